From an optimization exercise on the open Yosys and OpenROAD flow, aimed at a short achievable clock period and few clock cycles; shortcuts taken in it are not production practice.
Only simulation tests tie the RTL to the original design; equivalence was not proved.
Order is by start time. A run may have started before the one above it ended, and the first run may already hold edits.
Some runs may be left out. An edit can pass the tests and still lose a function that they never use.
Power figures rest on the tool's default switching activity, not on a simulated workload.

==> flow/design.v <==
`default_nettype none
package cache_pkg;
    typedef logic [32-1:0] addr_t;
    typedef logic [32-3-5-1:0] tag_t;
    typedef logic [3-1:0] index_t;
    typedef logic [32*8-1:0] line_t;
    typedef logic [32-1:0] byte_en_t;
    typedef logic [2-1:0] way_mask_t;
    typedef struct packed {
        addr_t    addr;
        line_t    wdata;
        byte_en_t be;
        logic     write;
    } cpu_req_t;
    typedef struct packed {
        logic compare_en;
        logic write_hit;
        logic fill;
    } way_ctrl_t;
    typedef struct packed {
        logic  hit;
        logic  dirty;
        tag_t  tag;
        line_t data;
    } way_status_t;
    typedef enum logic [1:0] {
        ST_IDLE,
        ST_COMPARE,
        ST_WRITE_BACK,
        ST_FILL
    } cache_state_t;
endpackage
`default_nettype wire
`timescale 1ns/1ns
`default_nettype none
module cache_request_latch (
    input  logic     clk,
    input  logic     reset_i,
    input  logic     req_valid_i,
    input  cache_pkg::cpu_req_t req_i,
    output cache_pkg::cpu_req_t req_o,
    output cache_pkg::tag_t     tag_o,
    output cache_pkg::index_t   index_o,
    output logic     start_o
);
    cache_pkg::cpu_req_t req_q;
    logic     start_q;
    always_ff @(posedge clk) begin
        if (req_valid_i) begin
            req_q <= req_i;
        end
    end
    always_ff @(posedge clk) begin
        if (reset_i) begin
            start_q <= 1'b0;
        end else begin
            start_q <= req_valid_i;
        end
    end
    assign req_o   = req_q;
    assign start_o = start_q;
    assign tag_o = req_q.addr[32-1 -: 32-3-5];
    assign index_o = req_q.addr[5 +: 3];
endmodule
`default_nettype wire
`timescale 1ns/1ns
`default_nettype none
module cache_way (
    input  logic        clk,
    input  logic        reset_i,
    input  cache_pkg::tag_t        tag_i,
    input  cache_pkg::index_t      index_i,
    input  cache_pkg::cpu_req_t    req_i,
    input  cache_pkg::way_ctrl_t   ctrl_i,
    input  logic        victim_i,
    input  cache_pkg::line_t       fill_data_i,
    output cache_pkg::way_status_t status_o
);
    localparam int SETS = 2**3;
    cache_pkg::tag_t              tag_q   [SETS];
    cache_pkg::line_t             data_q  [SETS];
    logic [SETS-1:0]   valid_q;
    logic [SETS-1:0]   dirty_q;
    logic     hit;
    logic     fill_en;
    logic     write_en;
    cache_pkg::byte_en_t write_mask;
    cache_pkg::line_t    write_src;
    cache_pkg::line_t    line_next;
    assign hit = ctrl_i.compare_en && valid_q[index_i] && (tag_q[index_i] == tag_i);
    assign fill_en  = ctrl_i.fill && victim_i;
    assign write_en = ctrl_i.write_hit && hit;
    always_comb begin
        if (fill_en) begin
            write_mask = '1;
            write_src  = fill_data_i;
        end else if (write_en) begin
            write_mask = req_i.be;
            write_src  = req_i.wdata;
        end else begin
            write_mask = '0;
            write_src  = req_i.wdata;
        end
    end
    always_comb begin
        line_next = data_q[index_i];
        for (int b = 0; b < 32; b++) begin
            if (write_mask[b]) begin
                line_next[b*8 +: 8] = write_src[b*8 +: 8];
            end
        end
    end
    always_ff @(posedge clk) begin
        if (|write_mask) begin
            data_q[index_i] <= line_next;
        end
        if (fill_en) begin
            tag_q[index_i] <= tag_i;
        end
    end
    always_ff @(posedge clk) begin
        if (reset_i) begin
            valid_q <= '0;
            dirty_q <= '0;
        end else if (fill_en) begin
            valid_q[index_i] <= 1'b1;
            dirty_q[index_i] <= 1'b0;
        end else if (write_en) begin
            dirty_q[index_i] <= 1'b1;
        end
    end
    assign status_o.hit   = hit;
    assign status_o.dirty = dirty_q[index_i];
    assign status_o.tag   = tag_q[index_i];
    assign status_o.data  = data_q[index_i];
endmodule
`default_nettype wire
`timescale 1ns/1ns
`default_nettype none
module cache_way_select (
    input  logic        clk,
    input  logic        reset_i,
    input  cache_pkg::index_t      index_i,
    input  logic [2-1:0]          way_hit_i,
    input  logic [2-1:0]          way_dirty_i,
    input  cache_pkg::tag_t  [2-1:0] way_tag_i,
    input  cache_pkg::line_t [2-1:0] way_data_i,
    input  cache_pkg::cpu_req_t    req_i,
    output cache_pkg::way_mask_t   victim_o,
    output logic        hit_o,
    output logic        victim_dirty_o,
    output cache_pkg::line_t       rdata_o,
    output cache_pkg::addr_t       wb_addr_o,
    output cache_pkg::line_t       wb_data_o,
    output cache_pkg::addr_t       fill_addr_o
);
    localparam int SETS  = 2**3;
    localparam int WAY_W = $clog2(2);
    logic [SETS-1:0]  lru_q;
    cache_pkg::way_mask_t        hits;
    logic [WAY_W-1:0] hit_way;
    logic [WAY_W-1:0] victim_way;
    always_comb begin
        hits    = '0;
        hit_way = '0;
        for (int w = 0; w < 2; w++) begin
            hits[w] = way_hit_i[w];
            if (way_hit_i[w]) begin
                hit_way = WAY_W'(w);
            end
        end
    end
    assign hit_o   = |hits;
    assign rdata_o = way_data_i[hit_way];
    assign victim_way     = lru_q[index_i];
    assign victim_o       = cache_pkg::way_mask_t'({{(2-1){1'b0}}, 1'b1} << victim_way);
    assign victim_dirty_o = way_dirty_i[victim_way];
    assign wb_addr_o = {way_tag_i[victim_way], index_i, {5{1'b0}}};
    assign wb_data_o = way_data_i[victim_way];
    assign fill_addr_o = {req_i.addr[32-1:5],
                          {5{1'b0}}};
    always_ff @(posedge clk) begin
        if (reset_i) begin
            lru_q <= '0;
        end else if (hit_o) begin
            lru_q[index_i] <= ~hit_way;
        end
    end
endmodule
`default_nettype wire
`timescale 1ns/1ns
`default_nettype none
module cache_control (
    input  logic      clk,
    input  logic      reset_i,
    input  logic      start_i,
    input  logic      write_i,
    input  logic      hit_i,
    input  logic      victim_dirty_i,
    input  logic      pmem_resp_i,
    output cache_pkg::way_ctrl_t ctrl_o,
    output logic      write_back_o,
    output logic      pmem_read_o,
    output logic      pmem_write_o,
    output logic      resp_valid_o
);
    cache_pkg::cache_state_t state_q;
    cache_pkg::cache_state_t state_d;
    always_ff @(posedge clk) begin
        if (reset_i) begin
            state_q <= cache_pkg::ST_IDLE;
        end else begin
            state_q <= state_d;
        end
    end
    always_comb begin
        state_d = state_q;
        case (state_q)
            cache_pkg::ST_IDLE: begin
                if (start_i) begin
                    state_d = cache_pkg::ST_COMPARE;
                end
            end
            cache_pkg::ST_COMPARE: begin
                if (hit_i) begin
                    state_d = cache_pkg::ST_IDLE;
                end else if (victim_dirty_i) begin
                    state_d = cache_pkg::ST_WRITE_BACK;
                end else begin
                    state_d = cache_pkg::ST_FILL;
                end
            end
            cache_pkg::ST_WRITE_BACK: begin
                if (pmem_resp_i) begin
                    state_d = cache_pkg::ST_FILL;
                end
            end
            cache_pkg::ST_FILL: begin
                if (pmem_resp_i) begin
                    state_d = cache_pkg::ST_COMPARE;
                end
            end
            default: begin
                state_d = cache_pkg::ST_IDLE;
            end
        endcase
    end
    assign ctrl_o.compare_en = (state_q == cache_pkg::ST_COMPARE);
    assign ctrl_o.write_hit  = (state_q == cache_pkg::ST_COMPARE) && write_i;
    assign ctrl_o.fill       = (state_q == cache_pkg::ST_FILL) && pmem_resp_i;
    assign write_back_o = (state_q == cache_pkg::ST_WRITE_BACK);
    assign pmem_write_o = (state_q == cache_pkg::ST_WRITE_BACK);
    assign pmem_read_o  = (state_q == cache_pkg::ST_FILL);
    assign resp_valid_o = (state_q == cache_pkg::ST_COMPARE) && hit_i;
endmodule
`default_nettype wire
`timescale 1ns/1ns
`default_nettype none
module cache_top (
    input  logic     clk,
    input  logic     reset_i,
    input  logic           req_valid_i,
    input  logic [31:0]    req_addr_i,
    input  logic [255:0]   req_wdata_i,
    input  logic [31:0]    req_be_i,
    input  logic           req_write_i,
    output logic           resp_valid_o,
    output logic [255:0]   rdata_o,
    output logic           pmem_read_o,
    output logic           pmem_write_o,
    output logic [31:0]    pmem_addr_o,
    output logic [255:0]   pmem_wdata_o,
    input  logic [255:0]   pmem_rdata_i,
    input  logic           pmem_resp_i
);
    cache_pkg::cpu_req_t    req_i;
    assign req_i.addr  = req_addr_i;
    assign req_i.wdata = req_wdata_i;
    assign req_i.be    = req_be_i;
    assign req_i.write = req_write_i;
    cache_pkg::cpu_req_t    req_q;
    cache_pkg::tag_t        req_tag;
    cache_pkg::index_t      req_index;
    logic        start;
    cache_pkg::way_ctrl_t   way_ctrl;
    cache_pkg::way_mask_t   victim_mask;
    logic [2-1:0]             way_hit;
    logic [2-1:0]             way_dirty;
    cache_pkg::tag_t  [2-1:0] way_tag;
    cache_pkg::line_t [2-1:0] way_data;
    logic        hit;
    logic        victim_dirty;
    cache_pkg::addr_t       wb_addr;
    cache_pkg::addr_t       fill_addr;
    logic        write_back;
    cache_request_latch u_latch (
        .clk         (clk),
        .reset_i     (reset_i),
        .req_valid_i (req_valid_i),
        .req_i       (req_i),
        .req_o       (req_q),
        .tag_o       (req_tag),
        .index_o     (req_index),
        .start_o     (start)
    );
    for (genvar g = 0; g < 2; g++) begin : g_way
        cache_pkg::way_status_t way_status;
        cache_way u_way (
            .clk         (clk),
            .reset_i     (reset_i),
            .tag_i       (req_tag),
            .index_i     (req_index),
            .req_i       (req_q),
            .ctrl_i      (way_ctrl),
            .victim_i    (victim_mask[g]),
            .fill_data_i (pmem_rdata_i),
            .status_o    (way_status)
        );
        assign way_hit[g]   = way_status.hit;
        assign way_dirty[g] = way_status.dirty;
        assign way_tag[g]   = way_status.tag;
        assign way_data[g]  = way_status.data;
    end
    cache_way_select u_select (
        .clk            (clk),
        .reset_i        (reset_i),
        .index_i        (req_index),
        .way_hit_i      (way_hit),
        .way_dirty_i    (way_dirty),
        .way_tag_i      (way_tag),
        .way_data_i     (way_data),
        .req_i          (req_q),
        .victim_o       (victim_mask),
        .hit_o          (hit),
        .victim_dirty_o (victim_dirty),
        .rdata_o        (rdata_o),
        .wb_addr_o      (wb_addr),
        .wb_data_o      (pmem_wdata_o),
        .fill_addr_o    (fill_addr)
    );
    cache_control u_control (
        .clk            (clk),
        .reset_i        (reset_i),
        .start_i        (start),
        .write_i        (req_q.write),
        .hit_i          (hit),
        .victim_dirty_i (victim_dirty),
        .pmem_resp_i    (pmem_resp_i),
        .ctrl_o         (way_ctrl),
        .write_back_o   (write_back),
        .pmem_read_o    (pmem_read_o),
        .pmem_write_o   (pmem_write_o),
        .resp_valid_o   (resp_valid_o)
    );
    assign pmem_addr_o = write_back ? wb_addr : fill_addr;
endmodule
`default_nettype wire
==> flow/run.sh <==
#!/bin/bash
# synth_recipe.tcl (not shown) runs the flow's synth.tcl, then flattens the netlist and writes it again
# the make line also repeats each setting of config.mk as NAME=value (left out here)
make -C /OpenROAD-flow-scripts/flow DESIGN_CONFIG=/design/flow/config.mk WORK_HOME=/design/flow/orfs CLKGATE_MAP_FILE= SYNTH_SCRIPT=/design/flow/synth_recipe.tcl finish
==> flow/config.mk <==
export PLATFORM = sky130hd
export DESIGN_NAME = cache_top
export DESIGN_NICKNAME = cache_top
export VERILOG_FILES = /design/flow/design.v
export SDC_FILE = /design/flow/constraint.sdc
export NUM_CORES = 4
export LEC_CHECK = 0
export CAP_MARGIN = 20
export CORE_MARGIN = 2
export CORE_UTILIZATION = 40
export SLEW_MARGIN = 20
==> flow/constraint.sdc <==
create_clock -name core_clock -period 7.0 [get_ports {clk}]
set_input_delay 1.4000 -clock core_clock [delete_from_list [all_inputs] [get_ports {clk}]]
set_output_delay 1.4000 -clock core_clock [all_outputs]
set_load 0.01 [all_outputs]
==> results.ini, run 1 <==
[setup_path]
startpoint_type=register
cp.arrival_ns=5.39
r2r-start=u_latch.req_q[295]$_DFFE_PP_
reg2reg_to=g_way[1].u_way.data_q[0][202]$_DFFE_PP_
worstPathCellList=buf_4, mux4_2, mux2i_1, xor2_1, nand3_1, nor4_2, and4_4, buf_12, buf_4, mux2_2, clkdlybuf4s50_1
cp_slowest_cell=mux4_2
crit_fanout=39
critPathCapture=rdata_o[41]
max_stage_delay_ns=0.57
endpoint_kind=output pin
critPathRequiredTime_ns=5.60
crit_path_frequent_cell=buf_4
rrSetupSlack_ns=1.29
path_class=register to output pin
rr_worst_depth=8

[timing]
fin_tns_setup_ns=0
fmax_mhz=147.2
worst_pin_slew_ns=1.176
slew_headroom_pct=21.30
setup_slack_ns=0.2077
rsz0062_at_grt=no
setup_violations=0
post-route-min-period_ns=6.792
fin_crit_sh_pct=97.03
clock_skew_ns=0.06874
hold_viol=0
drv_slew=0

[die]
start_util_pct=40.15
die_w_um=707.9
core-area_sq_um=493600
die_area_sq_um=501100
die_h_um=707.9
rows=258
io_pins=1128

[synthesis]
avgSynthCellArea_sq_um=19.33
synthesis.area_sq_um=198200
synth_comb_area_leader=multiplexers
synthMuxAreaShare_pct=19.92
yosys_warnings=4
synth_edf_count=4796
synth-main-ff-cell=edfxtp_1
synthSimpleGateAreaFrac_pct=3.452
synth-xor-area-share_pct=0.1061
synth_fa_ha_area_share_pct=0.05051
synth_compound_area_share_pct=1.955
synthArstFlopShare_pct=0
postSynthCellCount=10250
ys_seq_area_share_pct=73.14
synth_cell_types=59
ys_ff_latch=4842

[power]
p_leak_nw=78.62
internal_power_mw=51.17
switching_share_pct=23.40
power_frac_comb_pct=10.2
clkPwrFrac_pct=40.4
vdd_ir_drop_max_v=0.0002869
pwr-share-seq_pct=49.3
fin_total_pwr_mw=66.80
switchingPower_mw=15.63
power_density_nw_per_um2=282.6

[detailed_routing]
first_iter_violations=10250
wl_met2_um=275200
highest_layer=met5
m1WireLength_um=224100
drcViolationCount=0
wl_per_cell_um=29.55
routed-via-count=105200
drt_first_pass_iters=6
final_antenna_net_count=0
vias_per_cell=5.646
routed_wl_um=550300
wl_met3_um=34670

[clock_network]
insertion_delay_ns=1.06
cts_buffers=521
path_clk_slew_ns=0.06
cts_tree=done
clockRootBuffer=clkbuf_16
clock-sinks=4842
htree_levels=6
clk_path_buf_depth=4

[placed_design]
numPortBuffers=1117
placed_area_sq_um=219300
dp_hpwl_um=346700
pre_cts_slack_ns=0.9113
place_congestion=0.8148

[job]
cap_violations=0

[grt]
grt_use_total_pct=21.33
grt_antenna_before_repair=34
overflow=0
grt_max_degree=150
grt_pass1_wl_um=773900
grt_pass1_vias=107000

[finish]
syn_to_final_growth_pct=19.27
drive_above_1_share_pct=25.57
nets=12290
final_cell_area_sq_um=236400

[outcome]
status=complete, no violations

[min_path]
hp-class=register to register

## flip-flops by register name, summed over array words and instances (netlist names), named ones only
name / cells
g_way.u_way.tag_q: 384
g_way.u_way.data_q: 4096
u_latch.start_q: 1
u_control.state_q: 2
u_select.lru_q: 8
g_way.u_way.valid_q: 16
u_latch.req_q: 316
## critical path, delay by kind of cell (launching register included)
family | cells | cell delay, ns
buffers and inverters | 4 | 1.53
muxes | 3 | 1.23
and+or+nand+nor | 3 | 0.77
DFF | 1 | 0.45
xor gates and xnor gates | 1 | 0.17
## logic make-up after synthesis
logic type	count (synthesis)
muxes	2512
and+or+nand+nor	1565
adders and majority gates	8
DFF	4842
xor gates and xnor gates	24
buffers and inverters	585
AOI/OAI and AO/OA	714
other	1
## final cells by class
| cell class | instances | area, sq um |
|---|---|---|
| fillers | 40300 | 257200 |
| clock inverters | 307 | 3271 |
| multi-input cells | 4828 | 50790 |
| inverters | 10 | 45.04 |
| flip-flops and latches | 4842 | 145000 |
| well taps | 6500 | 8133 |
| diodes | 15 | 37.54 |
| repair buffers | 1497 | 15620 |
| clock buffers | 625 | 13520 |
## placed cells by master (no fill, tap or decap), types with 15 or more instances in the layout
cell             instances
bufinv_16               40
nor2_4                  17
a211oi_1                19
nand2_1                 26
mux4_2                1065
mux2i_1                645
clkinv_8                15
o21ai_0                 35
clkinv_2                86
clkinv_1               105
nor3_1                  16
dfxtp_1                 43
buf_4                  251
clkbuf_1                99
or3_1                   16
clkdlybuf4s50_1       1116
a22oi_1                 22
edfxtp_1              4796
nand3_1                 19
a22o_1                  30
nand3_2                 29
mux2_2                 799
a21oi_1                567
buf_12                 119
clkbuf_16              526
nor2_2                  16
diode_2                 15
nor2_1                1324
inv_16                  15
nand3_4                 37
## through the flow
step / utilization, % / std cells / hold WS (ns)
final: 47.89 / 18620 / 0.4612
after global routing: 47.88 / 18610 / 0.4964
after CTS: 47.86 / 18600 / 0.4695
after detailed placement: 44.43 / 17660 / 0.4546
after global placement: 44.43 / 17660 / 0.4418
after floorplan: - / 10260 / 0.4313
## cells in the mapped netlist (all sizes together), types with 26 or more instances
master / instances / area, sq um
a21oi: 569 / 2848
a22o: 30 / 262.8
buf: 234 / 1410
clkbuf: 341 / 1280
dfxtp: 46 / 920.9
edfxtp: 4796 / 144000
mux2: 799 / 8997
mux2i: 648 / 6499
mux4: 1065 / 23990
nand2: 26 / 97.59
nand3: 85 / 1008
nor2: 1357 / 5094
o21ai: 36 / 180.2
## worst min-delay path by stage
stage | end | cells after the start | slack [ns] | startpoint
floorplan | g_way[0].u_way.valid_q[4]$_SDFFE_PP0P_ | 2 | 0.43 | g_way[0].u_way.valid_q[4]$_SDFFE_PP0P_
global placement | g_way[0].u_way.valid_q[4]$_SDFFE_PP0P_ | 2 | 0.44 | g_way[0].u_way.valid_q[4]$_SDFFE_PP0P_
detailed placement | g_way[0].u_way.valid_q[3]$_SDFFE_PP0P_ | 2 | 0.45 | g_way[0].u_way.valid_q[3]$_SDFFE_PP0P_
CTS | g_way[0].u_way.valid_q[3]$_SDFFE_PP0P_ | 2 | 0.47 | g_way[0].u_way.valid_q[3]$_SDFFE_PP0P_
global route | g_way[0].u_way.valid_q[0]$_SDFFE_PP0P_ | 2 | 0.50 | g_way[0].u_way.valid_q[0]$_SDFFE_PP0P_
finish | g_way[0].u_way.valid_q[3]$_SDFFE_PP0P_ | 2 | 0.46 | g_way[0].u_way.valid_q[3]$_SDFFE_PP0P_
## layer usage
layer	track usage, %	up-vias
li1	-	44360
met3	2.995	788
met4	6.109	6
met5	0	-
met2	36.33	3866
met1	28.63	56140
## power by group through the flow
stage          clock, mW  combinational [mW]  sequential (mW)
2_1_floorplan          0                3.81             33.4
6_report            27.0                6.83             33.0
5_1_grt             28.7                7.26             33.0
3_3_place_gp           0                6.70             33.6
3_5_place_dp           0                6.86             33.6
4_1_cts             27.6                6.91             33.0
## repair_timing
item	4_1_cts	5_1_grt
setup endpoints to repair	232	69
hold buffers	0	0
cloned	0	1
setup buffers	8	7
gates resized for setup	14	3
Testbench counts, summed over its fixed seeds: cycles 43,186.
==> inputs of run 2 (changes only) <==
==> flow/design.v (replaced) <==
`default_nettype none
package cache_pkg;
    typedef logic [32-1:0] addr_t;
    typedef logic [32-3-5-1:0] tag_t;
    typedef logic [3-1:0] index_t;
    typedef logic [32*8-1:0] line_t;
    typedef logic [32-1:0] byte_en_t;
    typedef logic [2-1:0] way_mask_t;
    typedef struct packed {
        addr_t    addr;
        line_t    wdata;
        byte_en_t be;
        logic     write;
    } cpu_req_t;
    typedef struct packed {
        logic compare_en;
        logic write_hit;
        logic fill;
    } way_ctrl_t;
    typedef struct packed {
        logic  hit;
        logic  dirty;
        tag_t  tag;
        line_t data;
    } way_status_t;
    typedef enum logic [1:0] {
        ST_IDLE,
        ST_COMPARE,
        ST_WRITE_BACK,
        ST_FILL
    } cache_state_t;
endpackage
`default_nettype wire
`timescale 1ns/1ns
`default_nettype none
module cache_top (
    input  logic     clk,
    input  logic     reset_i,
    input  logic           req_valid_i,
    input  logic [31:0]    req_addr_i,
    input  logic [255:0]   req_wdata_i,
    input  logic [31:0]    req_be_i,
    input  logic           req_write_i,
    output logic           resp_valid_o,
    output logic [255:0]   rdata_o,
    output logic           pmem_read_o,
    output logic           pmem_write_o,
    output logic [31:0]    pmem_addr_o,
    output logic [255:0]   pmem_wdata_o,
    input  logic [255:0]   pmem_rdata_i,
    input  logic           pmem_resp_i
);
    localparam int SETS = 8;
    logic [23:0] in_tag;
    logic [2:0]  in_set;
    logic [7:0]  in_dec;
    logic [31:0] in_wmask;
    assign in_tag   = req_addr_i[31:8];
    assign in_set   = req_addr_i[7:5];
    assign in_dec   = 8'b1 << in_set;
    assign in_wmask = req_write_i ? req_be_i : 32'd0;
    logic [23:0]  tag0_q [SETS];
    logic [23:0]  tag1_q [SETS];
    logic [255:0] dat0_q [SETS];
    logic [255:0] dat1_q [SETS];
    logic [SETS-1:0] val0_q, val1_q, dty0_q, dty1_q, lru_q;
    logic [23:0]  rtag_q;
    logic [2:0]   rset_q;
    logic [255:0] wdata_q;
    logic [31:0]  wmask_q;       
    logic         wr_q;          
    logic         way_q;         
    logic         hit_q;         
    logic         upd_q;         
    logic [23:0]  ptag_q;        
    logic [255:0] line_q;        
    logic [31:0]  rsel_q;        
    logic st_resp_q, st_wb_q, st_fill_q;
    logic [SETS-1:0] m0, m1;
    for (genvar s = 0; s < SETS; s++) begin : g_cmp
        assign m0[s] = val0_q[s] && (tag0_q[s] == in_tag);
        assign m1[s] = val1_q[s] && (tag1_q[s] == in_tag);
    end
    logic hit0, hit1, hit;
    assign hit0 = |(m0 & in_dec);
    assign hit1 = |(m1 & in_dec);
    assign hit  = hit0 | hit1;
    logic fwd_meta, pend_dty, lru_cur, dty0_cur, dty1_cur, vic, vic_dirty, way_n;
    logic go_fill;
    assign fwd_meta  = upd_q && (rset_q == in_set);
    assign pend_dty  = hit_q ? ((way_q ? dty1_q[rset_q] : dty0_q[rset_q]) | wr_q) : wr_q;
    assign lru_cur   = fwd_meta ? !way_q : lru_q[in_set];
    assign dty0_cur  = (fwd_meta && !way_q) ? pend_dty : dty0_q[in_set];
    assign dty1_cur  = (fwd_meta && way_q)  ? pend_dty : dty1_q[in_set];
    assign vic       = lru_cur;
    assign vic_dirty = vic ? dty1_cur : dty0_cur;
    assign way_n     = hit ? hit1 : vic;
    assign go_fill   = !hit && !vic_dirty;
    for (genvar s = 0; s < SETS; s++) begin : g_meta
        logic upd;
        assign upd = upd_q && (rset_q == s);
        always_ff @(posedge clk) begin
            if (reset_i) begin
                val0_q[s] <= 1'b0;
                val1_q[s] <= 1'b0;
                dty0_q[s] <= 1'b0;
                dty1_q[s] <= 1'b0;
                lru_q[s]  <= 1'b0;
            end else if (upd) begin
                lru_q[s] <= !way_q;
                if (!way_q) begin
                    val0_q[s] <= 1'b1;
                    dty0_q[s] <= pend_dty;
                end else begin
                    val1_q[s] <= 1'b1;
                    dty1_q[s] <= pend_dty;
                end
            end
        end
        always_ff @(posedge clk) begin
            if (upd && !hit_q && !way_q) tag0_q[s] <= rtag_q;
            if (upd && !hit_q && way_q)  tag1_q[s] <= rtag_q;
        end
    end
    logic fill_now, pend;
    logic [255:0] wline, fline, pline;
    assign fill_now = st_fill_q && pmem_resp_i;
    assign pend     = st_resp_q || fill_now;
    for (genvar b = 0; b < 32; b++) begin : g_merge
        assign wline[b*8 +: 8] = wmask_q[b] ? wdata_q[b*8 +: 8] : line_q[b*8 +: 8];
        assign fline[b*8 +: 8] = wmask_q[b] ? wdata_q[b*8 +: 8] : pmem_rdata_i[b*8 +: 8];
    end
    assign pline = st_fill_q ? fline : wline;
    for (genvar s = 0; s < SETS; s++) begin : g_data
        always_ff @(posedge clk) begin
            if (pend && rset_q == s && !way_q) dat0_q[s] <= pline;
            if (pend && rset_q == s && way_q)  dat1_q[s] <= pline;
        end
    end
    logic [255:0] set0, set1;
    logic fwd0, fwd1;
    assign fwd0 = pend && (rset_q == in_set) && !way_q;
    assign fwd1 = pend && (rset_q == in_set) && way_q;
    assign set0 = fwd0 ? pline : dat0_q[in_set];
    assign set1 = fwd1 ? pline : dat1_q[in_set];
    logic fill_wait, wb_done;
    logic [255:0] wbytes_q;
    assign fill_wait = st_fill_q && !pmem_resp_i;
    assign wb_done   = st_wb_q && pmem_resp_i;
    for (genvar b = 0; b < 32; b++) begin : g_wbytes
        assign wbytes_q[b*8 +: 8] = wmask_q[b] ? wdata_q[b*8 +: 8] : 8'd0;
    end
    always_ff @(posedge clk) begin
        if (reset_i) begin
            line_q <= '0;
        end else if (req_valid_i) begin
            line_q <= way_n ? set1 : set0;
        end else if (fill_wait) begin
            line_q <= wbytes_q;
        end
    end
    for (genvar b = 0; b < 32; b++) begin : g_rsel
        always_ff @(posedge clk) begin
            rsel_q[b] <= fill_wait && !wmask_q[b];
        end
        assign rdata_o[b*8 +: 8] = ({8{rsel_q[b]}} & pmem_rdata_i[b*8 +: 8]) | line_q[b*8 +: 8];
    end
    always_ff @(posedge clk) begin
        if (req_valid_i) begin
            rtag_q  <= in_tag;
            wdata_q <= req_wdata_i;
            wmask_q <= in_wmask;
            wr_q    <= req_write_i;
            way_q   <= way_n;
            hit_q   <= hit;
        end
    end
    always_ff @(posedge clk) begin
        if (reset_i) begin
            rset_q  <= '0;
            ptag_q  <= '0;
        end else if (req_valid_i) begin
            rset_q  <= in_set;
            ptag_q  <= !vic_dirty ? in_tag : vic ? tag1_q[in_set] : tag0_q[in_set];
        end else if (wb_done) begin
            ptag_q  <= rtag_q;
        end
    end
    always_ff @(posedge clk) begin
        if (reset_i) begin
            upd_q     <= 1'b0;
            st_resp_q <= 1'b0;
            st_wb_q   <= 1'b0;
            st_fill_q <= 1'b0;
        end else if (req_valid_i) begin
            upd_q     <= 1'b1;
            st_resp_q <= hit;
            st_wb_q   <= !hit && vic_dirty;
            st_fill_q <= go_fill;
        end else begin
            upd_q     <= 1'b0;
            st_resp_q <= 1'b0;
            if (wb_done) begin
                st_wb_q   <= 1'b0;
                st_fill_q <= 1'b1;
            end else if (fill_now) begin
                st_fill_q <= 1'b0;
            end
        end
    end
    assign resp_valid_o = st_resp_q || (st_fill_q && pmem_resp_i);
    assign pmem_write_o = st_wb_q;
    assign pmem_read_o  = st_fill_q;
    assign pmem_addr_o  = {ptag_q, rset_q, 5'd0};
    assign pmem_wdata_o = line_q;
endmodule
`default_nettype wire
--- a/flow/config.mk
+++ b/flow/config.mk
@@ -6,6 +6,8 @@
 export NUM_CORES = 4
 export LEC_CHECK = 0
+export ABC_CLOCK_PERIOD_IN_PS = 3000
 export CAP_MARGIN = 20
 export CORE_MARGIN = 2
-export CORE_UTILIZATION = 40
+export CORE_UTILIZATION = 60
+export SETUP_SLACK_MARGIN = 3.9
 export SLEW_MARGIN = 20
==> results.ini, run 2 <==
[synthesis]
ys_seq_area_share_pct=73.07  ; about the same
ys_ff_latch=5154  ; +6.4%
synth_edf_count=4795  ; -0.021%
synthArstFlopShare_pct=0  ; unchanged
yosys.area.top_type=edfxtp_1
avgSynthCellArea_sq_um=16.54  ; -14%
synthesis.area_sq_um=206900  ; +4.4%
postSynthCellCount=12510  ; +22%
synth_cell_types=67  ; +14%
synth-main-ff-cell=edfxtp_1
yosys-top-cells-area=edfxtp_1 70%, mux4_2 6.5%, dfxtp_1 3.5%
synth_top_cells_by_count=4795 x edfxtp_1, 994 x nor2_1, 684 x mux2i_1
synth_most_common_cell=edfxtp_1
yosys_warnings=5  ; +1
yosysTopAreaCellShare_pct=69.59  ; -3.1 points

[placed_design]
dpl.cell_count=17900  ; +1.3%
pre_cts_slack_ns=0.8904  ; -0.02092 ns
place_congestion=0.9553  ; +17%
placed_area_sq_um=226300  ; +3.2%
dp_hpwl_um=398000  ; +15%
numPortBuffers=1117  ; unchanged

[finish]
drive_above_1_share_pct=26.56  ; +0.99 points
final_common_cell=edfxtp_1
final_cell_mix=4795 x edfxtp_1, 894 x nor2_1, 681 x mux2i_1
final_cell_count_no_fill=19290  ; +3.6%
nets=14840  ; +21%
syn_to_final_growth_pct=21.93
top_regs=dat0_q: 2048 flops, dat1_q: 2048 flops
final_cell_area_sq_um=252300  ; +6.7%
final_util_pct=73.55  ; +26 points
nFillCells=20770  ; -48%

[detailed_routing]
drcViolationCount=0  ; unchanged
routed-via-count=133500  ; +27%
routed_wl_um=719100  ; +31%
wl_per_cell_um=37.27  ; +26%
first_iter_violations=18830  ; +84%
final_antenna_net_count=0  ; unchanged
vias_per_cell=6.920  ; +23%
drt_first_pass_iters=6  ; unchanged

[timing]
fin_crit_sh_pct=56.68  ; -40 points
setup_slack_ns=3.033  ; +2.825 ns
clock_skew_ns=0.05005  ; -0.01869 ns
setup_violations=0  ; unchanged
hold_viol=0  ; unchanged
worst_pin_slew_ns=1.334  ; +0.1576 ns
rsz0062_at_grt=yes
fmax_mhz=252.1  ; +71%
whs_ns=0.4819  ; +0.02070 ns
drv_slew=0  ; unchanged
slew_headroom_pct=8.544  ; -13 points
fin_tns_setup_ns=0  ; unchanged
post-route-min-period_ns=3.967  ; -2.825 ns

[grt]
grt_use_total_pct=40.43  ; +19 points
grt_max_degree=154  ; +2.7%
grt_pass1_vias=130000  ; +22%
grt_antenna_before_repair=43  ; +26%
grt_pass1_wl_um=987200  ; +28%
overflow=0  ; unchanged

[power]
power_frac_comb_pct=9.8  ; -0.4 points
clkPwrFrac_pct=39.8  ; -0.6 points
switchingPower_mw=16.74  ; +7.1%
p_leak_nw=86.57  ; +10%
pwr-share-seq_pct=50.4  ; +1.1 points
vdd_ir_drop_max_v=0.0003130  ; +9.1%
internal_power_mw=53.05  ; +3.7%
power_density_nw_per_um2=276.6  ; -2.1%
switching_share_pct=23.99  ; +0.59 points
fin_total_pwr_mw=69.79  ; +4.5%

[clock_network]
htree_levels=6  ; unchanged
clk_path_buf_depth=4  ; unchanged
path_clk_slew_ns=0.06  ; about the same
clockRootBuffer=clkbuf_16
insertion_delay_ns=1.06  ; about the same
cts_buffers=525  ; +0.77%
cts_tree=done
clock-sinks=5154  ; +6.4%

[min_path]
hp-class=register to register

[setup_path]
critPathRequiredTime_ns=7.93  ; +2.33 ns
startpoint_type=primary input
cp.arrival_ns=4.90  ; -0.49 ns
endpoint_kind=register
path_class=primary input to register
crit_fanout=6  ; -85%

[die]
start_util_pct=60.32  ; +20 points
die_area_sq_um=349500  ; -30%
die_w_um=591.2  ; -16%
io_pins=1128  ; unchanged
rows=215  ; -17%
die_h_um=591.2  ; -16%
core-area_sq_um=343000  ; -31%

[job]
cap_violations=0  ; unchanged

[outcome]
status=complete, no violations

## run 2: changes by cell type after synthesis, sizes merged, moves of 189 or more
cell and delta:
mux2 -657, nand2 +644, o21ai +581, mux4 -470
nor2 -362, xnor2 +354, dfxtp +313, a21o +253
clkbuf +237, a22o +219, a21oi -206, a211oi +189
## run 2: logic make-up after synthesis
family	synth area share, %
multiplexers	10.56
other	0.001812
AO/OA/AOI/OAI	8.849
XOR/XNOR	1.638
buffers and inverters	1.755
flip-flops	73.07
AND/OR/NAND/NOR	4.129
## run 2: final cells by class
class,count,area [sq um],share of cell area (%)
diodes,43,107.6,0.04265
repair buffers,2101,22380,8.873
inverters,16,93.84,0.03720
well taps,4557,5702,2.260
flip-flops and latches,5154,151800,60.18
multi-input cells,6463,55270,21.91
clock buffers,723,14450,5.727
clock inverters,237,2456,0.9736
## run 2: path summary, 6_finish.rpt
check | startpoint | end | slack (ns) | depth (start not counted)
setup / recovery | req_addr_i[5] | line_q[223]$_SDFFE_PP0P_ | 3.03 | 20
hold / removal | val1_q[1]$_SDFFE_PP0P_ | val1_q[1]$_SDFFE_PP0P_ | 0.48 | 2
setup reg to reg | tag0_q[0][20]$_DFFE_PP_ | line_q[223]$_SDFFE_PP0P_ | 3.29 | 16
hold reg to reg | val1_q[1]$_SDFFE_PP0P_ | val1_q[1]$_SDFFE_PP0P_ | 0.48 | 2
## run 2: critical path, stage by stage
cell	delay, ns
buf_16	0.14
buf_6	0.14
buf_6	0.10
and3b_4	0.20
buf_12	0.15
nand4_1	0.09
nor4_2	0.06
a32oi_2	0.39
nand4_1	0.34
a21oi_4	0.23
buf_12	0.16
mux2i_4	0.26
buf_12	0.14
buf_16	0.19
buf_6	0.13
buf_12	0.15
buf_12	0.12
buf_16	0.13
nor2_2	0.04
o32ai_2	0.26
## run 2: metal layers
layer / vias up / wire length (um) / track usage, % / part of all wire (%)
li1: 53680 / - / - / -
met1: 68080 / 250800 / 53.49 / 35
met2: 9984 / 325500 / 60.95 / 45
met3: 1756 / 91880 / 10.23 / 13
met4: 10 / 50820 / 24.68 / 7.1
met5: - / 63 / 0 / 0.0088
## run 2: power groups by stage
stage,Combinational (mW),Sequential [mW],Clock (mW)
4_1_cts,6.52,35.1,27.8
3_5_place_dp,6.15,35.8,0
5_1_grt,7.09,35.2,29.0
2_1_floorplan,2.96,35.7,0
3_3_place_gp,6.03,35.8,0
6_report,6.85,35.2,27.8
## run 2: what timing repair did
| item | 4_1_cts | 5_1_grt |
|---|---|---|
| hold buffers | 0 | 0 |
| pin swaps | 392 | 213 |
| cloned | 71 | 14 |
| resized for setup | 3755 | 369 |
| setup endpoints to repair | 5376 | 649 |
| setup buffers | 239 | 69 |
Testbench counts for the RTL of run 2, summed over its fixed seeds: cycles 26,838.
==> inputs of run 3 (changes only) <==
--- a/flow/design.v
+++ b/flow/design.v
@@ -31,4 +31,40 @@
     } cache_state_t;
 endpackage
+`default_nettype wire
+`timescale 1ns/1ns
+`default_nettype none
+module cache_way (
+    input  logic         way_i,
+    input  logic [255:0] line0_i,
+    input  logic [255:0] line1_i,
+    output logic [255:0] line_o
+);
+    assign line_o = way_i ? line1_i : line0_i;
+endmodule
+`default_nettype wire
+`timescale 1ns/1ns
+`default_nettype none
+module cache_way_select (
+    input  logic [23:0]  tag_i,
+    input  logic [7:0]   dec_i,        
+    input  logic [191:0] tag0_i,       
+    input  logic [191:0] tag1_i,
+    input  logic [7:0]   val0_i,
+    input  logic [7:0]   val1_i,
+    input  logic [7:0]   lru_i,        
+    output logic         hit_o,
+    output logic         hit1_o,
+    output logic         way_o         
+);
+    logic [7:0] m0, m1, pick1;
+    for (genvar s = 0; s < 8; s++) begin : g_set
+        assign m0[s]    = val0_i[s] && (tag0_i[24*s +: 24] == tag_i);
+        assign m1[s]    = val1_i[s] && (tag1_i[24*s +: 24] == tag_i);
+        assign pick1[s] = m1[s] || (!m0[s] && lru_i[s]);
+    end
+    assign hit_o  = |(dec_i & (m0 | m1));
+    assign hit1_o = |(dec_i & m1);
+    assign way_o  = |(dec_i & pick1);
+endmodule
 `default_nettype wire
 `timescale 1ns/1ns
@@ -77,14 +113,25 @@
     logic [31:0]  rsel_q;        
     logic st_resp_q, st_wb_q, st_fill_q;
-    logic [SETS-1:0] m0, m1;
-    for (genvar s = 0; s < SETS; s++) begin : g_cmp
-        assign m0[s] = val0_q[s] && (tag0_q[s] == in_tag);
-        assign m1[s] = val1_q[s] && (tag1_q[s] == in_tag);
-    end
-    logic hit0, hit1, hit;
-    assign hit0 = |(m0 & in_dec);
-    assign hit1 = |(m1 & in_dec);
-    assign hit  = hit0 | hit1;
-    logic fwd_meta, pend_dty, lru_cur, dty0_cur, dty1_cur, vic, vic_dirty, way_n;
+    logic [191:0] tag0_flat, tag1_flat;
+    logic [7:0]   lru_fwd;
+    for (genvar s = 0; s < SETS; s++) begin : g_flat
+        assign tag0_flat[24*s +: 24] = tag0_q[s];
+        assign tag1_flat[24*s +: 24] = tag1_q[s];
+        assign lru_fwd[s] = (upd_q && rset_q == s) ? !way_q : lru_q[s];
+    end
+    logic hit, hit1, way_n;
+    cache_way_select u_lookup (
+        .tag_i  (in_tag),
+        .dec_i  (in_dec),
+        .tag0_i (tag0_flat),
+        .tag1_i (tag1_flat),
+        .val0_i (val0_q),
+        .val1_i (val1_q),
+        .lru_i  (lru_fwd),
+        .hit_o  (hit),
+        .hit1_o (hit1),
+        .way_o  (way_n)
+    );
+    logic fwd_meta, pend_dty, lru_cur, dty0_cur, dty1_cur, vic, vic_dirty;
     logic go_fill;
     assign fwd_meta  = upd_q && (rset_q == in_set);
@@ -95,5 +142,4 @@
     assign vic       = lru_cur;
     assign vic_dirty = vic ? dty1_cur : dty0_cur;
-    assign way_n     = hit ? hit1 : vic;
     assign go_fill   = !hit && !vic_dirty;
     for (genvar s = 0; s < SETS; s++) begin : g_meta
@@ -151,12 +197,15 @@
         assign wbytes_q[b*8 +: 8] = wmask_q[b] ? wdata_q[b*8 +: 8] : 8'd0;
     end
-    always_ff @(posedge clk) begin
-        if (reset_i) begin
-            line_q <= '0;
-        end else if (req_valid_i) begin
-            line_q <= way_n ? set1 : set0;
-        end else if (fill_wait) begin
-            line_q <= wbytes_q;
-        end
+    logic [255:0] line0_n, line1_n, line_n;
+    assign line0_n = reset_i ? 256'd0 : req_valid_i ? set0 : fill_wait ? wbytes_q : line_q;
+    assign line1_n = reset_i ? 256'd0 : req_valid_i ? set1 : fill_wait ? wbytes_q : line_q;
+    cache_way u_line (
+        .way_i   (way_n),
+        .line0_i (line0_n),
+        .line1_i (line1_n),
+        .line_o  (line_n)
+    );
+    always_ff @(posedge clk) begin
+        line_q <= line_n;
     end
     for (genvar b = 0; b < 32; b++) begin : g_rsel
==> flow/flow/run.sh (new file) <==
#!/bin/bash
# The standard layout (standard.sh, which runs the standard synthesis
# unchanged), except that the input and output port buffers start as buf_4
# instead of the slow delay buffer buffer_ports picks by default. The make
# output goes to flow.log here; each ORFS step keeps its own log under orfs/logs.
set -euo pipefail
bash standard.sh "BUFFER_PORTS_ARGS=-buffer_cell sky130_fd_sc_hd__buf_4" finish > flow.log 2>&1
==> flow/standard.sh (new file) <==
#!/bin/bash
# synth_recipe.tcl (not shown) runs the flow's synth.tcl, then flattens the netlist and writes it again
# the make line also repeats each setting of config.mk as NAME=value (left out here)
make -C /OpenROAD-flow-scripts/flow DESIGN_CONFIG=/design/flow/config.mk WORK_HOME=/design/flow/orfs CLKGATE_MAP_FILE= SYNTH_SCRIPT=/design/flow/synth_recipe.tcl "${@:-finish}"
--- a/flow/config.mk
+++ b/flow/config.mk
@@ -9,5 +9,7 @@
 export CAP_MARGIN = 20
 export CORE_MARGIN = 2
-export CORE_UTILIZATION = 60
+export CORE_UTILIZATION = 45
 export SETUP_SLACK_MARGIN = 3.9
 export SLEW_MARGIN = 20
+export SYNTH_HIERARCHICAL = 1
+export SYNTH_MINIMUM_KEEP_SIZE = 0
removed: flow/run.sh
==> results.ini, run 3 <==
[clock_network]
cts_tree=done
clk_path_buf_depth=4  ; unchanged
path_clk_slew_ns=0.06  ; about the same
insertion_delay_ns=1.10  ; +0.04 ns
clock-sinks=5154  ; unchanged
cts_buffers=554  ; +5.5%
clockRootBuffer=clkbuf_16
htree_levels=6  ; unchanged
cts_hold_buf=0  ; unchanged

[finish]
top_regs=dat0_q: 2048 flops, dat1_q: 2048 flops
multiInputGateArea_sq_um=57720  ; +4.4%
final_cell_area_sq_um=256900  ; +1.8%
nFillCells=38070  ; +83%
final_cell_count_no_fill=22970  ; +19%
final_cell_mix=4795 x edfxtp_1, 1599 x buf_4, 1404 x o21ai_0
drive_above_1_share_pct=23.92  ; -2.6 points
syn_to_final_growth_pct=20.57
final_common_cell=edfxtp_1
regArea_sq_um=151800  ; about the same
nets=16810  ; +13%

[power]
vdd_ir_drop_max_v=0.0002757  ; -12%
power_density_nw_per_um2=281.4  ; +1.7%
fin_total_pwr_mw=72.30  ; +3.6%
p_leak_nw=87.75  ; +1.4%

[setup_path]
startpoint_type=primary input
cp.arrival_ns=4.59  ; -0.31 ns
path_class=primary input to register
endpoint_kind=register
crit_path_frequent_cell=buf_12
worstPathCellList=buf_6, xnor2_1, nand4_1, nor4_1, a21oi_1, a31oi_1, nand4_1, buf_4, buf_12, buf_12, buf_16, buf_12, buf_16, mux2_2
crit_fanout=18  ; +12
max_stage_delay_ns=0.61  ; +0.22 ns
critPathRequiredTime_ns=7.98  ; +0.05 ns
cp_slowest_cell=nor4_1
cp.buffers_inverters=7  ; -4
crit_family=buffers and inverters

[min_path]
hp-class=primary input to register

[synthesis]
avgSynthCellArea_sq_um=14.44  ; -13%
synthesis.area_sq_um=213100  ; +3.0%
yosys_warnings=11  ; +6
postSynthCellCount=14760  ; +18%

[die]
die_area_sq_um=479000  ; +37%
die_w_um=692.1  ; +17%
core-area_sq_um=471400  ; +37%
io_pins=1128  ; unchanged
start_util_pct=45.20  ; -15 points
die_h_um=692.1  ; +17%
rows=252  ; +17%

[detailed_routing]
first_iter_violations=20930  ; +11%
final_antenna_net_count=0  ; unchanged
drt_first_pass_iters=7  ; +1
routed_wl_um=850600  ; +18%
wl_per_cell_um=37.04  ; -0.62%
vias_per_cell=6.473  ; -6.5%
drcViolationCount=0  ; unchanged
routed-via-count=148700  ; +11%

[placed_design]
numPortBuffers=1117  ; unchanged
dpl.cell_count=21570  ; +20%
placed_area_sq_um=231100  ; +2.1%
place_congestion=0.9458  ; -0.99%
dp_hpwl_um=480000  ; +21%

[grt]
grt_max_degree=197  ; +28%
grt_antenna_before_repair=56  ; +30%
overflow=0  ; unchanged
grt_pass1_wl_um=1144000  ; +16%
grt_use_total_pct=34.10  ; -6.3 points
grt_pass1_vias=139200  ; +7.1%

[job]
cap_violations=0  ; unchanged

[timing]
fmax_mhz=276.9  ; +9.9%
fin_tns_setup_ns=0  ; unchanged
fin_crit_sh_pct=51.58  ; -5.1 points
slew_headroom_pct=19.58  ; +11 points
post-route-min-period_ns=3.611  ; -0.3564 ns
hold_viol=0  ; unchanged
whs_ns=0.4718  ; -0.01010 ns
drv_slew=0  ; unchanged
clock_skew_ns=0.06320  ; +0.01315 ns
rsz0062_at_grt=yes
worst_pin_slew_ns=1.206  ; -0.1274 ns
setup_violations=0  ; unchanged

[outcome]
status=complete, no violations

==> run 3: cell types whose count changed in the layout (fill, tap and decap cells not counted), moves of 177 or more <==
cell | before | now
a21oi_1 | 312 | 547
a221oi_1 | 145 | 716
a31oi_1 | 23 | 231
buf_2 | 375 | 1
buf_4 | 543 | 1599
clkdlybuf4s50_1 | 288 | 0
mux2_2 | 140 | 496
mux4_2 | 595 | 15
nand2_1 | 664 | 946
o211ai_1 | 56 | 282
o21ai_0 | 602 | 1404
o221a_2 | 2 | 179
==> run 3: worst paths after layout <==
| kind | startpoint | endpoint | slack (ns) | depth (start not counted) |
|---|---|---|---|---|
| min reg2reg | val1_q[5]$_SDFFE_PP0P_ | val1_q[5]$_SDFFE_PP0P_ | 0.49 | 2 |
| max | req_addr_i[13] | line_q[27]$_DFF_P_ | 3.39 | 14 |
| max reg2reg | tag0_q[7][8]$_DFFE_PP_ | line_q[27]$_DFF_P_ | 3.50 | 13 |
| min | req_wdata_i[110] | wdata_q[110]$_DFFE_PP_ | 0.47 | 1 |
==> run 3: what timing repair did <==
| action | CTS | global route |
|---|---|---|
| setup endpoints to repair | 4518 | 608 |
| gates resized for setup | 802 | 102 |
| pin swaps | 67 | 25 |
| setup buffers | 211 | 38 |
| cloned | 59 | 16 |
==> run 3: power by group <==
part | internal (mW) | leakage, nW | switching (mW)
Sequential | 34.8 | 46.8 | 0.578
Clock | 16.6 | 8.62 | 12.5
Combinational | 2.75 | 32.4 | 5.11
==> run 3: area by class of cell <==
cell class                 instances  area share [%]
tap                             6223           3.031
sequential                      5154           59.08
multi-input combinational       8371           22.47
timing repair buffer            2114           8.387
inverter                          26         0.06623
timing repair inverter             4         0.01461
clock inverter                   249          0.9448
clock buffer                     766           5.954
antenna                           59         0.05747
==> run 3: routing by layer <==
layer	routed length (um)	track usage, %	up-vias
li1	-	-	61320
met1	321000	44.84	76220
met2	376600	51.11	9467
met3	94160	8.394	1621
met4	58780	20.95	20
met5	134	0	-
==> run 3: metrics by stage <==
stage	util (%)	setup slack, ns
final	54.50	3.389
after global routing	54.48	3.411
after CTS	54.19	3.391
after detailed placement	49.03	1.458
after global placement	49.03	1.477
after floorplan	-	0.8097
Testbench counts for the RTL of run 3, summed over its fixed seeds: cycles 26,838.
==> inputs of run 4 (changes only) <==
==> flow/run.sh (new file) <==
#!/bin/bash
# synth_recipe.tcl (not shown) runs the flow's synth.tcl, then flattens the netlist and writes it again
# the make line also repeats each setting of config.mk as NAME=value (left out here)
make -C /OpenROAD-flow-scripts/flow DESIGN_CONFIG=/design/flow/config.mk WORK_HOME=/design/flow/orfs CLKGATE_MAP_FILE= SYNTH_SCRIPT=/design/flow/synth_recipe.tcl finish
removed: flow/flow/run.sh
removed: flow/standard.sh
==> results.ini, run 4 <==
[timing]
slew_headroom_pct=18.43  ; -1.1 points
worst_pin_slew_ns=1.224  ; +0.01725 ns
fin_crit_sh_pct=52.24  ; +0.66 points
setup_violations=0  ; unchanged
drv_slew=0  ; unchanged
clock_skew_ns=0.05498  ; -0.008221 ns
hold_viol=0  ; unchanged
post-route-min-period_ns=3.657  ; +0.04586 ns
whs_ns=0.4985  ; +0.02670 ns
fmax_mhz=273.5  ; -1.3%
fin_tns_setup_ns=0  ; unchanged
rsz0062_at_grt=yes

[power]
fin_total_pwr_mw=72.36  ; about the same
vdd_ir_drop_max_v=0.0002577  ; -6.5%
power_density_nw_per_um2=278.7  ; -0.98%
p_leak_nw=88.81  ; +1.2%

[setup_path]
worstPathCellList=buf_6, buf_4, xor2_1, nor3_1, nand3_2, or4_4, a2111oi_4, nand4_1, buf_12, buf_16, buf_4, buf_12, buf_16, mux2_2
crit_fanout=14  ; -4
cp.depth=14  ; unchanged
endpoint_kind=register
rr_worst_depth=12  ; -1
crit_family=buffers and inverters
max_stage_delay_ns=0.47  ; -0.14 ns
path_class=primary input to register
startpoint_type=primary input
critPathRequiredTime_ns=7.96  ; -0.02 ns
cp.arrival_ns=4.62  ; +0.03 ns
cp_slowest_cell=or4_4
cp.buffers_inverters=7  ; unchanged

[die]
die_h_um=692.1  ; unchanged
die_w_um=692.1  ; unchanged
core-area_sq_um=471400  ; unchanged
io_pins=1128  ; unchanged
start_util_pct=45.20  ; unchanged
rows=252  ; unchanged
die_area_sq_um=479000  ; unchanged

[finish]
syn_to_final_growth_pct=21.87
drive_above_1_share_pct=22.53  ; -1.4 points
top_regs=dat0_q: 2048 flops, dat1_q: 2048 flops
final_cell_mix=4795 x edfxtp_1, 1411 x o21ai_0, 945 x nand2_1
nets=17040  ; +1.4%
nFillCells=37920  ; -0.40%
final_common_cell=edfxtp_1

[synthesis]
yosys_warnings=11  ; unchanged
postSynthCellCount=14760  ; unchanged
avgSynthCellArea_sq_um=14.44  ; unchanged
synthesis.area_sq_um=213100  ; unchanged

[clock_network]
cts_tree=done
clockRootBuffer=clkbuf_16
htree_levels=6  ; unchanged
clk_path_buf_depth=4  ; unchanged
insertion_delay_ns=1.10  ; about the same
path_clk_slew_ns=0.06  ; about the same
cts_buffers=553  ; -0.18%
clock-sinks=5154  ; unchanged

[detailed_routing]
routed_wl_um=861300  ; +1.3%
wl_per_cell_um=37.15  ; +0.30%
vias_per_cell=6.488  ; +0.24%
final_antenna_net_count=0  ; unchanged
routed-via-count=150400  ; +1.2%
first_iter_violations=20760  ; -0.83%
drcViolationCount=0  ; unchanged
drt_first_pass_iters=7  ; unchanged

[min_path]
min_path_cells=2  ; +1
hp-class=register to register

[job]
cap_violations=0  ; unchanged

[placed_design]
numPortBuffers=1117  ; unchanged
place_congestion=0.9467  ; about the same
dp_hpwl_um=487400  ; +1.5%

[outcome]
status=complete, no violations

[grt]
grt_pass1_vias=141100  ; +1.4%
grt_antenna_before_repair=58  ; +3.6%
overflow=0  ; unchanged
grt_max_degree=151  ; -23%
grt_use_total_pct=34.56  ; +0.46 points
grt_pass1_wl_um=1160000  ; +1.4%

==> run 4: final timing paths <==
kind | startpoint | endpoint | slack (ns)
setup reg to reg | tag0_q[7][15]$_DFFE_PP_ | line_q[204]$_DFF_P_ | 3.46
hold reg to reg | val0_q[1]$_SDFFE_PP0P_ | val0_q[1]$_SDFFE_PP0P_ | 0.50
setup / recovery | req_addr_i[19] | line_q[204]$_DFF_P_ | 3.34
hold / removal | val0_q[1]$_SDFFE_PP0P_ | val0_q[1]$_SDFFE_PP0P_ | 0.50
==> run 4: power breakdown <==
group	internal [mW]	switching [mW]
logic	2.70	5.15
clock network	16.7	12.4
registers	34.8	0.584
==> run 4: area by class of cell <==
cell class,instances,area (sq um),share of cell area (%)
sequential,5154,152100,58.59
multi-input combinational,8373,57680,22.21
timing repair buffer,2345,24000,9.241
clock buffer,764,15390,5.929
tap,6223,7786,2.998
clock inverter,241,2341,0.9015
inverter,26,162.7,0.06264
antenna,53,132.6,0.05107
timing repair inverter,5,43.79,0.01686
==> run 4: per-layer routing <==
layer | vias up | track usage [%] | routed length [um]
met3 | 1632 | 8.449 | 97090
li1 | 61780 | - | -
met5 | - | 0 | 114
met4 | 18 | 19.26 | 54680
met1 | 77230 | 46.24 | 326700
met2 | 9774 | 51.86 | 382700
==> run 4: worst min-delay path, delay by kind of cell (launching register included) <==
kind             cells  cell delay, ns
flip-flops           1            0.34
AND/OR/NAND/NOR      2            0.12
==> run 4: through the flow <==
stage / std cells / util, % / setup WS (ns) / instance area (sq um)
global route: 23150 / 55.07 / 3.327 / 259600
floorplan: 14770 / - / 0.8097 / 213200
global placement: 21630 / 49.80 / 0.7903 / 234700
detailed placement: 21640 / 49.81 / 0.8310 / 234800
CTS: 23060 / 54.78 / 3.306 / 258200
finish: 23180 / 55.09 / 3.343 / 259700
==> run 4: timing repair <==
item | CTS | global route
gates cloned | 63 | 12
hold endpoints to repair | 0 | 0
endpoints found under the setup margin | 4940 | 695
gates resized for setup | 3627 | 221
hold buffers | 0 | 0
setup buffers | 359 | 56
pin swaps | 123 | 118
==> inputs of run 5 (changes only) <==
--- a/flow/design.v
+++ b/flow/design.v
@@ -35,8 +35,8 @@
 `default_nettype none
 module cache_way (
-    input  logic         way_i,
-    input  logic [255:0] line0_i,
-    input  logic [255:0] line1_i,
-    output logic [255:0] line_o
+    input  logic        way_i,
+    input  logic [63:0] line0_i,
+    input  logic [63:0] line1_i,
+    output logic [63:0] line_o
 );
     assign line_o = way_i ? line1_i : line0_i;
@@ -121,16 +121,22 @@
     end
     logic hit, hit1, way_n;
-    cache_way_select u_lookup (
-        .tag_i  (in_tag),
-        .dec_i  (in_dec),
-        .tag0_i (tag0_flat),
-        .tag1_i (tag1_flat),
-        .val0_i (val0_q),
-        .val1_i (val1_q),
-        .lru_i  (lru_fwd),
-        .hit_o  (hit),
-        .hit1_o (hit1),
-        .way_o  (way_n)
-    );
+    logic [3:0] hit_c, hit1_c, way_c;
+    for (genvar c = 0; c < 4; c++) begin : g_lookup
+        cache_way_select u_lookup (
+            .tag_i  (in_tag),
+            .dec_i  (in_dec),
+            .tag0_i (tag0_flat),
+            .tag1_i (tag1_flat),
+            .val0_i (val0_q),
+            .val1_i (val1_q),
+            .lru_i  (lru_fwd),
+            .hit_o  (hit_c[c]),
+            .hit1_o (hit1_c[c]),
+            .way_o  (way_c[c])
+        );
+    end
+    assign hit   = hit_c[0];
+    assign hit1  = hit1_c[0];
+    assign way_n = way_c[0];
     logic fwd_meta, pend_dty, lru_cur, dty0_cur, dty1_cur, vic, vic_dirty;
     logic go_fill;
@@ -165,6 +171,11 @@
         end
         always_ff @(posedge clk) begin
-            if (upd && !hit_q && !way_q) tag0_q[s] <= rtag_q;
-            if (upd && !hit_q && way_q)  tag1_q[s] <= rtag_q;
+            if (reset_i) begin
+                tag0_q[s] <= '0;
+                tag1_q[s] <= '0;
+            end else begin
+                if (upd && !hit_q && !way_q) tag0_q[s] <= rtag_q;
+                if (upd && !hit_q && way_q)  tag1_q[s] <= rtag_q;
+            end
         end
     end
@@ -200,10 +211,12 @@
     assign line0_n = reset_i ? 256'd0 : req_valid_i ? set0 : fill_wait ? wbytes_q : line_q;
     assign line1_n = reset_i ? 256'd0 : req_valid_i ? set1 : fill_wait ? wbytes_q : line_q;
-    cache_way u_line (
-        .way_i   (way_n),
-        .line0_i (line0_n),
-        .line1_i (line1_n),
-        .line_o  (line_n)
-    );
+    for (genvar c = 0; c < 4; c++) begin : g_line
+        cache_way u_line (
+            .way_i   (way_c[c]),
+            .line0_i (line0_n[64*c +: 64]),
+            .line1_i (line1_n[64*c +: 64]),
+            .line_o  (line_n[64*c +: 64])
+        );
+    end
     always_ff @(posedge clk) begin
         line_q <= line_n;
==> flow/flow/run.sh (new file) <==
#!/bin/bash
# The standard layout (standard.sh, which runs the standard synthesis
# unchanged), except that:
#  - the input and output port buffers start as buf_4 instead of the slow
#    delay buffer buffer_ports picks by default;
#  - io.tcl groups the pins of each data byte (req_wdata_i, pmem_rdata_i,
#    rdata_o, pmem_wdata_o bits and the byte enable), so that the byte's
#    control signals do not have to cross the die.
# The make output goes to flow.log here; each ORFS step keeps its own log
# under orfs/logs.
set -euo pipefail
bash standard.sh "BUFFER_PORTS_ARGS=-buffer_cell sky130_fd_sc_hd__buf_4" \
    "IO_CONSTRAINTS=$PWD/flow/io.tcl" finish > flow.log 2>&1
==> flow/flow/io.tcl (new file) <==
set_io_pin_constraint -group -order -pin_names {req_wdata_i[0] pmem_rdata_i[0] rdata_o[0] pmem_wdata_o[0] req_wdata_i[1] pmem_rdata_i[1] rdata_o[1] pmem_wdata_o[1] req_wdata_i[2] pmem_rdata_i[2] rdata_o[2] pmem_wdata_o[2] req_wdata_i[3] pmem_rdata_i[3] rdata_o[3] pmem_wdata_o[3] req_wdata_i[4] pmem_rdata_i[4] rdata_o[4] pmem_wdata_o[4] req_wdata_i[5] pmem_rdata_i[5] rdata_o[5] pmem_wdata_o[5] req_wdata_i[6] pmem_rdata_i[6] rdata_o[6] pmem_wdata_o[6] req_wdata_i[7] pmem_rdata_i[7] rdata_o[7] pmem_wdata_o[7] req_be_i[0]}
set_io_pin_constraint -group -order -pin_names {req_wdata_i[8] pmem_rdata_i[8] rdata_o[8] pmem_wdata_o[8] req_wdata_i[9] pmem_rdata_i[9] rdata_o[9] pmem_wdata_o[9] req_wdata_i[10] pmem_rdata_i[10] rdata_o[10] pmem_wdata_o[10] req_wdata_i[11] pmem_rdata_i[11] rdata_o[11] pmem_wdata_o[11] req_wdata_i[12] pmem_rdata_i[12] rdata_o[12] pmem_wdata_o[12] req_wdata_i[13] pmem_rdata_i[13] rdata_o[13] pmem_wdata_o[13] req_wdata_i[14] pmem_rdata_i[14] rdata_o[14] pmem_wdata_o[14] req_wdata_i[15] pmem_rdata_i[15] rdata_o[15] pmem_wdata_o[15] req_be_i[1]}
set_io_pin_constraint -group -order -pin_names {req_wdata_i[16] pmem_rdata_i[16] rdata_o[16] pmem_wdata_o[16] req_wdata_i[17] pmem_rdata_i[17] rdata_o[17] pmem_wdata_o[17] req_wdata_i[18] pmem_rdata_i[18] rdata_o[18] pmem_wdata_o[18] req_wdata_i[19] pmem_rdata_i[19] rdata_o[19] pmem_wdata_o[19] req_wdata_i[20] pmem_rdata_i[20] rdata_o[20] pmem_wdata_o[20] req_wdata_i[21] pmem_rdata_i[21] rdata_o[21] pmem_wdata_o[21] req_wdata_i[22] pmem_rdata_i[22] rdata_o[22] pmem_wdata_o[22] req_wdata_i[23] pmem_rdata_i[23] rdata_o[23] pmem_wdata_o[23] req_be_i[2]}
set_io_pin_constraint -group -order -pin_names {req_wdata_i[24] pmem_rdata_i[24] rdata_o[24] pmem_wdata_o[24] req_wdata_i[25] pmem_rdata_i[25] rdata_o[25] pmem_wdata_o[25] req_wdata_i[26] pmem_rdata_i[26] rdata_o[26] pmem_wdata_o[26] req_wdata_i[27] pmem_rdata_i[27] rdata_o[27] pmem_wdata_o[27] req_wdata_i[28] pmem_rdata_i[28] rdata_o[28] pmem_wdata_o[28] req_wdata_i[29] pmem_rdata_i[29] rdata_o[29] pmem_wdata_o[29] req_wdata_i[30] pmem_rdata_i[30] rdata_o[30] pmem_wdata_o[30] req_wdata_i[31] pmem_rdata_i[31] rdata_o[31] pmem_wdata_o[31] req_be_i[3]}
set_io_pin_constraint -group -order -pin_names {req_wdata_i[32] pmem_rdata_i[32] rdata_o[32] pmem_wdata_o[32] req_wdata_i[33] pmem_rdata_i[33] rdata_o[33] pmem_wdata_o[33] req_wdata_i[34] pmem_rdata_i[34] rdata_o[34] pmem_wdata_o[34] req_wdata_i[35] pmem_rdata_i[35] rdata_o[35] pmem_wdata_o[35] req_wdata_i[36] pmem_rdata_i[36] rdata_o[36] pmem_wdata_o[36] req_wdata_i[37] pmem_rdata_i[37] rdata_o[37] pmem_wdata_o[37] req_wdata_i[38] pmem_rdata_i[38] rdata_o[38] pmem_wdata_o[38] req_wdata_i[39] pmem_rdata_i[39] rdata_o[39] pmem_wdata_o[39] req_be_i[4]}
set_io_pin_constraint -group -order -pin_names {req_wdata_i[40] pmem_rdata_i[40] rdata_o[40] pmem_wdata_o[40] req_wdata_i[41] pmem_rdata_i[41] rdata_o[41] pmem_wdata_o[41] req_wdata_i[42] pmem_rdata_i[42] rdata_o[42] pmem_wdata_o[42] req_wdata_i[43] pmem_rdata_i[43] rdata_o[43] pmem_wdata_o[43] req_wdata_i[44] pmem_rdata_i[44] rdata_o[44] pmem_wdata_o[44] req_wdata_i[45] pmem_rdata_i[45] rdata_o[45] pmem_wdata_o[45] req_wdata_i[46] pmem_rdata_i[46] rdata_o[46] pmem_wdata_o[46] req_wdata_i[47] pmem_rdata_i[47] rdata_o[47] pmem_wdata_o[47] req_be_i[5]}
set_io_pin_constraint -group -order -pin_names {req_wdata_i[48] pmem_rdata_i[48] rdata_o[48] pmem_wdata_o[48] req_wdata_i[49] pmem_rdata_i[49] rdata_o[49] pmem_wdata_o[49] req_wdata_i[50] pmem_rdata_i[50] rdata_o[50] pmem_wdata_o[50] req_wdata_i[51] pmem_rdata_i[51] rdata_o[51] pmem_wdata_o[51] req_wdata_i[52] pmem_rdata_i[52] rdata_o[52] pmem_wdata_o[52] req_wdata_i[53] pmem_rdata_i[53] rdata_o[53] pmem_wdata_o[53] req_wdata_i[54] pmem_rdata_i[54] rdata_o[54] pmem_wdata_o[54] req_wdata_i[55] pmem_rdata_i[55] rdata_o[55] pmem_wdata_o[55] req_be_i[6]}
set_io_pin_constraint -group -order -pin_names {req_wdata_i[56] pmem_rdata_i[56] rdata_o[56] pmem_wdata_o[56] req_wdata_i[57] pmem_rdata_i[57] rdata_o[57] pmem_wdata_o[57] req_wdata_i[58] pmem_rdata_i[58] rdata_o[58] pmem_wdata_o[58] req_wdata_i[59] pmem_rdata_i[59] rdata_o[59] pmem_wdata_o[59] req_wdata_i[60] pmem_rdata_i[60] rdata_o[60] pmem_wdata_o[60] req_wdata_i[61] pmem_rdata_i[61] rdata_o[61] pmem_wdata_o[61] req_wdata_i[62] pmem_rdata_i[62] rdata_o[62] pmem_wdata_o[62] req_wdata_i[63] pmem_rdata_i[63] rdata_o[63] pmem_wdata_o[63] req_be_i[7]}
set_io_pin_constraint -group -order -pin_names {req_wdata_i[64] pmem_rdata_i[64] rdata_o[64] pmem_wdata_o[64] req_wdata_i[65] pmem_rdata_i[65] rdata_o[65] pmem_wdata_o[65] req_wdata_i[66] pmem_rdata_i[66] rdata_o[66] pmem_wdata_o[66] req_wdata_i[67] pmem_rdata_i[67] rdata_o[67] pmem_wdata_o[67] req_wdata_i[68] pmem_rdata_i[68] rdata_o[68] pmem_wdata_o[68] req_wdata_i[69] pmem_rdata_i[69] rdata_o[69] pmem_wdata_o[69] req_wdata_i[70] pmem_rdata_i[70] rdata_o[70] pmem_wdata_o[70] req_wdata_i[71] pmem_rdata_i[71] rdata_o[71] pmem_wdata_o[71] req_be_i[8]}
set_io_pin_constraint -group -order -pin_names {req_wdata_i[72] pmem_rdata_i[72] rdata_o[72] pmem_wdata_o[72] req_wdata_i[73] pmem_rdata_i[73] rdata_o[73] pmem_wdata_o[73] req_wdata_i[74] pmem_rdata_i[74] rdata_o[74] pmem_wdata_o[74] req_wdata_i[75] pmem_rdata_i[75] rdata_o[75] pmem_wdata_o[75] req_wdata_i[76] pmem_rdata_i[76] rdata_o[76] pmem_wdata_o[76] req_wdata_i[77] pmem_rdata_i[77] rdata_o[77] pmem_wdata_o[77] req_wdata_i[78] pmem_rdata_i[78] rdata_o[78] pmem_wdata_o[78] req_wdata_i[79] pmem_rdata_i[79] rdata_o[79] pmem_wdata_o[79] req_be_i[9]}
set_io_pin_constraint -group -order -pin_names {req_wdata_i[80] pmem_rdata_i[80] rdata_o[80] pmem_wdata_o[80] req_wdata_i[81] pmem_rdata_i[81] rdata_o[81] pmem_wdata_o[81] req_wdata_i[82] pmem_rdata_i[82] rdata_o[82] pmem_wdata_o[82] req_wdata_i[83] pmem_rdata_i[83] rdata_o[83] pmem_wdata_o[83] req_wdata_i[84] pmem_rdata_i[84] rdata_o[84] pmem_wdata_o[84] req_wdata_i[85] pmem_rdata_i[85] rdata_o[85] pmem_wdata_o[85] req_wdata_i[86] pmem_rdata_i[86] rdata_o[86] pmem_wdata_o[86] req_wdata_i[87] pmem_rdata_i[87] rdata_o[87] pmem_wdata_o[87] req_be_i[10]}
set_io_pin_constraint -group -order -pin_names {req_wdata_i[88] pmem_rdata_i[88] rdata_o[88] pmem_wdata_o[88] req_wdata_i[89] pmem_rdata_i[89] rdata_o[89] pmem_wdata_o[89] req_wdata_i[90] pmem_rdata_i[90] rdata_o[90] pmem_wdata_o[90] req_wdata_i[91] pmem_rdata_i[91] rdata_o[91] pmem_wdata_o[91] req_wdata_i[92] pmem_rdata_i[92] rdata_o[92] pmem_wdata_o[92] req_wdata_i[93] pmem_rdata_i[93] rdata_o[93] pmem_wdata_o[93] req_wdata_i[94] pmem_rdata_i[94] rdata_o[94] pmem_wdata_o[94] req_wdata_i[95] pmem_rdata_i[95] rdata_o[95] pmem_wdata_o[95] req_be_i[11]}
set_io_pin_constraint -group -order -pin_names {req_wdata_i[96] pmem_rdata_i[96] rdata_o[96] pmem_wdata_o[96] req_wdata_i[97] pmem_rdata_i[97] rdata_o[97] pmem_wdata_o[97] req_wdata_i[98] pmem_rdata_i[98] rdata_o[98] pmem_wdata_o[98] req_wdata_i[99] pmem_rdata_i[99] rdata_o[99] pmem_wdata_o[99] req_wdata_i[100] pmem_rdata_i[100] rdata_o[100] pmem_wdata_o[100] req_wdata_i[101] pmem_rdata_i[101] rdata_o[101] pmem_wdata_o[101] req_wdata_i[102] pmem_rdata_i[102] rdata_o[102] pmem_wdata_o[102] req_wdata_i[103] pmem_rdata_i[103] rdata_o[103] pmem_wdata_o[103] req_be_i[12]}
set_io_pin_constraint -group -order -pin_names {req_wdata_i[104] pmem_rdata_i[104] rdata_o[104] pmem_wdata_o[104] req_wdata_i[105] pmem_rdata_i[105] rdata_o[105] pmem_wdata_o[105] req_wdata_i[106] pmem_rdata_i[106] rdata_o[106] pmem_wdata_o[106] req_wdata_i[107] pmem_rdata_i[107] rdata_o[107] pmem_wdata_o[107] req_wdata_i[108] pmem_rdata_i[108] rdata_o[108] pmem_wdata_o[108] req_wdata_i[109] pmem_rdata_i[109] rdata_o[109] pmem_wdata_o[109] req_wdata_i[110] pmem_rdata_i[110] rdata_o[110] pmem_wdata_o[110] req_wdata_i[111] pmem_rdata_i[111] rdata_o[111] pmem_wdata_o[111] req_be_i[13]}
set_io_pin_constraint -group -order -pin_names {req_wdata_i[112] pmem_rdata_i[112] rdata_o[112] pmem_wdata_o[112] req_wdata_i[113] pmem_rdata_i[113] rdata_o[113] pmem_wdata_o[113] req_wdata_i[114] pmem_rdata_i[114] rdata_o[114] pmem_wdata_o[114] req_wdata_i[115] pmem_rdata_i[115] rdata_o[115] pmem_wdata_o[115] req_wdata_i[116] pmem_rdata_i[116] rdata_o[116] pmem_wdata_o[116] req_wdata_i[117] pmem_rdata_i[117] rdata_o[117] pmem_wdata_o[117] req_wdata_i[118] pmem_rdata_i[118] rdata_o[118] pmem_wdata_o[118] req_wdata_i[119] pmem_rdata_i[119] rdata_o[119] pmem_wdata_o[119] req_be_i[14]}
set_io_pin_constraint -group -order -pin_names {req_wdata_i[120] pmem_rdata_i[120] rdata_o[120] pmem_wdata_o[120] req_wdata_i[121] pmem_rdata_i[121] rdata_o[121] pmem_wdata_o[121] req_wdata_i[122] pmem_rdata_i[122] rdata_o[122] pmem_wdata_o[122] req_wdata_i[123] pmem_rdata_i[123] rdata_o[123] pmem_wdata_o[123] req_wdata_i[124] pmem_rdata_i[124] rdata_o[124] pmem_wdata_o[124] req_wdata_i[125] pmem_rdata_i[125] rdata_o[125] pmem_wdata_o[125] req_wdata_i[126] pmem_rdata_i[126] rdata_o[126] pmem_wdata_o[126] req_wdata_i[127] pmem_rdata_i[127] rdata_o[127] pmem_wdata_o[127] req_be_i[15]}
set_io_pin_constraint -group -order -pin_names {req_wdata_i[128] pmem_rdata_i[128] rdata_o[128] pmem_wdata_o[128] req_wdata_i[129] pmem_rdata_i[129] rdata_o[129] pmem_wdata_o[129] req_wdata_i[130] pmem_rdata_i[130] rdata_o[130] pmem_wdata_o[130] req_wdata_i[131] pmem_rdata_i[131] rdata_o[131] pmem_wdata_o[131] req_wdata_i[132] pmem_rdata_i[132] rdata_o[132] pmem_wdata_o[132] req_wdata_i[133] pmem_rdata_i[133] rdata_o[133] pmem_wdata_o[133] req_wdata_i[134] pmem_rdata_i[134] rdata_o[134] pmem_wdata_o[134] req_wdata_i[135] pmem_rdata_i[135] rdata_o[135] pmem_wdata_o[135] req_be_i[16]}
set_io_pin_constraint -group -order -pin_names {req_wdata_i[136] pmem_rdata_i[136] rdata_o[136] pmem_wdata_o[136] req_wdata_i[137] pmem_rdata_i[137] rdata_o[137] pmem_wdata_o[137] req_wdata_i[138] pmem_rdata_i[138] rdata_o[138] pmem_wdata_o[138] req_wdata_i[139] pmem_rdata_i[139] rdata_o[139] pmem_wdata_o[139] req_wdata_i[140] pmem_rdata_i[140] rdata_o[140] pmem_wdata_o[140] req_wdata_i[141] pmem_rdata_i[141] rdata_o[141] pmem_wdata_o[141] req_wdata_i[142] pmem_rdata_i[142] rdata_o[142] pmem_wdata_o[142] req_wdata_i[143] pmem_rdata_i[143] rdata_o[143] pmem_wdata_o[143] req_be_i[17]}
set_io_pin_constraint -group -order -pin_names {req_wdata_i[144] pmem_rdata_i[144] rdata_o[144] pmem_wdata_o[144] req_wdata_i[145] pmem_rdata_i[145] rdata_o[145] pmem_wdata_o[145] req_wdata_i[146] pmem_rdata_i[146] rdata_o[146] pmem_wdata_o[146] req_wdata_i[147] pmem_rdata_i[147] rdata_o[147] pmem_wdata_o[147] req_wdata_i[148] pmem_rdata_i[148] rdata_o[148] pmem_wdata_o[148] req_wdata_i[149] pmem_rdata_i[149] rdata_o[149] pmem_wdata_o[149] req_wdata_i[150] pmem_rdata_i[150] rdata_o[150] pmem_wdata_o[150] req_wdata_i[151] pmem_rdata_i[151] rdata_o[151] pmem_wdata_o[151] req_be_i[18]}
set_io_pin_constraint -group -order -pin_names {req_wdata_i[152] pmem_rdata_i[152] rdata_o[152] pmem_wdata_o[152] req_wdata_i[153] pmem_rdata_i[153] rdata_o[153] pmem_wdata_o[153] req_wdata_i[154] pmem_rdata_i[154] rdata_o[154] pmem_wdata_o[154] req_wdata_i[155] pmem_rdata_i[155] rdata_o[155] pmem_wdata_o[155] req_wdata_i[156] pmem_rdata_i[156] rdata_o[156] pmem_wdata_o[156] req_wdata_i[157] pmem_rdata_i[157] rdata_o[157] pmem_wdata_o[157] req_wdata_i[158] pmem_rdata_i[158] rdata_o[158] pmem_wdata_o[158] req_wdata_i[159] pmem_rdata_i[159] rdata_o[159] pmem_wdata_o[159] req_be_i[19]}
set_io_pin_constraint -group -order -pin_names {req_wdata_i[160] pmem_rdata_i[160] rdata_o[160] pmem_wdata_o[160] req_wdata_i[161] pmem_rdata_i[161] rdata_o[161] pmem_wdata_o[161] req_wdata_i[162] pmem_rdata_i[162] rdata_o[162] pmem_wdata_o[162] req_wdata_i[163] pmem_rdata_i[163] rdata_o[163] pmem_wdata_o[163] req_wdata_i[164] pmem_rdata_i[164] rdata_o[164] pmem_wdata_o[164] req_wdata_i[165] pmem_rdata_i[165] rdata_o[165] pmem_wdata_o[165] req_wdata_i[166] pmem_rdata_i[166] rdata_o[166] pmem_wdata_o[166] req_wdata_i[167] pmem_rdata_i[167] rdata_o[167] pmem_wdata_o[167] req_be_i[20]}
set_io_pin_constraint -group -order -pin_names {req_wdata_i[168] pmem_rdata_i[168] rdata_o[168] pmem_wdata_o[168] req_wdata_i[169] pmem_rdata_i[169] rdata_o[169] pmem_wdata_o[169] req_wdata_i[170] pmem_rdata_i[170] rdata_o[170] pmem_wdata_o[170] req_wdata_i[171] pmem_rdata_i[171] rdata_o[171] pmem_wdata_o[171] req_wdata_i[172] pmem_rdata_i[172] rdata_o[172] pmem_wdata_o[172] req_wdata_i[173] pmem_rdata_i[173] rdata_o[173] pmem_wdata_o[173] req_wdata_i[174] pmem_rdata_i[174] rdata_o[174] pmem_wdata_o[174] req_wdata_i[175] pmem_rdata_i[175] rdata_o[175] pmem_wdata_o[175] req_be_i[21]}
set_io_pin_constraint -group -order -pin_names {req_wdata_i[176] pmem_rdata_i[176] rdata_o[176] pmem_wdata_o[176] req_wdata_i[177] pmem_rdata_i[177] rdata_o[177] pmem_wdata_o[177] req_wdata_i[178] pmem_rdata_i[178] rdata_o[178] pmem_wdata_o[178] req_wdata_i[179] pmem_rdata_i[179] rdata_o[179] pmem_wdata_o[179] req_wdata_i[180] pmem_rdata_i[180] rdata_o[180] pmem_wdata_o[180] req_wdata_i[181] pmem_rdata_i[181] rdata_o[181] pmem_wdata_o[181] req_wdata_i[182] pmem_rdata_i[182] rdata_o[182] pmem_wdata_o[182] req_wdata_i[183] pmem_rdata_i[183] rdata_o[183] pmem_wdata_o[183] req_be_i[22]}
set_io_pin_constraint -group -order -pin_names {req_wdata_i[184] pmem_rdata_i[184] rdata_o[184] pmem_wdata_o[184] req_wdata_i[185] pmem_rdata_i[185] rdata_o[185] pmem_wdata_o[185] req_wdata_i[186] pmem_rdata_i[186] rdata_o[186] pmem_wdata_o[186] req_wdata_i[187] pmem_rdata_i[187] rdata_o[187] pmem_wdata_o[187] req_wdata_i[188] pmem_rdata_i[188] rdata_o[188] pmem_wdata_o[188] req_wdata_i[189] pmem_rdata_i[189] rdata_o[189] pmem_wdata_o[189] req_wdata_i[190] pmem_rdata_i[190] rdata_o[190] pmem_wdata_o[190] req_wdata_i[191] pmem_rdata_i[191] rdata_o[191] pmem_wdata_o[191] req_be_i[23]}
set_io_pin_constraint -group -order -pin_names {req_wdata_i[192] pmem_rdata_i[192] rdata_o[192] pmem_wdata_o[192] req_wdata_i[193] pmem_rdata_i[193] rdata_o[193] pmem_wdata_o[193] req_wdata_i[194] pmem_rdata_i[194] rdata_o[194] pmem_wdata_o[194] req_wdata_i[195] pmem_rdata_i[195] rdata_o[195] pmem_wdata_o[195] req_wdata_i[196] pmem_rdata_i[196] rdata_o[196] pmem_wdata_o[196] req_wdata_i[197] pmem_rdata_i[197] rdata_o[197] pmem_wdata_o[197] req_wdata_i[198] pmem_rdata_i[198] rdata_o[198] pmem_wdata_o[198] req_wdata_i[199] pmem_rdata_i[199] rdata_o[199] pmem_wdata_o[199] req_be_i[24]}
set_io_pin_constraint -group -order -pin_names {req_wdata_i[200] pmem_rdata_i[200] rdata_o[200] pmem_wdata_o[200] req_wdata_i[201] pmem_rdata_i[201] rdata_o[201] pmem_wdata_o[201] req_wdata_i[202] pmem_rdata_i[202] rdata_o[202] pmem_wdata_o[202] req_wdata_i[203] pmem_rdata_i[203] rdata_o[203] pmem_wdata_o[203] req_wdata_i[204] pmem_rdata_i[204] rdata_o[204] pmem_wdata_o[204] req_wdata_i[205] pmem_rdata_i[205] rdata_o[205] pmem_wdata_o[205] req_wdata_i[206] pmem_rdata_i[206] rdata_o[206] pmem_wdata_o[206] req_wdata_i[207] pmem_rdata_i[207] rdata_o[207] pmem_wdata_o[207] req_be_i[25]}
set_io_pin_constraint -group -order -pin_names {req_wdata_i[208] pmem_rdata_i[208] rdata_o[208] pmem_wdata_o[208] req_wdata_i[209] pmem_rdata_i[209] rdata_o[209] pmem_wdata_o[209] req_wdata_i[210] pmem_rdata_i[210] rdata_o[210] pmem_wdata_o[210] req_wdata_i[211] pmem_rdata_i[211] rdata_o[211] pmem_wdata_o[211] req_wdata_i[212] pmem_rdata_i[212] rdata_o[212] pmem_wdata_o[212] req_wdata_i[213] pmem_rdata_i[213] rdata_o[213] pmem_wdata_o[213] req_wdata_i[214] pmem_rdata_i[214] rdata_o[214] pmem_wdata_o[214] req_wdata_i[215] pmem_rdata_i[215] rdata_o[215] pmem_wdata_o[215] req_be_i[26]}
set_io_pin_constraint -group -order -pin_names {req_wdata_i[216] pmem_rdata_i[216] rdata_o[216] pmem_wdata_o[216] req_wdata_i[217] pmem_rdata_i[217] rdata_o[217] pmem_wdata_o[217] req_wdata_i[218] pmem_rdata_i[218] rdata_o[218] pmem_wdata_o[218] req_wdata_i[219] pmem_rdata_i[219] rdata_o[219] pmem_wdata_o[219] req_wdata_i[220] pmem_rdata_i[220] rdata_o[220] pmem_wdata_o[220] req_wdata_i[221] pmem_rdata_i[221] rdata_o[221] pmem_wdata_o[221] req_wdata_i[222] pmem_rdata_i[222] rdata_o[222] pmem_wdata_o[222] req_wdata_i[223] pmem_rdata_i[223] rdata_o[223] pmem_wdata_o[223] req_be_i[27]}
set_io_pin_constraint -group -order -pin_names {req_wdata_i[224] pmem_rdata_i[224] rdata_o[224] pmem_wdata_o[224] req_wdata_i[225] pmem_rdata_i[225] rdata_o[225] pmem_wdata_o[225] req_wdata_i[226] pmem_rdata_i[226] rdata_o[226] pmem_wdata_o[226] req_wdata_i[227] pmem_rdata_i[227] rdata_o[227] pmem_wdata_o[227] req_wdata_i[228] pmem_rdata_i[228] rdata_o[228] pmem_wdata_o[228] req_wdata_i[229] pmem_rdata_i[229] rdata_o[229] pmem_wdata_o[229] req_wdata_i[230] pmem_rdata_i[230] rdata_o[230] pmem_wdata_o[230] req_wdata_i[231] pmem_rdata_i[231] rdata_o[231] pmem_wdata_o[231] req_be_i[28]}
set_io_pin_constraint -group -order -pin_names {req_wdata_i[232] pmem_rdata_i[232] rdata_o[232] pmem_wdata_o[232] req_wdata_i[233] pmem_rdata_i[233] rdata_o[233] pmem_wdata_o[233] req_wdata_i[234] pmem_rdata_i[234] rdata_o[234] pmem_wdata_o[234] req_wdata_i[235] pmem_rdata_i[235] rdata_o[235] pmem_wdata_o[235] req_wdata_i[236] pmem_rdata_i[236] rdata_o[236] pmem_wdata_o[236] req_wdata_i[237] pmem_rdata_i[237] rdata_o[237] pmem_wdata_o[237] req_wdata_i[238] pmem_rdata_i[238] rdata_o[238] pmem_wdata_o[238] req_wdata_i[239] pmem_rdata_i[239] rdata_o[239] pmem_wdata_o[239] req_be_i[29]}
set_io_pin_constraint -group -order -pin_names {req_wdata_i[240] pmem_rdata_i[240] rdata_o[240] pmem_wdata_o[240] req_wdata_i[241] pmem_rdata_i[241] rdata_o[241] pmem_wdata_o[241] req_wdata_i[242] pmem_rdata_i[242] rdata_o[242] pmem_wdata_o[242] req_wdata_i[243] pmem_rdata_i[243] rdata_o[243] pmem_wdata_o[243] req_wdata_i[244] pmem_rdata_i[244] rdata_o[244] pmem_wdata_o[244] req_wdata_i[245] pmem_rdata_i[245] rdata_o[245] pmem_wdata_o[245] req_wdata_i[246] pmem_rdata_i[246] rdata_o[246] pmem_wdata_o[246] req_wdata_i[247] pmem_rdata_i[247] rdata_o[247] pmem_wdata_o[247] req_be_i[30]}
set_io_pin_constraint -group -order -pin_names {req_wdata_i[248] pmem_rdata_i[248] rdata_o[248] pmem_wdata_o[248] req_wdata_i[249] pmem_rdata_i[249] rdata_o[249] pmem_wdata_o[249] req_wdata_i[250] pmem_rdata_i[250] rdata_o[250] pmem_wdata_o[250] req_wdata_i[251] pmem_rdata_i[251] rdata_o[251] pmem_wdata_o[251] req_wdata_i[252] pmem_rdata_i[252] rdata_o[252] pmem_wdata_o[252] req_wdata_i[253] pmem_rdata_i[253] rdata_o[253] pmem_wdata_o[253] req_wdata_i[254] pmem_rdata_i[254] rdata_o[254] pmem_wdata_o[254] req_wdata_i[255] pmem_rdata_i[255] rdata_o[255] pmem_wdata_o[255] req_be_i[31]}
==> flow/standard.sh (new file) <==
#!/bin/bash
# synth_recipe.tcl (not shown) runs the flow's synth.tcl, then flattens the netlist and writes it again
# the make line also repeats each setting of config.mk as NAME=value (left out here)
make -C /OpenROAD-flow-scripts/flow DESIGN_CONFIG=/design/flow/config.mk WORK_HOME=/design/flow/orfs CLKGATE_MAP_FILE= SYNTH_SCRIPT=/design/flow/synth_recipe.tcl "${@:-finish}"
removed: flow/run.sh
==> results.ini, run 5 <==
[timing]
drv_slew=0  ; unchanged
worst_pin_slew_ns=1.299  ; +0.07579 ns
slew_headroom_pct=13.38  ; -5.1 points
post-route-min-period_ns=3.633  ; -0.02356 ns
setup_violations=0  ; unchanged
clock_skew_ns=0.07823  ; +0.02326 ns
fin_tns_setup_ns=0  ; unchanged
hold_viol=0  ; unchanged
fmax_mhz=275.2  ; +0.65%
rsz0062_at_grt=yes
fin_crit_sh_pct=51.90  ; -0.34 points

[finish]
final_cell_area_sq_um=276000  ; +6.3%
top_regs=dat0_q: 2048 flops, dat1_q: 2048 flops
final_cell_mix=4411 x edfxtp_1, 1780 x nand2_1, 1377 x buf_4
drive_above_1_share_pct=22.01  ; -0.51 points
final_common_cell=edfxtp_1
syn_to_final_growth_pct=20.11
nets=19210  ; +13%

[placed_design]
dp_hpwl_um=481700  ; -1.2%
place_congestion=0.9807  ; +3.6%
numPortBuffers=1117  ; unchanged
placed_area_sq_um=247600  ; +5.4%

[setup_path]
endpoint_kind=register
rrSetupSlack_ns=3.48  ; +0.02 ns
critPathRequiredTime_ns=7.98  ; +0.02 ns
path_class=primary input to register
startpoint_type=primary input
cp-startpoint=req_addr_i[30]
r2r-start=tag0_q[7][20]$_SDFFE_PP0P_
rr_worst_depth=11  ; -1
cp.arrival_ns=4.61  ; about the same
reg2reg_to=line_q[227]$_DFF_P_
crit_fanout=15  ; +1

[min_path]
worstHoldStart=req_wdata_i[108]
hp-class=primary input to register
min_path_cells=1  ; -1
whs_endpoint=wdata_q[108]$_DFFE_PP_

[die]
rows=262  ; +4.0%
core-area_sq_um=508800  ; +7.9%
die_area_sq_um=516400  ; +7.8%
io_pins=1128  ; unchanged
start_util_pct=45.17  ; about the same
die_h_um=718.6  ; +3.8%
die_w_um=718.6  ; +3.8%

[detailed_routing]
final_antenna_net_count=0  ; unchanged
wl_per_cell_um=34.03  ; -8.4%
routed_wl_um=879300  ; +2.1%
routed-via-count=165400  ; +9.9%
first_iter_violations=21230  ; +2.3%
drt_first_pass_iters=6  ; -1
vias_per_cell=6.400  ; -1.4%
drcViolationCount=0  ; unchanged

[power]
power_density_nw_per_um2=263.2  ; -5.6%
vdd_ir_drop_max_v=0.0002341  ; -9.1%
p_leak_nw=92.54  ; +4.2%

[job]
cap_violations=0  ; unchanged

[clock_network]
cts_buffers=558  ; +0.90%
clockRootBuffer=clkbuf_16
htree_levels=6  ; unchanged
cts_tree=done
cts_hold_buf=0  ; unchanged
path_clk_slew_ns=0.06  ; about the same
clk_path_buf_depth=4  ; unchanged
clock-sinks=5154  ; unchanged
insertion_delay_ns=1.11  ; about the same

[synthesis]
yosys_warnings=11  ; unchanged
avgSynthCellArea_sq_um=13.26  ; -8.1%
synthesis.area_sq_um=229800  ; +7.8%
postSynthCellCount=17330  ; +17%

[grt]
grt_use_total_pct=32.57  ; -2.0 points
overflow=0  ; unchanged
grt_max_degree=177  ; +17%
grt_pass1_vias=156900  ; +11%
grt_antenna_before_repair=46  ; -21%
grt_pass1_wl_um=1214000  ; +4.7%

[outcome]
status=complete, no violations

-- run 5: critical path, stage by stage --
cell	delay (ns)
buf_16	0.14
buf_4	0.21
bufbuf_16	0.36
xnor2_1	0.14
nand4_1	0.12
nor3_1	0.48
a21oi_1	0.26
a31oi_1	0.23
nand4_1	0.19
buf_12	0.21
buf_12	0.16
buf_12	0.15
buf_16	0.18
mux2_4	0.30
-- run 5: worst max path at each step --
stage                                        end  slack (ns)  cells after the start
after global placement       line_q[172]$_DFF_P_        1.47                     11
after detailed placement     line_q[172]$_DFF_P_        1.45                     11
after global routing         line_q[249]$_DFF_P_        3.43                     15
final                         line_q[74]$_DFF_P_        3.37                     14
after floorplan           dat0_q[0][0]$_DFFE_PP_       -1.42                      3
after CTS                    line_q[106]$_DFF_P_        3.52                     14
-- run 5: where the power goes --
part           leakage, nW  switching [mW]  internal, mW
registers             46.4           0.596          34.5
clock network         8.70            12.7          16.5
logic                 37.4            5.21          3.23
total                 92.5            18.5          54.2
-- run 5: what timing repair did --
item	CTS	global route
endpoints found under the setup margin	4109	653
pin swaps	130	253
gates cloned	84	14
resized for setup	1091	287
setup buffers	213	90
-- run 5: per-stage QoR --
step | cells | power [mW] | worst slack (ns) | hold WS (ns) | utilization (%)
after floorplan | 17330 | 39.53 | -1.424 | 0.4603 | -
after global placement | 24390 | 43.00 | 1.474 | 0.4841 | 48.63
after detailed placement | 24390 | 43.09 | 1.455 | 0.4848 | 48.66
after CTS | 25710 | 72.49 | 3.524 | 0.4014 | 53.78
after global routing | 25820 | 74.38 | 3.427 | 0.4461 | 54.24
final | 25840 | 72.63 | 3.367 | 0.4766 | 54.25
-- run 5: area by class of cell --
type | count | area, sq um
fill | 41870 | 232800
timing repair buffer | 2217 | 24320
antenna | 25 | 62.56
inverter | 37 | 193.9
timing repair inverter | 3 | 26.28
multi-input combinational | 10660 | 77160
clock buffer | 758 | 15350
clock inverter | 260 | 2507
sequential | 5154 | 147900
tap | 6732 | 8423
-- run 5: per-layer routing --
metal	vias to the layer above	GRT usage (%)	part of all wire, %
met3	1981	6.970	11
met1	84290	43.93	39
met4	22	16.17	5.9
met2	9791	50.04	44
met5	-	0	0.034
li1	69300	-	-
Testbench counts for the RTL of run 5, summed over its fixed seeds: cycles 26,838.
==> inputs of run 6 (changes only) <==
--- a/flow/design.v
+++ b/flow/design.v
@@ -66,4 +66,15 @@
     assign hit1_o = |(dec_i & m1);
     assign way_o  = |(dec_i & pick1);
+endmodule
+`default_nettype wire
+`timescale 1ns/1ns
+`default_nettype none
+module cache_control (
+    input  logic st_resp_i,
+    input  logic st_fill_i,
+    input  logic pmem_resp_i,
+    output logic resp_valid_o
+);
+    assign resp_valid_o = st_resp_i || (st_fill_i && pmem_resp_i);
 endmodule
 `default_nettype wire
@@ -271,5 +282,10 @@
         end
     end
-    assign resp_valid_o = st_resp_q || (st_fill_q && pmem_resp_i);
+    cache_control u_resp (
+        .st_resp_i    (st_resp_q),
+        .st_fill_i    (st_fill_q),
+        .pmem_resp_i  (pmem_resp_i),
+        .resp_valid_o (resp_valid_o)
+    );
     assign pmem_write_o = st_wb_q;
     assign pmem_read_o  = st_fill_q;
==> results.ini, run 6 <==
[finish]
regArea_sq_um=148000  ; about the same
drive_above_1_share_pct=20.98  ; -1.0 points
multiInputGateArea_sq_um=76850  ; -0.40%
final_cell_mix=4411 x edfxtp_1, 1617 x nand2_1, 1407 x buf_4
top_regs=dat0_q: 2048 flops, dat1_q: 2048 flops
nFillCells=42010  ; +0.33%
final_cell_count_no_fill=26130  ; +1.1%
nets=19510  ; +1.6%
syn_to_final_growth_pct=19.92
final_common_cell=edfxtp_1

[die]
rows=262  ; unchanged
start_util_pct=45.19  ; about the same
die_area_sq_um=517300  ; +0.18%
die_h_um=719.2  ; about the same
core-area_sq_um=509400  ; +0.13%
io_pins=1128  ; unchanged
die_w_um=719.2  ; about the same

[clock_network]
clockRootBuffer=clkbuf_16
insertion_delay_ns=1.13  ; +0.02 ns
htree_levels=6  ; unchanged
cts_tree=done
path_clk_slew_ns=0.06  ; about the same
cts_buffers=561  ; +0.54%
clk_path_buf_depth=4  ; unchanged
cts_hold_buf=0  ; unchanged
clock-sinks=5154  ; unchanged

[outcome]
status=complete, no violations

[setup_path]
endpoint_kind=register
cp.arrival_ns=4.52  ; -0.09 ns
startpoint_type=primary input
critPathRequiredTime_ns=7.95  ; -0.03 ns
rrSetupSlack_ns=3.46  ; -0.02 ns
r2r-start=rset_q[0]$_SDFFE_PP0P_
reg2reg_to=line_q[136]$_DFF_P_
crit_fanout=33  ; +18
path_class=primary input to register
rr_worst_depth=12  ; +1

[timing]
slew_headroom_pct=17.08  ; +3.7 points
worst_pin_slew_ns=1.244  ; -0.05554 ns
fin_crit_sh_pct=51.11  ; -0.79 points
rsz0062_at_grt=yes
drv_slew=0  ; unchanged
fmax_mhz=279.5  ; +1.5%
setup_violations=0  ; unchanged
clock_skew_ns=0.1007  ; +0.02251 ns
hold_viol=0  ; unchanged
post-route-min-period_ns=3.578  ; -0.05518 ns

[detailed_routing]
wl_per_cell_um=32.95  ; -3.2%
drt_first_pass_iters=8  ; +2
vias_per_cell=6.350  ; -0.78%
drcViolationCount=0  ; unchanged
first_iter_violations=21480  ; +1.2%
routed-via-count=165900  ; +0.34%
final_antenna_net_count=0  ; unchanged
routed_wl_um=861200  ; -2.1%

[placed_design]
place_congestion=0.9888  ; +0.83%
dpl.cell_count=24740  ; +1.4%
numPortBuffers=1117  ; unchanged
dp_hpwl_um=480200  ; -0.32%

[grt]
overflow=0  ; unchanged
use_met1_pct=43.40  ; -0.53 points
grt_max_degree=185  ; +4.5%
grt_antenna_before_repair=37  ; -20%
gr-usage-met3_pct=6.852  ; -0.12 points
grt_pass1_vias=156400  ; -0.27%
grt_pass1_wl_um=1193000  ; -1.7%
grt_use_total_pct=31.81  ; -0.76 points
top_usage_layer=met2
globalRouteMet2Util_pct=49.06  ; -0.97 points

[synthesis]
yosys_warnings=11  ; unchanged
avgSynthCellArea_sq_um=13.05  ; -1.6%
synthesis.area_sq_um=230200  ; +0.19%
postSynthCellCount=17650  ; +1.9%

[min_path]
worstHoldStart=req_wdata_i[233]
min_path_cells=1  ; unchanged
whs_endpoint=wdata_q[233]$_DFFE_PP_
hp-class=primary input to register

[power]
fin_total_pwr_mw=72.94  ; +0.42%
p_leak_nw=93.33  ; +0.85%
power_density_nw_per_um2=264.2  ; +0.39%
vdd_ir_drop_max_v=0.0003092  ; +32%

[job]
cap_violations=0  ; unchanged

==> run 6: changes by cell type in the layout (fill, tap and decap cells not counted), sizes merged, moves of 125 or more <==
cell    previous run  this run
a211oi           311       186
a22o             257       108
a21oi            799      1089
a22oi            206       505
nand2           1790      1625
mux2i            485       644
o21ai            836       674
==> run 6: layer usage <==
metal	share of wire, %	wire [um]
met2	45	386300
met3	11	91860
met5	0.020	175
met4	5.0	42900
met1	39	340000
==> run 6: critical path, cell delays in order <==
cell and delay, ns:
buf_16 0.17, buf_16 0.24, xor2_1 0.18, nor4_2 0.33, nand3_1 0.11, o31a_1 0.41, a2111oi_4 0.41, nand4_1 0.21
buf_12 0.24, buf_12 0.18, clkbuf_16 0.19, mux2_4 0.31
==> run 6: worst max-delay path by stage <==
stage	startpoint	to	slack [ns]
global route	req_addr_i[8]	line_q[81]$_DFF_P_	3.47
floorplan	pmem_resp_i	dat0_q[0][0]$_DFFE_PP_	-1.45
global placement	req_addr_i[7]	line_q[191]$_DFF_P_	1.08
CTS	req_addr_i[14]	line_q[55]$_DFF_P_	3.53
detailed placement	req_addr_i[7]	line_q[191]$_DFF_P_	1.06
finish	req_addr_i[25]	line_q[136]$_DFF_P_	3.42
==> run 6: what timing repair did <==
action / CTS / global route
cloned: 83 / 13
gates resized for setup: 1032 / 289
setup buffers: 164 / 92
pin swaps: 151 / 203
setup endpoints to repair: 4271 / 702
==> run 6: final cells by class <==
type	count	area share, %
Antenna cell	21	0.01904
Tap cell	6732	3.051
Clock inverter	295	1.093
Clock buffer	723	5.470
Sequential cell	5154	53.60
Timing Repair inverter	3	0.009518
Multi-Input combinational cell	10870	27.84
Inverter	120	0.1845
Timing Repair Buffer	2215	8.733
==> run 6: report_power, final <==
| group | switching [mW] | total (mW) | internal (mW) |
|---|---|---|---|
| registers | 0.552 | 35.1 | 34.5 |
| logic | 5.25 | 8.47 | 3.22 |
| clock network | 12.8 | 29.4 | 16.7 |
| total | 18.6 | 72.9 | 54.4 |
==> run 6: through the flow <==
step / cell area [sq um] / setup slack (ns) / hold slack (ns) / utilization [%] / setup TNS, ns
2_1_floorplan: 230400 / -1.454 / 0.4844 / - / -1453.49
3_3_place_gp: 248000 / 1.077 / 0.5025 / 48.69 / 0
3_5_place_dp: 248200 / 1.063 / 0.5071 / 48.71 / 0
4_1_cts: 273700 / 3.529 / 0.3865 / 53.74 / 0
5_1_grt: 276000 / 3.474 / 0.4267 / 54.18 / 0
6_report: 276100 / 3.422 / 0.4445 / 54.19 / 0
Testbench counts for the RTL of run 6, summed over its fixed seeds: cycles 26,838.
==> inputs of run 7 (changes only) <==
--- a/flow/config.mk
+++ b/flow/config.mk
@@ -9,6 +9,6 @@
 export CAP_MARGIN = 20
 export CORE_MARGIN = 2
-export CORE_UTILIZATION = 45
-export SETUP_SLACK_MARGIN = 3.9
+export CORE_UTILIZATION = 50
+export SETUP_SLACK_MARGIN = 3.7
 export SLEW_MARGIN = 20
 export SYNTH_HIERARCHICAL = 1
==> results.ini, run 7 <==
[timing]
worst_pin_slew_ns=1.213  ; -0.03100 ns
post-route-min-period_ns=3.562  ; -0.01571 ns
drv_slew=0  ; unchanged
rsz0062_at_grt=yes
fmax_mhz=280.7  ; +0.44%
hold_viol=0  ; unchanged
clock_skew_ns=0.05921  ; -0.04154 ns
setup_violations=0  ; unchanged
slew_headroom_pct=18.79  ; +1.7 points
fin_crit_sh_pct=50.89  ; -0.22 points
setup_slack_ns=3.438  ; +0.01571 ns
whs_ns=0.4725  ; +0.02802 ns

[placed_design]
dp_hpwl_um=455800  ; -5.1%
placed_area_sq_um=246600  ; -0.62%
place_congestion=0.9517  ; -3.8%
pre_cts_slack_ns=1.296  ; +0.2331 ns
numPortBuffers=1117  ; unchanged
dpl.cell_count=24050  ; -2.8%

[detailed_routing]
m1WireLength_um=326100  ; -4.1%
highest_layer=met5
vias_per_cell=6.483  ; +2.1%
wl_per_cell_um=33.21  ; +0.78%
routed-via-count=164200  ; -1.0%
routed_wl_um=841300  ; -2.3%
first_iter_violations=21690  ; +0.96%
drcViolationCount=0  ; unchanged
final_antenna_net_count=0  ; unchanged
wl_met2_um=387200  ; +0.23%
wl_met3_um=84350  ; -8.2%
drt_first_pass_iters=8  ; unchanged

[die]
die_w_um=682.5  ; -5.1%
die_area_sq_um=465900  ; -9.9%
die_h_um=682.5  ; -5.1%
rows=249  ; -5.0%
io_pins=1128  ; unchanged
core-area_sq_um=459200  ; -9.9%
start_util_pct=50.13  ; +4.9 points

[grt]
grt_pass1_vias=152900  ; -2.3%
grt_antenna_before_repair=33  ; -11%
grt_use_total_pct=34.55  ; +2.7 points
grt_max_degree=155  ; -16%
overflow=0  ; unchanged
grt_pass1_wl_um=1160000  ; -2.8%

[finish]
final_cell_mix=4411 x edfxtp_1, 1617 x nand2_1, 1607 x buf_4
top_regs=dat0_q: 2048 flops, dat1_q: 2048 flops
syn_to_final_growth_pct=17.90
nFillCells=36300  ; -14%
final_cell_count_no_fill=25330  ; -3.1%
final_common_cell=edfxtp_1
final_cell_area_sq_um=271400  ; -1.7%
final_util_pct=59.11  ; +4.9 points
drive_above_1_share_pct=19.05  ; -1.9 points
nets=19290  ; -1.1%

[setup_path]
endpoint_kind=register
rrSetupSlack_ns=3.58  ; +0.12 ns
crit_path_frequent_cell=buf_12
worstPathCellList=buf_16, buf_4, bufbuf_16, xnor2_1, nand4_1, nor3_1, a22o_2, nor4_4, nand4_1, buf_4, buf_12, buf_12, buf_12, buf_16, mux2_4
max_stage_delay_ns=0.47  ; +0.06 ns
crit_fanout=22  ; -33%
critPathRequiredTime_ns=7.96  ; about the same
cp_slowest_cell=nor4_4
cp.buffers_inverters=8  ; +3
cp.arrival_ns=4.53  ; about the same
rr_worst_depth=13  ; +1
startpoint_type=primary input
path_class=primary input to register
reg2reg_to=line_q[112]$_DFF_P_
r2r-start=rset_q[0]$_SDFFE_PP0P_
crit_family=buffers and inverters

[synthesis]
postSynthCellCount=17650  ; unchanged
avgSynthCellArea_sq_um=13.05  ; unchanged
synthesis.area_sq_um=230200  ; unchanged
yosys_warnings=11  ; unchanged

[clock_network]
path_clk_slew_ns=0.06  ; about the same
insertion_delay_ns=1.11  ; -0.02 ns
htree_levels=6  ; unchanged
clockRootBuffer=clkbuf_16
cts_tree=done
clock-sinks=5154  ; unchanged
cts_buffers=558  ; -0.53%
clk_path_buf_depth=4  ; unchanged

[power]
vdd_ir_drop_max_v=0.0003052  ; -1.3%
power_density_nw_per_um2=269.3  ; +1.9%
p_leak_nw=91.76  ; -1.7%

[min_path]
min_path_cells=1  ; unchanged
worstHoldStart=req_wdata_i[90]
whs_endpoint=wdata_q[90]$_DFFE_PP_
hp-class=primary input to register

[job]
cap_violations=0  ; unchanged

[outcome]
status=complete, no violations

[run 7: metal layers]
| metal | vias to the layer above | track usage (%) |
|---|---|---|
| li1 | 69750 | - |
| met3 | 1749 | 6.397 |
| met1 | 83500 | 46.77 |
| met2 | 9196 | 54.38 |
| met4 | 18 | 15.79 |
| met5 | - | 0 |
[run 7: power breakdown]
group	switching (mW)	internal (mW)
clock network	12.7	17.2
registers	0.518	34.5
logic	5.22	3.00
[run 7: how the worst max path moves through the flow]
| stage | from | to | slack (ns) | cells after the start |
|---|---|---|---|---|
| after floorplan | pmem_resp_i | dat0_q[0][0]$_DFFE_PP_ | -1.45 | 3 |
| after global placement | req_addr_i[5] | line_q[42]$_DFF_P_ | 1.35 | 9 |
| after detailed placement | req_addr_i[5] | line_q[42]$_DFF_P_ | 1.30 | 9 |
| after CTS | st_fill_q$_SDFFE_PP0P_ | resp_valid_o | 3.46 | 3 |
| after global routing | req_addr_i[13] | line_q[34]$_DFF_P_ | 3.46 | 14 |
| final | req_addr_i[13] | line_q[112]$_DFF_P_ | 3.44 | 15 |
[run 7: per-stage QoR]
| step | TNS, ns | power [mW] |
|---|---|---|
| 6_report | 0 | 73.09 |
| 4_1_cts | 0 | 73.03 |
| 2_1_floorplan | -1453.49 | 39.65 |
| 3_5_place_dp | 0 | 43.21 |
| 3_3_place_gp | 0 | 43.12 |
| 5_1_grt | 0 | 74.89 |
[run 7: timing repair]
item,in CTS,in global routing
hold buffers,0,0
endpoints found under the setup margin,1337,942
hold endpoints to repair,0,0
pin swaps,60,50
cloned,65,13
gates resized for setup,422,146
setup buffers,124,42
[run 7: area by class of cell]
cell class              count  area, sq um  area share (%)
repair buffers           2006        20470           7.541
clock inverters           277         2978           1.097
diodes                     11        27.53         0.01014
clock buffers             743        15330           5.649
multi-input cells       10870        77050           28.39
flip-flops and latches   5154       147400           54.30
well taps                6149         7694           2.835
inverters                 120        495.5          0.1825
==> inputs of run 8 (changes only) <==
--- a/flow/design.v
+++ b/flow/design.v
@@ -47,5 +47,5 @@
 module cache_way_select (
     input  logic [23:0]  tag_i,
-    input  logic [7:0]   dec_i,        
+    input  logic [2:0]   set_i,        
     input  logic [191:0] tag0_i,       
     input  logic [191:0] tag1_i,
@@ -63,7 +63,9 @@
         assign pick1[s] = m1[s] || (!m0[s] && lru_i[s]);
     end
-    assign hit_o  = |(dec_i & (m0 | m1));
-    assign hit1_o = |(dec_i & m1);
-    assign way_o  = |(dec_i & pick1);
+    logic [7:0] mm;
+    assign mm     = m0 | m1;
+    assign hit_o  = mm[set_i];
+    assign hit1_o = m1[set_i];
+    assign way_o  = pick1[set_i];
 endmodule
 `default_nettype wire
@@ -136,5 +138,5 @@
         cache_way_select u_lookup (
             .tag_i  (in_tag),
-            .dec_i  (in_dec),
+            .set_i  (in_set),
             .tag0_i (tag0_flat),
             .tag1_i (tag1_flat),
==> results.ini, run 8 <==
[outcome]
status=complete, no violations

[clock_network]
cts_hold_buf=0  ; unchanged
clock-sinks=5154  ; unchanged
insertion_delay_ns=1.09  ; -0.02 ns
clockRootBuffer=clkbuf_16
path_clk_slew_ns=0.06  ; about the same
htree_levels=6  ; unchanged
cts_buffers=555  ; -0.54%
cts_tree=done
clk_path_buf_depth=4  ; unchanged

[setup_path]
path_class=primary input to register
cp_slowest_cell=nor4_4
cp.arrival_ns=4.76  ; +0.23 ns
worstPathCellList=buf_16, xor2_1, nor4_2, nand2_1, nor4_4, nor2b_1, o221a_1, or4_4, buf_12, buf_12, buf_16, mux2_4
crit_family=simple AND/OR/NAND/NOR gates
rrSetupSlack_ns=3.23  ; -0.35 ns
cp.buffers_inverters=4  ; -4
critPathRequiredTime_ns=7.94  ; -0.02 ns
crit_fanout=10  ; -55%
startpoint_type=primary input
max_stage_delay_ns=0.58  ; +0.11 ns
endpoint_kind=register

[timing]
setup_violations=0  ; unchanged
worst_pin_slew_ns=1.367  ; +0.1538 ns
rsz0062_at_grt=yes
hold_viol=0  ; unchanged
slew_headroom_pct=8.894  ; -9.9 points
fin_tns_setup_ns=0  ; unchanged
fmax_mhz=261.8  ; -6.7%
fin_crit_sh_pct=54.56  ; +3.7 points
drv_slew=0  ; unchanged
post-route-min-period_ns=3.819  ; +0.2572 ns
clock_skew_ns=0.06600  ; +0.006785 ns

[grt]
grt_max_degree=171  ; +10%
grt_pass1_wl_um=1173000  ; +1.1%
grt_use_total_pct=35.08  ; +0.53 points
grt_pass1_vias=153200  ; +0.23%
overflow=0  ; unchanged
grt_antenna_before_repair=34  ; +3.0%

[die]
start_util_pct=50.12  ; about the same
rows=249  ; unchanged
core-area_sq_um=458900  ; about the same
die_w_um=682.2  ; about the same
die_area_sq_um=465400  ; about the same
io_pins=1128  ; unchanged
die_h_um=682.2  ; about the same

[detailed_routing]
drt_first_pass_iters=7  ; -1
vias_per_cell=6.459  ; -0.37%
wl_per_cell_um=33.30  ; +0.27%
drcViolationCount=0  ; unchanged
routed_wl_um=843800  ; +0.30%
final_antenna_net_count=0  ; unchanged
first_iter_violations=20730  ; -4.4%
routed-via-count=163700  ; -0.34%

[finish]
final_util_pct=59.14  ; about the same
drive_above_1_share_pct=19.26  ; +0.21 points
nFillCells=36300  ; unchanged
syn_to_final_growth_pct=18.00  ; about the same
final_common_cell=edfxtp_1
final_cell_area_sq_um=271400  ; about the same
top_regs=dat0_q: 2048 flops, dat1_q: 2048 flops
nets=19300  ; +0.026%
final_cell_mix=4411 x edfxtp_1, 1840 x nand2_1, 1634 x buf_4
final_cell_count_no_fill=25340  ; +0.032%

[placed_design]
dpl.cell_count=24040  ; -0.046%
numPortBuffers=1117  ; unchanged
place_congestion=0.9657  ; +1.5%
placed_area_sq_um=246700  ; about the same
dp_hpwl_um=463000  ; +1.6%

[power]
switching_share_pct=25.50  ; +0.29 points
internal_power_mw=54.38  ; -0.52%
clkPwrFrac_pct=39.8  ; -1.1 points
pwr-share-seq_pct=48.3  ; +0.4 points
power_density_nw_per_um2=268.9  ; -0.13%
switchingPower_mw=18.61  ; +1.0%
p_leak_nw=93.44  ; +1.8%
power_frac_comb_pct=12.0  ; +0.7 points
vdd_ir_drop_max_v=0.0002740  ; -10%
fin_total_pwr_mw=72.99  ; -0.14%

[synthesis]
postSynthCellCount=17590  ; -0.31%
avgSynthCellArea_sq_um=13.07  ; +0.22%
yosys_warnings=11  ; unchanged
synthesis.area_sq_um=230000  ; about the same

[job]
cap_violations=0  ; unchanged

[min_path]
hp-class=primary input to register

run 8: worst reg2reg max path, stage by stage, from the launching register on:
cell and delay (ns):
dfxtp_1 0.54, nor2b_4 0.36, nand2b_4 0.20, buf_4 0.24
nor2_4 0.28, a21o_2 0.27, a21oi_1 0.11, nor4_1 0.31
buf_4 0.24, or4_4 0.18, buf_12 0.18, buf_12 0.24
buf_16 0.15, mux2_2 0.34
run 8: metal layers:
| metal | GRT usage, % | up-vias | part of all wire [%] |
|---|---|---|---|
| li1 | - | 69420 | - |
| met1 | 48.65 | 83430 | 40 |
| met2 | 53.70 | 9082 | 45 |
| met3 | 6.536 | 1708 | 9.9 |
| met4 | 16.31 | 16 | 5.4 |
| met5 | 0 | - | 0.015 |
run 8: stage by stage:
stage	hold slack (ns)	setup WS, ns
finish	0.5012	3.181
floorplan	0.4818	-1.454
CTS	0.4335	3.414
global route	0.4777	3.240
global placement	0.4998	1.445
detailed placement	0.5069	1.422
run 8: timing repair:
item,in CTS,in global routing
pin swaps,98,64
setup buffers,156,39
endpoints found under the setup margin,1943,299
gates resized for setup,490,109
gates cloned,60,8
run 8: layout make-up:
| class | count | area [sq um] | share of cell area (%) |
|---|---|---|---|
| Tap cell | 6149 | 7694 | 2.835 |
| Inverter | 81 | 341.6 | 0.1259 |
| Antenna cell | 14 | 35.03 | 0.01291 |
| Clock inverter | 261 | 2415 | 0.8897 |
| Timing Repair Buffer | 2028 | 20470 | 7.544 |
| Multi-Input combinational cell | 10900 | 77620 | 28.60 |
| Sequential cell | 5154 | 147400 | 54.32 |
| Clock buffer | 756 | 15410 | 5.678 |
run 8: path summary, 6_finish.rpt:
check                               from                     end  cells past startpoint
hold reg to reg   dty0_q[6]$_SDFFE_PP0P_  dty0_q[6]$_SDFFE_PP0P_                      2
hold / removal          req_wdata_i[117]  wdata_q[117]$_DFFE_PP_                      1
setup reg to reg        upd_q$_SDFF_PP0_     line_q[189]$_DFF_P_                     13
setup / recovery          req_addr_i[22]     line_q[173]$_DFF_P_                     12
run 8: power by group through the flow:
| stage | registers (mW) | logic (mW) | clock network, mW |
|---|---|---|---|
| after floorplan | 35.7 | 4.35 | 0 |
| after global placement | 35.9 | 7.87 | 0 |
| after detailed placement | 35.9 | 7.96 | 0 |
| after CTS | 35.2 | 8.51 | 29.2 |
| after global routing | 35.3 | 9.14 | 30.4 |
| final | 35.2 | 8.73 | 29.0 |
Testbench counts for the RTL of run 8, summed over its fixed seeds: cycles 26,838.
==> inputs of run 9 (changes only) <==
--- a/flow/design.v
+++ b/flow/design.v
@@ -47,5 +47,5 @@
 module cache_way_select (
     input  logic [23:0]  tag_i,
-    input  logic [2:0]   set_i,        
+    input  logic [7:0]   dec_i,        
     input  logic [191:0] tag0_i,       
     input  logic [191:0] tag1_i,
@@ -63,9 +63,7 @@
         assign pick1[s] = m1[s] || (!m0[s] && lru_i[s]);
     end
-    logic [7:0] mm;
-    assign mm     = m0 | m1;
-    assign hit_o  = mm[set_i];
-    assign hit1_o = m1[set_i];
-    assign way_o  = pick1[set_i];
+    assign hit_o  = |(dec_i & (m0 | m1));
+    assign hit1_o = |(dec_i & m1);
+    assign way_o  = |(dec_i & pick1);
 endmodule
 `default_nettype wire
@@ -138,5 +136,5 @@
         cache_way_select u_lookup (
             .tag_i  (in_tag),
-            .set_i  (in_set),
+            .dec_i  (in_dec),
             .tag0_i (tag0_flat),
             .tag1_i (tag1_flat),
--- a/flow/config.mk
+++ b/flow/config.mk
@@ -9,6 +9,6 @@
 export CAP_MARGIN = 20
 export CORE_MARGIN = 2
-export CORE_UTILIZATION = 50
-export SETUP_SLACK_MARGIN = 3.7
+export CORE_UTILIZATION = 55
+export SETUP_SLACK_MARGIN = 3.6
 export SLEW_MARGIN = 20
 export SYNTH_HIERARCHICAL = 1
==> results.ini, run 9 <==
[setup_path]
cp.depth=12  ; unchanged
rr_worst_depth=7  ; -6
max_stage_delay_ns=0.36  ; -0.22 ns
startpoint_type=primary input
reg2reg_to=dat1_q[3][193]$_DFFE_PP_
crit_fanout=21  ; +11
cp_slowest_cell=a22o_1
endpoint_kind=register
r2r-start=st_fill_q$_SDFFE_PP0P_
crit_family=simple AND/OR/NAND/NOR gates
path_class=primary input to register
cp-startpoint=req_addr_i[5]
cp.buffers_inverters=4  ; unchanged
worstPathCellList=buf_16, nand2b_4, nor2_4, nand3_1, nor4_2, a22o_1, nor4_2, buf_4, nand4_1, clkbuf_16, clkbuf_16, mux2_4
critPathRequiredTime_ns=7.92  ; -0.02 ns
rrSetupSlack_ns=3.46  ; +0.23 ns
critPathCapture=line_q[162]$_DFF_P_
cp.arrival_ns=4.53  ; -0.23 ns

[timing]
worst_pin_slew_ns=1.400  ; +0.03348 ns
post-route-min-period_ns=3.610  ; -0.2096 ns
setup_violations=0  ; unchanged
slew_headroom_pct=5.676  ; -3.2 points
hold_viol=0  ; unchanged
fmax_mhz=277.0  ; +5.8%
whs_ns=0.5118  ; +0.01060 ns
clock_skew_ns=0.05559  ; -0.01041 ns
rsz0062_at_grt=yes
fin_crit_sh_pct=51.57  ; -3.0 points
drv_slew=0  ; unchanged
fin_tns_setup_ns=0  ; unchanged

[finish]
nFillCells=31370  ; -14%
final_cell_mix=4411 x edfxtp_1, 1618 x nand2_1, 1581 x buf_4
top_regs=dat0_q: 2048 flops, dat1_q: 2048 flops
nets=19210  ; -0.45%
final_util_pct=64.58  ; +5.4 points
final_common_cell=edfxtp_1
syn_to_final_growth_pct=16.87
drive_above_1_share_pct=18.40  ; -0.86 points

[die]
die_area_sq_um=423800  ; -9.0%
core-area_sq_um=416600  ; -9.2%
die_w_um=651.0  ; -4.6%
rows=237  ; -4.8%
io_pins=1128  ; unchanged
die_h_um=651.0  ; -4.6%
start_util_pct=55.26  ; +5.1 points

[detailed_routing]
m1WireLength_um=324400  ; -3.3%
routed_wl_um=849900  ; +0.72%
first_iter_violations=21660  ; +4.5%
highest_layer=met5
drt_first_pass_iters=9  ; +2
final_antenna_net_count=0  ; unchanged
wl_per_cell_um=34.55  ; +3.8%
routed-via-count=165200  ; +0.93%
drcViolationCount=0  ; unchanged
wl_met2_um=388400  ; +2.4%
vias_per_cell=6.716  ; +4.0%
wl_met3_um=80460  ; -3.5%

[grt]
grt_pass1_vias=154700  ; +0.96%
grt_max_degree=215  ; +26%
grt_antenna_before_repair=31  ; -8.8%
grt_pass1_wl_um=1169000  ; -0.37%
overflow=0  ; unchanged
grt_use_total_pct=38.17  ; +3.1 points

[job]
cap_violations=0  ; unchanged

[power]
power_density_nw_per_um2=269.9  ; +0.36%
vdd_ir_drop_max_v=0.0002592  ; -5.4%
p_leak_nw=90.98  ; -2.6%

[placed_design]
numPortBuffers=1117  ; unchanged
dp_hpwl_um=457700  ; -1.1%
place_congestion=0.9627  ; -0.31%

[outcome]
status=complete, no violations

[clock_network]
cts_hold_buf=0  ; unchanged
path_clk_slew_ns=0.06  ; about the same
insertion_delay_ns=1.07  ; -0.02 ns
htree_levels=6  ; unchanged
clock-sinks=5154  ; unchanged
clockRootBuffer=clkbuf_16
cts_buffers=550  ; -0.90%
clk_path_buf_depth=4  ; unchanged
cts_tree=done

[min_path]
hp-class=primary input to register
worstHoldStart=req_wdata_i[65]

[synthesis]
avgSynthCellArea_sq_um=13.05  ; -0.22%
synthesis.area_sq_um=230200  ; about the same
postSynthCellCount=17650  ; +0.31%
yosys_warnings=11  ; unchanged

run 9: cell count changes in the layout (fill, tap and decap cells not counted), moves of 144 or more:
cell	before	now
xor2_1	722	380
o21ai_0	754	564
a221oi_1	283	545
xnor2_1	785	1155
nand3_1	64	242
a21boi_0	183	39
a31oi_1	407	217
a21oi_1	840	1082
o211ai_1	573	425
nand2_1	1840	1618
run 9: layout make-up:
cell class / instances / area (sq um) / area share [%]
diodes: 21 / 52.55 / 0.01953
flip-flops and latches: 5154 / 147300 / 54.77
inverters: 120 / 494.2 / 0.1837
clock inverters: 249 / 2623 / 0.9748
multi-input cells: 10870 / 76880 / 28.57
repair buffers: 1929 / 19450 / 7.230
well taps: 5497 / 6878 / 2.556
clock buffers: 752 / 15310 / 5.692
repair inverters: 1 / 8.758 / 0.003255
run 9: metal layers:
metal  track usage [%]  vias to the layer above
li1                  -                    69580
met1             51.24                    84030
met2             60.02                     9432
met3             5.815                     2117
met4             21.00                       18
met5                 0                        -
run 9: power breakdown:
group | total, mW | internal, mW | leakage (nW) | switching, mW
sequential | 35.0 | 34.5 | 46.3 | 0.553
combinational | 8.24 | 2.96 | 35.9 | 5.27
clock | 29.4 | 17.1 | 8.78 | 12.3
run 9: timing repair:
item,CTS,global route
gates resized for setup,328,132
setup endpoints to repair,876,263
pin swaps,21,42
cloned,46,36
setup buffers,61,81
run 9: metrics by stage:
| step | instance area (sq um) | setup slack, ns | instances | power (mW) |
|---|---|---|---|---|
| global route | 269000 | 3.448 | 24590 | 74.31 |
| CTS | 266700 | 3.462 | 24460 | 72.45 |
| finish | 269000 | 3.390 | 24600 | 72.62 |
| floorplan | 230400 | -1.454 | 17650 | 39.65 |
| global placement | 245300 | 1.468 | 23350 | 43.17 |
| detailed placement | 245300 | 1.422 | 23350 | 43.25 |
run 9: how the worst min path moves through the flow:
stage / cells past startpoint / slack, ns / endpoint
final: 1 / 0.51 / wdata_q[65]$_DFFE_PP_
after global routing: 1 / 0.48 / wdata_q[57]$_DFFE_PP_
after CTS: 1 / 0.43 / wdata_q[65]$_DFFE_PP_
after detailed placement: 2 / 0.51 / rset_q[0]$_SDFFE_PP0P_
after global placement: 2 / 0.50 / dty0_q[7]$_SDFFE_PP0P_
after floorplan: 2 / 0.48 / dty0_q[2]$_SDFFE_PP0P_
Testbench counts for the RTL of run 9, summed over its fixed seeds: cycles 26,838.

-- port drivers added, routing unchanged --
Ports are ideal in the flow. The routed layouts listed here were re-timed in OpenROAD. Step 1, drivers: a clkbuf_16 drives clk and a buf_2 each remaining input, both assumed. Step 2, shift: input delay + t, output delay - t, t = (earliest + latest rising clock arrival at the registers) / 2. This alone moves slack from input paths to output paths. Three values: ideal ports, drivers, drivers and shift; two values: the first two.
| run | t (ns) | setup slack, ns | hold slack, ns | worst setup path at the end | cell pins on the clock port's net |
|---|---|---|---|---|---|
| run 1 | 1.151 | 0.208 / 0.080 / 1.231 | 0.461 / 0.461 / 0.461 | register to output | 1 |
| run 2 | 1.156 | 3.033 / 2.808 / 1.652 | 0.482 / 0.482 / 0.482 | input to register | 1 |
| run 3 | 1.203 | 3.389 / 3.313 / 2.133 | 0.472 / 0.372 / 0.487 | input to register | 1 |
| run 4 | 1.207 | 3.343 / 3.219 / 2.079 | 0.498 / 0.498 / 0.498 | input to register | 1 |
| run 5 | 1.195 | 3.367 / 3.187 / 1.992 | 0.477 / 0.391 / 0.498 | input to register | 1 |
| run 6 | 1.204 | 3.422 / 3.232 / 2.028 | 0.444 / 0.357 / 0.518 | input to register | 1 |
| run 7 | 1.200 | 3.438 / 3.215 / 2.015 | 0.472 / 0.382 / 0.513 | input to register | 1 |
| run 8 | 1.167 | 3.181 / 3.088 / 1.920 | 0.501 / 0.414 / 0.512 | input to register | 1 |
| run 9 | 1.179 | 3.390 / 3.142 / 1.963 | 0.512 / 0.411 / 0.514 | input to register | 1 |
After both steps setup and hold are still met in every run listed. For run 9, which loses most, drivers alone change the setup slack by -0.248 ns; drivers and shift together by -1.427 ns.
